This is an optimization exercise on Yosys and OpenROAD, whose aim is small area and few clock cycles, not a production implementation.
RTL that was checked went through simulation tests only; none was proved equivalent to the original.
The runs stand in the order in which they began. Some may have run side by side, so a run need not build on the results above it, and the first need not be the original design.
The series may have gaps, and a smaller design here may also do less where the tests do not look.
Function not checked in runs 3, 6 and 13: the RTL went through the layout flow alone.
Power is estimated from default activity; no workload was simulated. The flow treats the clock pin as an ideal source, which a real chip does not have.

`flow/run.sh`:
```
#!/bin/bash
# synth_recipe.tcl (not shown) runs the flow's synth.tcl, then flattens the netlist and writes it again
# the make line also repeats each setting of config.mk as NAME=value (left out here)
make -C /OpenROAD-flow-scripts/flow DESIGN_CONFIG=/design/flow/config.mk WORK_HOME=/design/flow/orfs CLKGATE_MAP_FILE= SYNTH_SCRIPT=/design/flow/synth_recipe.tcl finish
```
`flow/config.mk`:
```
export PLATFORM = sky130hd
export DESIGN_NAME = ahb_mem_slave
export DESIGN_NICKNAME = ahb_mem_slave
export VERILOG_FILES = /design/flow/design.v
export SDC_FILE = /design/flow/constraint.sdc
export NUM_CORES = 4
export LEC_CHECK = 0
export CAP_MARGIN = 20
export CORE_MARGIN = 2
export CORE_UTILIZATION = 40
export SETUP_SLACK_MARGIN = 0.3
export SLEW_MARGIN = 20
export SYNTH_HIERARCHICAL = 1
```
`flow/constraint.sdc`:
```
create_clock -name core_clock -period 5.0 [get_ports {hclk}]
set_input_delay 1.0000 -clock core_clock [delete_from_list [all_inputs] [get_ports {hclk}]]
set_output_delay 1.0000 -clock core_clock [all_outputs]
set_load 0.01 [all_outputs]
```
`flow/design.v`:
```
module ahb_mem_slave (
   input  logic        hclk,
   input  logic        hreset,
   input  logic        hsel,
   input  logic [31:0] haddr,
   input  logic [1:0]  htrans,
   input  logic        hwrite,
   input  logic [2:0]  hsize,
   input  logic [2:0]  hburst,
   input  logic [31:0] hwdata,
   input  logic        hready,
   output logic        hreadyout,
   output logic [1:0]  hresp,
   output logic [31:0] hrdata
);
   logic        err1_q, err2_q;      
   logic [3:0]  wlane_q;             
   logic [5:0]  widx_q;              
   logic        accept, bad_req;
   logic [3:0]  lanes;
   logic unused_bits;
   assign unused_bits = ^{haddr[31:30], hburst};
   assign accept  = !err1_q && hsel && hready && htrans[1];
   assign bad_req = (hsize > 3'd2)
                 || ((hsize == 3'd1) && haddr[0])
                 || ((hsize == 3'd2) && (haddr[1:0] != 2'b00))
                 || (haddr[29:8] != 22'd0);
   always_comb begin
      case (hsize[1:0])
         2'd0:    lanes = 4'b0001 << haddr[1:0];
         2'd1:    lanes = haddr[1] ? 4'b1100 : 4'b0011;
         default: lanes = 4'b1111;
      endcase
   end
   always_ff @(posedge hclk or posedge hreset) begin
      if (hreset) begin
         err1_q  <= 1'b0;
         err2_q  <= 1'b0;
         wlane_q <= 4'b0000;
      end else begin
         err1_q  <= accept && bad_req;
         err2_q  <= err1_q;
         wlane_q <= (accept && !bad_req && hwrite) ? lanes : 4'b0000;
      end
   end
   always_ff @(posedge hclk) begin
      if (accept) widx_q <= haddr[7:2];
   end
   assign hreadyout = !err1_q;
   assign hresp     = {1'b0, err1_q | err2_q};
   logic [63:0] sel;
   always_comb begin
      for (int w = 0; w < 64; w++) sel[w] = (widx_q == 6'(w));
   end
   logic [31:0] word [64];
   for (genvar w = 0; w < 64; w++) begin : g_word
      for (genvar b = 0; b < 4; b++) begin : g_lane
         logic       we, nwe;
         logic [7:0] nxt;
         ahb_mem_we u_we (.sel(sel[w]), .lane(wlane_q[b]), .we(we), .nwe(nwe));
         for (genvar i = 0; i < 8; i++) begin : g_bit
            ahb_mem_hold u_hold (.q(word[w][8*b+i]), .d(hwdata[8*b+i]), .we(we), .nwe(nwe),
                                 .nxt(nxt[i]));
         end
         always_ff @(posedge hclk) word[w][8*b +: 8] <= nxt;
      end
   end
   logic [21:0][31:0] rterm_n;
   for (genvar k = 0; k < 21; k++) begin : g_rd
      for (genvar i = 0; i < 32; i++) begin : g_bit
         ahb_mem_rd3 u_rd (.a0(word[3*k][i]), .a1(word[3*k+1][i]), .a2(word[3*k+2][i]),
                           .s0(sel[3*k]), .s1(sel[3*k+1]), .s2(sel[3*k+2]),
                           .y_n(rterm_n[k][i]));
      end
   end
   assign rterm_n[21] = ~(word[63] & {32{sel[63]}});
   always_comb begin
      hrdata = '0;
      for (int k = 0; k < 22; k++) hrdata = hrdata | ~rterm_n[k];
   end
endmodule
module ahb_mem_we (
   input  logic sel,
   input  logic lane,
   output logic we,
   output logic nwe
);
   assign nwe = ~(sel & lane);
   ahb_mem_inv u_inv (.a(nwe), .y(we));
endmodule
module ahb_mem_inv (
   input  logic a,
   output logic y
);
   assign y = ~a;
endmodule
module ahb_mem_hold (
   input  logic q,
   input  logic d,
   input  logic we,
   input  logic nwe,
   output logic nxt
);
   assign nxt = (q & nwe) | (d & we);
endmodule
module ahb_mem_rd3 (
   input  logic a0, a1, a2,
   input  logic s0, s1, s2,
   output logic y_n
);
   assign y_n = ~((a0 & s0) | (a1 & s1) | (a2 & s2));
endmodule
```
==> results by group, run 1 <==
Timing
  – Worst Tran Pin Value: 1.159 ns
  – Setup TNS: -0.7988 ns
  – Relative slew slack: 0.2275
  – Final Cycle Share: 1.023
  – Final Skew: 0.04252 ns
  – Setup WS post-layout: -0.1167 ns
  – Finish-stage setup viols: 15
  – Max frequency: 195.4 MHz
  – Post-layout minimum cycle time: 5.117 ns
  – RSZ-0062 raised after global routing: yes
  – Final hold violations: 0
  – Slew Limit Fails: 0

Setup path
  – Reg-to-reg critical path startpoint: widx_q[0]
  – Most used cell, CP: buf_12
  – Worst reg2reg setup slack: 1.90 ns
  – Crit-path max FO: 14
  – R2R cell count: 9
  – WS Path Type: flop to output pin
  – Startpoint Class: flop
  – CP cell instances: buf_6 > nand2b_4 > buf_12 > buf_12 > nor2_4 > buf_12 > a222oi_1 > nand4_1 > or4_4 > a2111o_1 > buf_2
  – Setup crit start: widx_q[5]
  – Setup crit end kind: output pin
  – Worst setup endpoint: hrdata[4]
  – Critical Path AT: 4.12 ns
  – Critical R2R Capture: word[56][25]
  – WP data required: 4.00 ns
  – CP max-delay cell: or4_4
  – Largest stage delay, worst path: 0.68 ns

Synthesis
  – Ranking of synthesized cells by area: dfxtp_1, a22o_1, a222oi_1
  – Area leader, netlist: dfxtp_1
  – Flops & latches, synth: 2,060
  – Cell count after synthesis: 5,677
  – Synth top area share: 0.5843
  – Distinct cells, synth: 26
  – Post-synthesis sequential area ratio: 0.5890
  – Syn Std Cell Area: 0.07017 mm2
  – Yosys warning total: 9
  – Syn nets: 5,754
  – Mean Syn Cell Area: 12.36 um2

Floorplan
  – Floorplan row count: 153
  – DIE AREA: 0.1788 mm2
  – Initial core utilization: 0.4033
  – # IOs: 112
  – Die W: 422.9 um
  – Core box area: 0.1740 mm2
  – Die H: 422.9 um

Layout
  – Multi-input combinational cell area: 0.02864 mm2
  – Layout cell share with drive strength beyond 1: 0.1280
  – Non-Filler Instances: 8,769
  – Fin area: 0.08544 mm2
  – Fill count: 15,164
  – Layout net count: 6,350
  – Area Growth Syn to Fin: 21.75%
  – FF+latch area: 0.04133 mm2

Route
  – Initial DRC count: 8,478
  – DRT Pass-1 Iters: 14
  – Post-route antenna net violation count: 0
  – Final WL: 249.1 mm
  – Vias: 58,120
  – WL/cell: 28.40 um
  – # DRC: 0
  – Vias/cell: 6.628

Global routing
  – Vias in the first global route: 55,223
  – Initial antenna violation count: 4
  – Total track usage: 0.2629
  – First-pass GRT wire length: 364.3 mm
  – Largest net degree at the start of global routing: 65
  – Remaining Overflow, GRT: 0

Outcome
  – Violated Checks: setup timing
  – Status: finished with violations

Placement
  – Placed cells: 8,273
  – Routability cong.: 0.8744
  – Buffers added on ports: 104
  – DP Area: 0.07634 mm2
  – DP HPWL: 150.1 mm

CTS
  – CTS Buf Count: 203
  – Clk root buf: clkbuf_16
  – CTS Sinks: 2,060
  – Hold-fix buffer count after cts: 0
  – CTS tree: built
  – Clk latency of the worst-skew pair: 0.85 ns
  – # H-tree levels: 4
  – Clock tree buffer depth: 3
  – Reg clk slew, reported paths: 0.06 ns

Worst hold path
  – Worst Hold Class: input pin to asynchronous set/reset pin

Job
  – Max cap viols: 0

Pwr
  – Final Power: 33,220 uW
  – Power Dens Cells: 388.9 mW/mm2
  – Peak VDD IR: 0.3532 mV
  – P_leak: 0.03432 uW
==> cell type report <==
cell class                      instances  area share
Timing Repair Buffer                  395     0.05173
Antenna cell                            4   0.0001172
Tap cell                             2325     0.03405
Sequential cell                      2060      0.4838
Multi-Input combinational cell       3354      0.3352
Clock buffer                          287     0.06956
Inverter                              259     0.01138
Clock inverter                         85     0.01412
==> Yosys cell counts <==
cell      instances
nor2_2            1
or2_2             3
dfxtp_1        2048
clkbuf_1          7
nand2_1         299
nor2b_1           4
dfrtp_1           6
o211ai_1          1
conb_1            1
a2111o_1         32
nor3_1            2
nand2b_1          3
and4b_1           1
nand4_1         130
buf_2             3
nor4_1            9
nand3_1          38
nor2_1           65
inv_1           259
a22o_1         2048
a222oi_1        672
or4_1            32
a21oi_1           5
o21a_1            1
buf_4             1
edfxtp_1          6
==> per-stage QoR <==
step | hold WS, ns | setup slack (ns) | utilization
after floorplan | 0.3808 | 1.201 | -
after global placement | 0.3957 | 0.2128 | 0.4387
after detailed placement | 0.4154 | 0.1875 | 0.4387
after CTS | 0.3086 | -0.06620 | 0.4891
after global routing | 0.3678 | -0.1405 | 0.4909
final | 0.3564 | -0.1167 | 0.4910
==> report_power, final <==
part	switching [uW]	leakage, uW	internal [uW]
clock	6630	0.00351	9580
combinational	483	0.0142	105
sequential	1.78	0.0166	16400
total	7120	0.0343	26100
==> layer usage <==
metal  GRT usage  part of all wire  vias up
li1            -                 -    25670
met1      0.3706              0.44    29160
met2      0.3998              0.44     2868
met3     0.04389             0.085      420
met4      0.1040             0.041        2
met5           0          0.000048        -
==> modules after synthesis, one instance, submodules excluded <==
module,times used,cell area [um2]
ahb_mem_hold,2048,8.758
ahb_mem_rd3,672,10.01
ahb_mem_inv,256,3.754
ahb_mem_slave,1,43590
ahb_mem_we,256,3.754
==> how the worst min path moves through the flow <==
stage,start,endpoint,depth (start not counted)
floorplan,err1_q,err2_q,0
global placement,err1_q,err2_q,0
detailed placement,err1_q,err2_q,0
CTS,hreset,err1_q,2
global route,hreset,err2_q,2
finish,hreset,wlane_q[0],2
==> cell families (layout without fill, tap and decap cells) <==
family	after synthesis	in the layout	share of synthesized area
AO/OA/AOI/OAI	2759	2759	0.3572
flip-flops	2060	2060	0.5890
other	1	5	0.00005344
buffers and inverters	270	1026	0.01455
AND/OR/NAND/NOR	587	594	0.03926
==> repair_timing <==
item | 4_1_cts | 5_1_grt
gates resized for setup | 269 | 23
hold endpoints to repair | 0 | 0
setup buffers | 71 | 18
pin swaps | 179 | 85
setup endpoints to repair | 32 | 32
cloned | 28 | 3
==> placed cells by master, fill, tap and decap left out, types with 36 or more instances in the layout <==
cell             instances
a22o_1                2048
dfxtp_1               2048
a222oi_1               672
nand2_1                289
inv_1                  259
clkbuf_16              214
buf_4                  160
nand4_1                130
nor2_4                  68
buf_12                  66
buf_2                   58
clkbuf_8                42
clkdlybuf4s50_1         40
buf_6                   39
clkinv_2                36
clkbuf_1                36
==> worst max-delay path: cells and delay by family (launching register included) <==
family / cells / cell delay, ns
AO/OA/AOI/OAI: 2 / 0.92
buffers and inverters: 5 / 0.74
AND/OR/NAND/NOR: 4 / 1.09
flip-flops: 1 / 0.46
==> flip-flops by register name, indices dropped and copies added (netlist names) <==
register and cells:
widx_q 6, err1_q 1, err2_q 1, word 2048
wlane_q 4
Testbench counts, summed over its fixed seeds: cycles 33,002.
==> inputs of run 2 (changes only) <==
--- a/flow/design.v
+++ b/flow/design.v
@@ -17,3 +17,3 @@
    logic [3:0]  wlane_q;             
-   logic [5:0]  widx_q;              
+   logic [7:0]  hi_n_q, lo_n_q;      
    logic        accept, bad_req;
@@ -46,3 +46,4 @@
    always_ff @(posedge hclk) begin
-      if (accept) widx_q <= haddr[7:2];
+      hi_n_q <= ~(8'b1 << haddr[7:5]);
+      lo_n_q <= ~(8'b1 << haddr[4:2]);
    end
@@ -52,3 +53,3 @@
    always_comb begin
-      for (int w = 0; w < 64; w++) sel[w] = (widx_q == 6'(w));
+      for (int w = 0; w < 64; w++) sel[w] = ~(hi_n_q[w / 8] | lo_n_q[w % 8]);
    end
@@ -68,4 +69,6 @@
    logic [21:0][31:0] rterm_n;
-   for (genvar k = 0; k < 21; k++) begin : g_rd
-      for (genvar i = 0; i < 32; i++) begin : g_bit
+   logic [5:0][31:0]  rgrp;
+   logic [2:0][31:0]  rgrp_n;
+   for (genvar i = 0; i < 32; i++) begin : g_rbit
+      for (genvar k = 0; k < 21; k++) begin : g_rd
          ahb_mem_rd3 u_rd (.a0(word[3*k][i]), .a1(word[3*k+1][i]), .a2(word[3*k+2][i]),
@@ -74,7 +77,12 @@
       end
-   end
-   assign rterm_n[21] = ~(word[63] & {32{sel[63]}});
-   always_comb begin
-      hrdata = '0;
-      for (int k = 0; k < 22; k++) hrdata = hrdata | ~rterm_n[k];
+      ahb_mem_nand2 u_rd63 (.a(word[63][i]), .b(sel[63]), .y(rterm_n[21][i]));
+      for (genvar k = 0; k < 5; k++) begin : g_c1
+         ahb_mem_nand4 u_c1 (.a(rterm_n[4*k][i]), .b(rterm_n[4*k+1][i]),
+                             .c(rterm_n[4*k+2][i]), .d(rterm_n[4*k+3][i]), .y(rgrp[k][i]));
+      end
+      ahb_mem_nand2 u_c1l (.a(rterm_n[20][i]), .b(rterm_n[21][i]), .y(rgrp[5][i]));
+      for (genvar k = 0; k < 3; k++) begin : g_c2
+         ahb_mem_nor2 u_c2 (.a(rgrp[2*k][i]), .b(rgrp[2*k+1][i]), .y(rgrp_n[k][i]));
+      end
+      ahb_mem_nand3 u_c3 (.a(rgrp_n[0][i]), .b(rgrp_n[1][i]), .c(rgrp_n[2][i]), .y(hrdata[i]));
    end
@@ -87,3 +95,3 @@
 );
-   assign nwe = ~(sel & lane);
+   ahb_mem_nand2 u_nand (.a(sel), .b(lane), .y(nwe));
    ahb_mem_inv u_inv (.a(nwe), .y(we));
@@ -112 +120,25 @@
 endmodule
+module ahb_mem_nand2 (
+   input  logic a, b,
+   output logic y
+);
+   assign y = ~(a & b);
+endmodule
+module ahb_mem_nand4 (
+   input  logic a, b, c, d,
+   output logic y
+);
+   assign y = ~(a & b & c & d);
+endmodule
+module ahb_mem_nand3 (
+   input  logic a, b, c,
+   output logic y
+);
+   assign y = ~(a & b & c);
+endmodule
+module ahb_mem_nor2 (
+   input  logic a, b,
+   output logic y
+);
+   assign y = ~(a | b);
+endmodule
--- a/flow/config.mk
+++ b/flow/config.mk
@@ -7,7 +7,9 @@
 export LEC_CHECK = 0
-export CAP_MARGIN = 20
+export CAP_MARGIN = 10
 export CORE_MARGIN = 2
-export CORE_UTILIZATION = 40
+export CORE_UTILIZATION = 70
+export CTS_CLUSTER_DIAMETER = 60
+export CTS_CLUSTER_SIZE = 24
 export SETUP_SLACK_MARGIN = 0.3
-export SLEW_MARGIN = 20
+export SLEW_MARGIN = 10
 export SYNTH_HIERARCHICAL = 1
==> results by group, run 2 <==
Job
  – Max cap viols: 0 (unchanged)

Synthesis
  – XOR/XNOR Fraction of Synth Area: 0 (unchanged)
  – Simple-Gate Fraction of Synth Area: 0.04595 (was 0.03926)
  – Ranking of synthesized cells by area: dfxtp_1, a22o_1, a222oi_1 (unchanged)
  – Mean Syn Cell Area: 12.19 um2 (was 12.36 um2)
  – Mux cell area share after synthesis: 0 (unchanged)
  – Post-synthesis sequential area ratio: 0.5885 (was 0.5890)
  – Area leader, netlist: dfxtp_1 (unchanged)
  – Synth Flop Type: dfxtp_1 (unchanged)
  – Yosys warning total: 9 (unchanged)
  – Syn nets: 5,859 (was 5,754)
  – Cell count after synthesis: 5,782 (was 5,677)
  – Async S/R FF share, synth: 0.002899 (was 0.002913)
  – Syn Std Cell Area: 0.07046 mm2 (was 0.07017 mm2)
  – Post-synth top cells: dfxtp_1, a22o_1, a222oi_1 (was a22o_1, dfxtp_1, a222oi_1)
  – Most frequent cell after synthesis: dfxtp_1
  – Post-synth EDFFs: 0 (was 6)
  – Flops & latches, synth: 2,070 (was 2,060)
  – Distinct cells, synth: 26 (unchanged)
  – Compound-cell area share of the yosys netlist: 0.3507 (was 0.3572)
  – Synth top area share: 0.5864 (was 0.5843)
  – Largest family of logic cells by synthesized area: compound AO/OA/AOI/OAI gates (unchanged)
  – Adder-Cell Fraction of Synth Area: 0 (unchanged)

Floorplan
  – Core box area: 0.1000 mm2 (was 0.1740 mm2)
  – Initial core utilization: 0.7046 (was 0.4033)
  – Floorplan row count: 116 (was 153)
  – Die H: 321.3 um (was 422.9 um)
  – DIE AREA: 0.1032 mm2 (was 0.1788 mm2)
  – Die W: 321.3 um (was 422.9 um)
  – # IOs: 112 (unchanged)

Timing
  – RSZ-0062 raised after global routing: yes (unchanged)
  – Setup TNS: 0 ns (was -0.7988 ns)
  – Relative slew slack: 0.1101 (was 0.2275)
  – Worst Tran Pin Value: 1.332 ns (was 1.159 ns)
  – Max frequency: 208.4 MHz (was 195.4 MHz)
  – Final hold slack: 0.4315 ns (was 0.3564 ns)
  – Final Skew: 0.02788 ns (was 0.04252 ns)
  – Final Cycle Share: 0.9599 (was 1.023)
  – Final hold violations: 0 (unchanged)
  – Slew Limit Fails: 0 (unchanged)
  – Post-layout minimum cycle time: 4.799 ns (was 5.117 ns)
  – Finish-stage setup viols: 0 (was 15)

Layout
  – Commonest cells after routing, fill and taps aside: a22o_1, dfxtp_1, a222oi_1 (unchanged)
  – Top flop regs: word x2048, hi_n_q x8, lo_n_q x8 (was word x2048, widx_q x6, wlane_q x4)
  – Largest register FFs: 2,048 (unchanged)
  – Area Growth Syn to Fin: 11.64% (was 21.75%)
  – Layout cell share with drive strength beyond 1: 0.07449 (was 0.1280)
  – Layout net count: 6,179 (was 6,350)
  – Non-Filler Instances: 7,502 (was 8,769)
  – Largest reg by FF count: word (unchanged)

Outcome
  – Status: no timing/DRC/antenna violations (was finished with violations)

Global routing
  – Largest net degree at the start of global routing: 65 (unchanged)
  – First-pass GRT wire length: 333.2 mm (was 364.3 mm)
  – Total track usage: 0.4151 (was 0.2629)
  – Initial antenna violation count: 8 (was 4)
  – Vias in the first global route: 54,177 (was 55,223)
  – Remaining Overflow, GRT: 0 (unchanged)

Setup path
  – CP max-delay cell: nor2_4 (was or4_4)
  – CP cell instances: nor2_4 > a222oi_1 > nand4_1 > nor2_1 > nand3_1 > clkdlybuf4s50_1 (was buf_6 > nand2b_4 > buf_12 > buf_12 > nor2_4 > buf_12 > a222oi_1 > nand4_1 > or4_4 > a2111o_1 > buf_2)
  – Bufs and invs on worst path: 1 (was 5)
  – WS Path Type: flop to output pin (unchanged)
  – Crit-path max FO: 36 (was 14)
  – Startpoint Class: flop (unchanged)
  – WP data required: 4.00 ns (about the same)
  – Setup crit end kind: output pin (unchanged)
  – Crit-path leading delay family: simple AND/OR/NAND/NOR gates (unchanged)
  – Critical Path AT: 3.80 ns (was 4.12 ns)
  – Largest stage delay, worst path: 1.01 ns (was 0.68 ns)

Pwr
  – Comb pwr share: 0.020 (was 0.018)
  – Peak VDD IR: 0.3414 mV (was 0.3532 mV)
  – Cell Int Power: 22,200 uW (was 26,110 uW)
  – NetSw: 6498 uW (was 7117 uW)
  – P_leak: 0.03127 uW (was 0.03432 uW)
  – Part of the power in registers: 0.575 (was 0.494)
  – Power Dens Cells: 364.8 mW/mm2 (was 388.9 mW/mm2)
  – Clock group share of total power: 0.405 (was 0.488)
  – Net Sw Frac: 0.2264 (was 0.2142)

CTS
  – # Post-CTS Setup Buffers: 0 (was 71)
  – Hold-fix buffer count after cts: 0 (unchanged)
  – Clock tree buffer depth: 3 (unchanged)
  – CTS Buf Count: 131 (was 203)
  – CTS Sinks: 2,070 (was 2,060)
  – Reg clk slew, reported paths: 0.09 ns (was 0.06 ns)
  – # H-tree levels: 4 (unchanged)
  – Clk root buf: clkbuf_16 (unchanged)
  – CTS tree: built (unchanged)
  – Clk latency of the worst-skew pair: 0.79 ns (was 0.85 ns)

Placement
  – Placed cells: 7,264 (was 8,273)
  – Routability cong.: 0.9044 (was 0.8744)
  – Buffers added on ports: 104 (unchanged)
  – DP HPWL: 142.4 mm (was 150.1 mm)

Route
  – Vias: 58,467 (was 58,120)
  – Final WL: 223.5 mm (was 249.1 mm)
  – WL/cell: 29.79 um (was 28.40 um)
  – Initial DRC count: 11,185 (was 8,478)
  – Vias/cell: 7.794 (was 6.628)
  – Post-route antenna net violation count: 0 (unchanged)
  – DRT Pass-1 Iters: 14 (unchanged)
  – # DRC: 0 (unchanged)

Worst hold path
  – Worst Hold Class: input pin to asynchronous set/reset pin (unchanged)
## run 2: cell types whose count changed after synthesis, moves of 16 or more
cell,delta
nor2_1,+98
dfxtp_1,+16
nand4_1,+31
a2111o_1,-32
or4_1,-32
nand2_1,+24
## run 2: path summary, 6_finish.rpt
check                                 from           end  slack, ns  depth (start not counted)
worst max-delay path             hi_n_q[1]     hrdata[6]       0.20                          6
worst min-delay path                hreset    wlane_q[1]       0.43                          2
worst max register to register  wlane_q[3]  word[33][28]       2.34                          4
worst min register to register      err1_q        err2_q       0.46                          0
max in group asynchronous           hreset    wlane_q[0]       4.36                          2
min in group core_clock             err1_q        err2_q       0.46                          0
## run 2: metal layers
| layer | up-vias | GRT usage | wire, um |
|---|---|---|---|
| li1 | 25283 | - | - |
| met1 | 28462 | 0.5817 | 88000 |
| met2 | 4104 | 0.6060 | 95020 |
| met3 | 608 | 0.07921 | 27440 |
| met4 | 10 | 0.2291 | 12980 |
| met5 | - | 0 | 66 |
## run 2: metrics by stage
stage               utilization  cell area [um2]  worst slack [ns]  total power (uW)
finish                   0.7866            78660            0.2007             28690
global route             0.7866            78660            0.2064             29380
CTS                      0.7862            78620            0.2502             28700
detailed placement       0.7411            74110            0.7107             17420
global placement         0.7411            74110            0.7749             17410
floorplan                     -            70460             1.870             16920
## run 2: timing repair
action,in CTS,in global routing
pin swaps,6,10
hold endpoints to repair,0,0
gates cloned,2,1
setup endpoints to repair,32,27
gates resized for setup,26,13
## run 2: Yosys stat by module, one instance, submodules excluded, excerpt
module         times used  cells  flops+latches
ahb_mem_rd3           672      1              0
ahb_mem_slave           1   2198           2070
ahb_mem_nor2           96      1              0
ahb_mem_nand3          32      1              0
ahb_mem_nand4         160      1              0
ahb_mem_hold         2048      1              0
ahb_mem_nand2         320      1              0
ahb_mem_inv           256      1              0
## run 2: layout make-up
type | instances | area [um2]
diodes | 2 | 5.005
clock buffers | 151 | 3561
clock inverters | 82 | 869.6
fillers | 6366 | 21340
inverters | 259 | 972.2
multi-input cells | 3439 | 28490
flip-flops and latches | 2070 | 41520
well taps | 1298 | 1624
repair buffers | 201 | 1613
## run 2: power by group through the flow
stage / combinational (uW) / clock [uW] / sequential (uW)
3_3_place_gp: 520 / 0 / 16900
4_1_cts: 533 / 11700 / 16500
6_report: 564 / 11600 / 16500
5_1_grt: 565 / 12300 / 16500
3_5_place_dp: 529 / 0 / 16900
2_1_floorplan: 60.3 / 0 / 16900
## run 2: cell families (layout without fill, tap and decap cells)
kind of cell	Yosys count	count (layout)
buf+inv	276	693
compound gates	2727	2727
flops	2070	2070
other cells	1	3
simple gates	708	711
## run 2: worst register-to-register path: cells and delay by family (launching register included)
kind	cells	cell delay, ns
simple gates	1	0.41
buf+inv	2	1.02
flops	1	0.99
compound gates	1	0.19
Testbench counts for the RTL of run 2, summed over its fixed seeds: cycles 33,002.
==> inputs of run 3 (changes only) <==
--- a/flow/design.v
+++ b/flow/design.v
@@ -51,3 +51,3 @@
    assign hresp     = {1'b0, err1_q | err2_q};
-   logic [63:0] sel;
+   logic [63:0] sel, nsel;
    always_comb begin
@@ -55,15 +55,7 @@
    end
-   logic [31:0] word [64];
-   for (genvar w = 0; w < 64; w++) begin : g_word
-      for (genvar b = 0; b < 4; b++) begin : g_lane
-         logic       we, nwe;
-         logic [7:0] nxt;
-         ahb_mem_we u_we (.sel(sel[w]), .lane(wlane_q[b]), .we(we), .nwe(nwe));
-         for (genvar i = 0; i < 8; i++) begin : g_bit
-            ahb_mem_hold u_hold (.q(word[w][8*b+i]), .d(hwdata[8*b+i]), .we(we), .nwe(nwe),
-                                 .nxt(nxt[i]));
-         end
-         always_ff @(posedge hclk) word[w][8*b +: 8] <= nxt;
-      end
+   for (genvar w = 0; w < 64; w++) begin : g_nsel
+      ahb_mem_inv u_inv (.a(sel[w]), .y(nsel[w]));
    end
+   logic [31:0]       word [64];
+   logic [31:0]       rdata;
    logic [21:0][31:0] rterm_n;
@@ -86,13 +78,17 @@
       end
-      ahb_mem_nand3 u_c3 (.a(rgrp_n[0][i]), .b(rgrp_n[1][i]), .c(rgrp_n[2][i]), .y(hrdata[i]));
+      ahb_mem_nand3 u_c3 (.a(rgrp_n[0][i]), .b(rgrp_n[1][i]), .c(rgrp_n[2][i]), .y(rdata[i]));
    end
-endmodule
-module ahb_mem_we (
-   input  logic sel,
-   input  logic lane,
-   output logic we,
-   output logic nwe
-);
-   ahb_mem_nand2 u_nand (.a(sel), .b(lane), .y(nwe));
-   ahb_mem_inv u_inv (.a(nwe), .y(we));
+   assign hrdata = rdata;
+   logic [31:0] wback;
+   for (genvar i = 0; i < 32; i++) begin : g_wback
+      ahb_mem_mux2 u_mux (.a0(rdata[i]), .a1(hwdata[i]), .s(wlane_q[i / 8]), .y(wback[i]));
+   end
+   for (genvar w = 0; w < 64; w++) begin : g_word
+      logic [31:0] nxt;
+      for (genvar i = 0; i < 32; i++) begin : g_bit
+         ahb_mem_hold u_hold (.q(word[w][i]), .d(wback[i]), .we(sel[w]), .nwe(nsel[w]),
+                              .nxt(nxt[i]));
+      end
+      always_ff @(posedge hclk) word[w] <= nxt;
+   end
 endmodule
@@ -144 +140,7 @@
 endmodule
+module ahb_mem_mux2 (
+   input  logic a0, a1, s,
+   output logic y
+);
+   assign y = s ? a1 : a0;
+endmodule
--- a/flow/config.mk
+++ b/flow/config.mk
@@ -9,5 +9,5 @@
 export CORE_MARGIN = 2
-export CORE_UTILIZATION = 70
-export CTS_CLUSTER_DIAMETER = 60
-export CTS_CLUSTER_SIZE = 24
+export CORE_UTILIZATION = 60
+export CTS_CLUSTER_DIAMETER = 80
+export CTS_CLUSTER_SIZE = 30
 export SETUP_SLACK_MARGIN = 0.3
==> results by group, run 3 <==
Layout
  – Largest reg by FF count: word (unchanged)
  – Top flop regs: word x2048, hi_n_q x8, lo_n_q x8 (unchanged)
  – FF+latch area: 0.04152 mm2 (about the same)
  – Largest register FFs: 2,048 (unchanged)
  – Fin area: 0.07839 mm2 (was 0.07866 mm2)
  – Most common cell after layout, fill and taps aside: dfxtp_1
  – Fill count: 8,523 (was 6,366)
  – Commonest cells after routing, fill and taps aside: dfxtp_1, a22o_1, a222oi_1 (was a22o_1, dfxtp_1, a222oi_1)
  – Layout cell share with drive strength beyond 1: 0.1040 (was 0.07449)
  – Area Growth Syn to Fin: 13.17% (was 11.64%)
  – Multi-input combinational cell area: 0.02832 mm2 (was 0.02849 mm2)
  – Layout net count: 5,966 (was 6,179)

Pwr
  – Clock group share of total power: 0.339 (was 0.405)
  – NetSw: 5456 uW (was 6498 uW)
  – Final Power: 25,580 uW (was 28,690 uW)
  – Comb pwr share: 0.016 (was 0.020)
  – Power Dens Cells: 326.3 mW/mm2 (was 364.8 mW/mm2)
  – Net Sw Frac: 0.2133 (was 0.2264)
  – Part of the power in registers: 0.645 (was 0.575)
  – P_leak: 0.02892 uW (was 0.03127 uW)
  – Cell Int Power: 20,120 uW (was 22,200 uW)
  – Peak VDD IR: 0.2870 mV (was 0.3414 mV)

Synthesis
  – Synth top area share: 0.5966 (was 0.5864)
  – Post-synth EDFFs: 0 (unchanged)
  – Synth Flop Type: dfxtp_1 (unchanged)
  – Syn Std Cell Area: 0.06926 mm2 (was 0.07046 mm2)
  – Adder-Cell Fraction of Synth Area: 0 (unchanged)
  – Ranking of synthesized cells by area: dfxtp_1, a22o_1, a222oi_1 (unchanged)
  – Area leader, netlist: dfxtp_1 (unchanged)
  – Post-synthesis sequential area ratio: 0.5987 (was 0.5885)
  – Most frequent cell after synthesis: dfxtp_1 (unchanged)
  – Flops & latches, synth: 2,070 (unchanged)
  – Compound-cell area share of the yosys netlist: 0.3568 (was 0.3507)
  – Mean Syn Cell Area: 12.91 um2 (was 12.19 um2)
  – XOR/XNOR Fraction of Synth Area: 0 (unchanged)
  – Distinct cells, synth: 27 (was 26)
  – Yosys warning total: 9 (unchanged)
  – Async S/R FF share, synth: 0.002899 (unchanged)
  – Syn nets: 5,443 (was 5,859)
  – Cell count after synthesis: 5,366 (was 5,782)
  – Mux cell area share after synthesis: 0.006937 (was 0)
  – Simple-Gate Fraction of Synth Area: 0.03288 (was 0.04595)
  – Largest family of logic cells by synthesized area: compound AO/OA/AOI/OAI gates (unchanged)
  – Post-synth top cells: dfxtp_1, a22o_1, a222oi_1 (unchanged)

Global routing
  – Initial antenna violation count: 11 (was 8)
  – Largest net degree at the start of global routing: 66 (was 65)
  – First-pass GRT wire length: 337.4 mm (was 333.2 mm)
  – Remaining Overflow, GRT: 0 (unchanged)
  – Total track usage: 0.3738 (was 0.4151)
  – Vias in the first global route: 51,879 (was 54,177)

Setup path
  – Setup crit end kind: output pin (unchanged)
  – WP data required: 4.00 ns (about the same)
  – WS Path Type: flop to output pin (unchanged)
  – Critical Path AT: 3.75 ns (was 3.80 ns)
  – Crit-path max FO: 26 (was 36)
  – Startpoint Class: flop (unchanged)

Worst hold path
  – Worst Hold Class: flop to flop (was input pin to asynchronous set/reset pin)

Timing
  – Slew Limit Fails: 0 (unchanged)
  – Worst Tran Pin Value: 1.391 ns (was 1.332 ns)
  – Final Skew: 0.03683 ns (was 0.02788 ns)
  – Post-layout minimum cycle time: 4.755 ns (was 4.799 ns)
  – Final Cycle Share: 0.9510 (was 0.9599)
  – Setup TNS: 0 ns (unchanged)
  – Max frequency: 210.3 MHz (was 208.4 MHz)
  – RSZ-0062 raised after global routing: yes (unchanged)
  – Relative slew slack: 0.07144 (was 0.1101)
  – Final hold violations: 0 (unchanged)
  – Finish-stage setup viols: 0 (unchanged)

CTS
  – CTS tree: built (unchanged)
  – Clk latency of the worst-skew pair: 0.73 ns (was 0.79 ns)
  – CTS Sinks: 2,070 (unchanged)
  – CTS Buf Count: 82 (was 131)
  – Clk root buf: clkbuf_16 (unchanged)
  – # H-tree levels: 3 (was 4)
  – Clock tree buffer depth: 3 (unchanged)
  – Reg clk slew, reported paths: 0.12 ns (was 0.09 ns)

Placement
  – DP Area: 0.07505 mm2 (was 0.07411 mm2)
  – Routability cong.: 0.8362 (was 0.9044)
  – DP HPWL: 134.1 mm (was 142.4 mm)
  – Buffers added on ports: 104 (unchanged)

Route
  – DRT Pass-1 Iters: 9 (was 14)
  – Vias: 56,962 (was 58,467)
  – WL/cell: 31.72 um (was 29.79 um)
  – Final WL: 235.6 mm (was 223.5 mm)
  – # DRC: 0 (unchanged)
  – Initial DRC count: 10,611 (was 11,185)
  – Vias/cell: 7.669 (was 7.794)
  – Post-route antenna net violation count: 0 (unchanged)

Floorplan
  – Initial core utilization: 0.6057 (was 0.7046)
  – # IOs: 112 (unchanged)
  – Floorplan row count: 124 (was 116)
  – Die H: 343.8 um (was 321.3 um)
  – Die W: 343.8 um (was 321.3 um)
  – DIE AREA: 0.1182 mm2 (was 0.1032 mm2)
  – Core box area: 0.1143 mm2 (was 0.1000 mm2)

Job
  – Max cap viols: 0 (unchanged)

Outcome
  – Status: no timing/DRC/antenna violations (unchanged)
-- run 3: changes by cell type after synthesis, sizes merged --
cell and delta:
mux2 +32, nand2 -256, inv -192
-- run 3: per-module statistics from Yosys (local to each module, per instance) --
module	flops+latches	times used	area (um2)
ahb_mem_mux2	0	32	15.01
ahb_mem_rd3	0	672	10.01
ahb_mem_slave	2070	1	42120
ahb_mem_nand2	0	64	3.754
ahb_mem_nor2	0	96	3.754
ahb_mem_inv	0	64	3.754
ahb_mem_nand3	0	32	5.005
ahb_mem_nand4	0	160	6.256
ahb_mem_hold	0	2048	8.758
-- run 3: kinds of logic after synthesis --
kind of cell	Yosys count
buf+inv	84
simple gates	452
flops	2070
compound gates	2727
mux	32
other cells	1
-- run 3: per-stage QoR --
stage               std cells  hold WS, ns  setup WS [ns]  utilization
floorplan                5366       0.3876         0.8257            -
global placement         7245       0.4153         0.6336       0.6563
detailed placement       7245       0.4104         0.6244       0.6563
CTS                      7370       0.4364         0.2655       0.6807
global route             7427       0.4685         0.2406       0.6855
finish                   7428       0.4434         0.2452       0.6855
-- run 3: power by group through the flow --
stage	sequential [uW]	clock, uW	combinational [uW]
floorplan	16900	0	129
global placement	16900	0	334
detailed placement	16900	0	337
CTS	16500	8720	354
global route	16500	9260	414
finish	16500	8660	407
-- run 3: per-layer routing --
| metal | share of wire | GRT usage |
|---|---|---|
| met1 | 0.42 | 0.5395 |
| met3 | 0.12 | 0.08527 |
| met2 | 0.42 | 0.5421 |
| met5 | 0.00036 | 0 |
| met4 | 0.040 | 0.1478 |
-- run 3: worst max-delay path, cell delays in order (launching register included) --
cell and delay (ns):
dfxtp_4 0.48, buf_4 0.16, nor2_4 0.04, buf_4 0.23, a222oi_1 0.36, nand4_1 0.51, nor2_4 0.34, nand3_1 0.30
clkdlybuf4s50_1 0.59
-- run 3: final timing paths --
| kind | start | end | slack (ns) | cells after the start |
|---|---|---|---|---|
| worst min-delay path | err1_q | err2_q | 0.44 | 0 |
| worst max register to register | lo_n_q[4] | word[12][17] | 1.31 | 9 |
| worst min register to register | err1_q | err2_q | 0.44 | 0 |
| max in group asynchronous | hreset | wlane_q[0] | 4.19 | 2 |
| worst max-delay path | lo_n_q[4] | hrdata[17] | 0.25 | 8 |
| min in group asynchronous | hreset | err2_q | 0.54 | 2 |
-- run 3: cell type report --
class | count | area share
repair buffers | 424 | 0.04942
clock buffers | 93 | 0.02886
multi-input cells | 3244 | 0.3613
clock inverters | 14 | 0.003272
diodes | 4 | 0.0001277
well taps | 1512 | 0.02413
flip-flops and latches | 2070 | 0.5297
inverters | 67 | 0.003208
-- run 3: repair_timing --
item | CTS | global route
hold buffers | 0 | 0
setup buffers | 2 | 37
gates cloned | 16 | 16
endpoints found under the setup margin | 32 | 32
resized for setup | 57 | 29
endpoints found under the hold margin | 0 | 0
pin swaps | 26 | 30
==> inputs of run 4 (changes only) <==
--- a/flow/design.v
+++ b/flow/design.v
@@ -51,3 +51,3 @@
    assign hresp     = {1'b0, err1_q | err2_q};
-   logic [63:0] sel, nsel;
+   logic [63:0] sel;
    always_comb begin
@@ -55,7 +55,15 @@
    end
-   for (genvar w = 0; w < 64; w++) begin : g_nsel
-      ahb_mem_inv u_inv (.a(sel[w]), .y(nsel[w]));
+   logic [31:0] word [64];
+   for (genvar w = 0; w < 64; w++) begin : g_word
+      for (genvar b = 0; b < 4; b++) begin : g_lane
+         logic       we, nwe;
+         logic [7:0] nxt;
+         ahb_mem_we u_we (.sel(sel[w]), .lane(wlane_q[b]), .we(we), .nwe(nwe));
+         for (genvar i = 0; i < 8; i++) begin : g_bit
+            ahb_mem_hold u_hold (.q(word[w][8*b+i]), .d(hwdata[8*b+i]), .we(we), .nwe(nwe),
+                                 .nxt(nxt[i]));
+         end
+         always_ff @(posedge hclk) word[w][8*b +: 8] <= nxt;
+      end
    end
-   logic [31:0]       word [64];
-   logic [31:0]       rdata;
    logic [21:0][31:0] rterm_n;
@@ -78,17 +86,13 @@
       end
-      ahb_mem_nand3 u_c3 (.a(rgrp_n[0][i]), .b(rgrp_n[1][i]), .c(rgrp_n[2][i]), .y(rdata[i]));
+      ahb_mem_nand3 u_c3 (.a(rgrp_n[0][i]), .b(rgrp_n[1][i]), .c(rgrp_n[2][i]), .y(hrdata[i]));
    end
-   assign hrdata = rdata;
-   logic [31:0] wback;
-   for (genvar i = 0; i < 32; i++) begin : g_wback
-      ahb_mem_mux2 u_mux (.a0(rdata[i]), .a1(hwdata[i]), .s(wlane_q[i / 8]), .y(wback[i]));
-   end
-   for (genvar w = 0; w < 64; w++) begin : g_word
-      logic [31:0] nxt;
-      for (genvar i = 0; i < 32; i++) begin : g_bit
-         ahb_mem_hold u_hold (.q(word[w][i]), .d(wback[i]), .we(sel[w]), .nwe(nsel[w]),
-                              .nxt(nxt[i]));
-      end
-      always_ff @(posedge hclk) word[w] <= nxt;
-   end
+endmodule
+module ahb_mem_we (
+   input  logic sel,
+   input  logic lane,
+   output logic we,
+   output logic nwe
+);
+   ahb_mem_nand2 u_nand (.a(sel), .b(lane), .y(nwe));
+   ahb_mem_inv u_inv (.a(nwe), .y(we));
 endmodule
@@ -140,7 +144 @@
 endmodule
-module ahb_mem_mux2 (
-   input  logic a0, a1, s,
-   output logic y
-);
-   assign y = s ? a1 : a0;
-endmodule
--- a/flow/config.mk
+++ b/flow/config.mk
@@ -10,4 +10,4 @@
 export CORE_UTILIZATION = 60
-export CTS_CLUSTER_DIAMETER = 80
-export CTS_CLUSTER_SIZE = 30
+export CTS_CLUSTER_DIAMETER = 60
+export CTS_CLUSTER_SIZE = 36
 export SETUP_SLACK_MARGIN = 0.3
==> results by group, run 4 <==
Route
  – Final WL: 238.6 mm (was 235.6 mm)
  – Vias: 58,117 (was 56,962)
  – Vias/cell: 7.459 (was 7.669)
  – Initial DRC count: 9,455 (was 10,611)
  – DRT Pass-1 Iters: 14 (was 9)
  – WL/cell: 30.62 um (was 31.72 um)
  – Post-route antenna net violation count: 0 (unchanged)
  – # DRC: 0 (unchanged)

Placement
  – DP Area: 0.07440 mm2 (was 0.07505 mm2)
  – DP HPWL: 146.2 mm (was 134.1 mm)
  – Routability cong.: 0.8878 (was 0.8362)
  – Pre-CTS WS: 0.6754 ns (was 0.6244 ns)
  – Buffers added on ports: 104 (unchanged)

Pwr
  – Peak VDD IR: 0.3797 mV (was 0.2870 mV)
  – P_leak: 0.03162 uW (was 0.02892 uW)
  – Power Dens Cells: 367.9 mW/mm2 (was 326.3 mW/mm2)

Floorplan
  – Die H: 346.7 um (was 343.8 um)
  – Core box area: 0.1164 mm2 (was 0.1143 mm2)
  – DIE AREA: 0.1202 mm2 (was 0.1182 mm2)
  – Floorplan row count: 125 (was 124)
  – Die W: 346.7 um (was 343.8 um)
  – Initial core utilization: 0.6056 (was 0.6057)
  – # IOs: 112 (unchanged)

Timing
  – Final Skew: 0.02054 ns (was 0.03683 ns)
  – Setup TNS: 0 ns (unchanged)
  – Finish-stage setup viols: 0 (unchanged)
  – Worst Tran Pin Value: 1.384 ns (was 1.391 ns)
  – Relative slew slack: 0.07624 (was 0.07144)
  – RSZ-0062 raised after global routing: yes (unchanged)
  – Max frequency: 207.5 MHz (was 210.3 MHz)
  – Post-layout minimum cycle time: 4.820 ns (was 4.755 ns)
  – Slew Limit Fails: 0 (unchanged)
  – Final hold slack: 0.4373 ns (was 0.4434 ns)
  – Final Cycle Share: 0.9640 (was 0.9510)
  – Setup WS post-layout: 0.1798 ns (was 0.2452 ns)
  – Final hold violations: 0 (unchanged)

Global routing
  – Largest net degree at the start of global routing: 65 (was 66)
  – First-pass GRT wire length: 343.7 mm (was 337.4 mm)
  – Initial antenna violation count: 17 (was 11)
  – Total track usage: 0.3697 (was 0.3738)
  – Remaining Overflow, GRT: 0 (unchanged)
  – Vias in the first global route: 53,512 (was 51,879)

CTS
  – Clk root buf: clkbuf_16 (unchanged)
  – CTS Sinks: 2,070 (unchanged)
  – Hold-fix buffer count after cts: 0 (unchanged)
  – CTS tree: built (unchanged)
  – # H-tree levels: 4 (was 3)
  – Clock tree buffer depth: 3 (unchanged)
  – CTS Buf Count: 141 (was 82)
  – Reg clk slew, reported paths: 0.08 ns (was 0.12 ns)
  – Clk latency of the worst-skew pair: 0.80 ns (was 0.73 ns)

Synthesis
  – XOR/XNOR Fraction of Synth Area: 0 (unchanged)
  – Largest family of logic cells by synthesized area: compound AO/OA/AOI/OAI gates (unchanged)
  – Cell count after synthesis: 5,782 (was 5,366)
  – Most frequent cell after synthesis: dfxtp_1 (unchanged)
  – Flops & latches, synth: 2,070 (unchanged)
  – Ranking of synthesized cells by area: dfxtp_1, a22o_1, a222oi_1 (unchanged)
  – Synth Flop Type: dfxtp_1 (unchanged)
  – Post-synthesis sequential area ratio: 0.5885 (was 0.5987)
  – Post-synth EDFFs: 0 (unchanged)
  – Syn Std Cell Area: 0.07046 mm2 (was 0.06926 mm2)
  – Simple-Gate Fraction of Synth Area: 0.04595 (was 0.03288)
  – Syn nets: 5,859 (was 5,443)
  – Distinct cells, synth: 26 (was 27)
  – Async S/R FF share, synth: 0.002899 (unchanged)
  – Area leader, netlist: dfxtp_1 (unchanged)
  – Mean Syn Cell Area: 12.19 um2 (was 12.91 um2)
  – Mux cell area share after synthesis: 0 (was 0.006937)
  – Compound-cell area share of the yosys netlist: 0.3507 (was 0.3568)
  – Synth top area share: 0.5864 (was 0.5966)
  – Adder-Cell Fraction of Synth Area: 0 (unchanged)
  – Yosys warning total: 9 (unchanged)
  – Post-synth top cells: dfxtp_1, a22o_1, a222oi_1 (unchanged)

Layout
  – Fill count: 8,786 (was 8,523)
  – Most common cell after layout, fill and taps aside: dfxtp_1 (unchanged)
  – Fin area: 0.07974 mm2 (was 0.07839 mm2)
  – Top flop regs: word x2048, hi_n_q x8, lo_n_q x8 (unchanged)
  – Area Growth Syn to Fin: 13.16% (was 13.17%)
  – Commonest cells after routing, fill and taps aside: dfxtp_1, a22o_1, a222oi_1 (unchanged)
  – Layout cell share with drive strength beyond 1: 0.08574 (was 0.1040)
  – Layout net count: 6,235 (was 5,966)
  – Largest register FFs: 2,048 (unchanged)
  – Largest reg by FF count: word (unchanged)

Setup path
  – Critical R2R Capture: word[61][26] (was word[12][17])
  – WP data required: 4.00 ns (about the same)
  – Worst reg2reg setup slack: 2.27 ns (was 1.31 ns)
  – WS Path Type: flop to output pin (unchanged)
  – Startpoint Class: flop (unchanged)
  – R2R cell count: 5 (was 9)
  – Crit-path max FO: 13 (was 26)
  – Setup crit end kind: output pin (unchanged)
  – Critical Path AT: 3.82 ns (was 3.75 ns)
  – Reg-to-reg critical path startpoint: lo_n_q[5] (was lo_n_q[4])

Outcome
  – Status: no timing/DRC/antenna violations (unchanged)

Job
  – Max cap viols: 0 (unchanged)

Worst hold path
  – Worst Hold Class: input pin to asynchronous set/reset pin (was flop to flop)
run 4: cell count changes after synthesis:
cell	change
inv_1	+192
mux2_4	-32
nand2_1	+256
run 4: per-layer routing:
layer  GRT usage  vias up  wire length [um]
met3     0.07195      462             26930
met1      0.5303    28684            100000
li1            -    25427                 -
met5           0        -                73
met2      0.5570     3532            102000
met4      0.1294       12              9580
run 4: logic make-up after synthesis:
family / count (synthesis)
simple gates: 708
other cells: 1
flops: 2070
compound gates: 2727
buf+inv: 276
run 4: layout make-up:
cell class / count / area, um2 / area share
Multi-Input combinational cell: 3460 / 28720 / 0.3602
Timing Repair Buffer: 226 / 1837 / 0.02304
Clock buffer: 160 / 3785 / 0.04747
Antenna cell: 5 / 12.51 / 0.0001569
Tap cell: 1524 / 1907 / 0.02391
Clock inverter: 88 / 970.9 / 0.01218
Sequential cell: 2070 / 41530 / 0.5209
Inverter: 259 / 972.2 / 0.01219
run 4: modules after synthesis (local to each module, per instance), a selection:
module	flops+latches	cells inside	times used
ahb_mem_nor2	0	1	96
ahb_mem_inv	0	1	256
ahb_mem_nand3	0	1	32
ahb_mem_rd3	0	1	672
ahb_mem_hold	0	1	2048
ahb_mem_nand2	0	1	320
ahb_mem_slave	2070	2198	1
ahb_mem_nand4	0	1	160
run 4: per-stage QoR:
stage          std cells  utilization  power, uW
4_1_cts             7752       0.6817      29350
5_1_grt             7787       0.6851      30060
3_3_place_gp        7490       0.6394      17420
6_report            7792       0.6852      29330
2_1_floorplan       5782            -      16920
3_5_place_dp        7490       0.6394      17430
run 4: worst max path at each step:
stage | slack (ns) | end | cells past startpoint | startpoint
2_1_floorplan | 1.87 | hrdata[0] | 6 | lo_n_q[5]
3_3_place_gp | 0.68 | hrdata[29] | 6 | lo_n_q[3]
3_5_place_dp | 0.68 | hrdata[29] | 6 | lo_n_q[3]
4_1_cts | 0.12 | hrdata[30] | 6 | hi_n_q[5]
5_1_grt | 0.28 | hrdata[18] | 8 | hi_n_q[0]
6_report | 0.18 | hrdata[14] | 7 | lo_n_q[6]
run 4: what timing repair did:
action / CTS / global route
endpoints found under the setup margin: 32 / 29
resized for setup: 33 / 32
pin swaps: 11 / 24
cloned: 12 / 12
setup buffers: 2 / 23
run 4: report_power, final:
part | internal, uW | leakage (uW) | switching [uW] | total (uW)
Combinational | 86.9 | 0.0126 | 508 | 595
Clock | 6050 | 0.00231 | 6180 | 12200
Sequential | 16500 | 0.0167 | 37.5 | 16500
run 4: worst max-delay path: stages, from the launching register on:
cell and delay (ns):
dfxtp_4 0.46, buf_12 0.18, nor2_2 0.89, a222oi_1 0.31
nand4_1 0.26, nor2_1 0.14, nand3_1 0.20, clkdlybuf4s50_1 0.58
Testbench counts for the RTL of run 4, summed over its fixed seeds: cycles 33,002.
==> inputs of run 5 (changes only) <==
--- a/flow/config.mk
+++ b/flow/config.mk
@@ -7,9 +7,9 @@
 export LEC_CHECK = 0
-export CAP_MARGIN = 10
+export CAP_MARGIN = 3
 export CORE_MARGIN = 2
 export CORE_UTILIZATION = 60
-export CTS_CLUSTER_DIAMETER = 60
-export CTS_CLUSTER_SIZE = 36
+export CTS_CLUSTER_DIAMETER = 80
+export CTS_CLUSTER_SIZE = 30
 export SETUP_SLACK_MARGIN = 0.3
-export SLEW_MARGIN = 10
+export SLEW_MARGIN = 3
 export SYNTH_HIERARCHICAL = 1
==> results by group, run 5 <==
CTS
  – Hold-fix buffer count after cts: 0 (unchanged)
  – # H-tree levels: 3 (was 4)
  – Clk root buf: clkbuf_16 (unchanged)
  – CTS Buf Count: 80 (was 141)
  – Clk latency of the worst-skew pair: 0.72 ns (was 0.80 ns)
  – CTS Sinks: 2,070 (unchanged)
  – Reg clk slew, reported paths: 0.11 ns (was 0.08 ns)
  – CTS tree: built (unchanged)
  – Clock tree buffer depth: 3 (unchanged)

Synthesis
  – Flops & latches, synth: 2,070 (unchanged)
  – Syn Std Cell Area: 0.07046 mm2 (unchanged)
  – Post-synth top cells: dfxtp_1, a22o_1, a222oi_1 (unchanged)
  – Synth top area share: 0.5864 (unchanged)
  – Ranking of synthesized cells by area: dfxtp_1, a22o_1, a222oi_1 (unchanged)
  – Cell count after synthesis: 5,782 (unchanged)
  – Syn nets: 5,859 (unchanged)
  – Most frequent cell after synthesis: dfxtp_1 (unchanged)
  – Post-synth EDFFs: 0 (unchanged)
  – Post-synthesis sequential area ratio: 0.5885 (unchanged)
  – Mean Syn Cell Area: 12.19 um2 (unchanged)
  – Yosys warning total: 9 (unchanged)
  – Synth Flop Type: dfxtp_1 (unchanged)
  – Area leader, netlist: dfxtp_1 (unchanged)
  – Distinct cells, synth: 26 (unchanged)
  – Async S/R FF share, synth: 0.002899 (unchanged)

Timing
  – Worst Tran Pin Value: 1.314 ns (was 1.384 ns)
  – Setup TNS: 0 ns (unchanged)
  – Max frequency: 203.3 MHz (was 207.5 MHz)
  – Slew Limit Fails: 0 (unchanged)
  – Final Cycle Share: 0.9838 (was 0.9640)
  – Relative slew slack: 0.1217 (was 0.07624)
  – Finish-stage setup viols: 0 (unchanged)
  – Final hold violations: 0 (unchanged)
  – RSZ-0062 raised after global routing: yes (unchanged)
  – Final Skew: 0.03087 ns (was 0.02054 ns)
  – Post-layout minimum cycle time: 4.919 ns (was 4.820 ns)

Layout
  – Largest register FFs: 2,048 (unchanged)
  – Non-Filler Instances: 7,615 (was 7,792)
  – Layout net count: 6,143 (was 6,235)
  – Fin area: 0.07692 mm2 (was 0.07974 mm2)
  – Top flop regs: word x2048, hi_n_q x8, lo_n_q x8 (unchanged)
  – Commonest cells after routing, fill and taps aside: dfxtp_1, a22o_1, a222oi_1 (unchanged)
  – Area Growth Syn to Fin: 9.161% (was 13.16%)
  – Largest reg by FF count: word (unchanged)
  – Fill count: 9,049 (was 8,786)
  – Most common cell after layout, fill and taps aside: dfxtp_1 (unchanged)
  – Layout cell share with drive strength beyond 1: 0.05621 (was 0.08574)

Pwr
  – Cell Int Power: 19,780 uW (was 22,600 uW)
  – Net Sw Frac: 0.2197 (was 0.2294)
  – Clock group share of total power: 0.326 (was 0.417)
  – Comb pwr share: 0.022 (was 0.020)
  – Peak VDD IR: 0.3167 mV (was 0.3797 mV)
  – NetSw: 5567 uW (was 6729 uW)
  – Power Dens Cells: 329.5 mW/mm2 (was 367.9 mW/mm2)
  – Part of the power in registers: 0.652 (was 0.563)
  – P_leak: 0.03026 uW (was 0.03162 uW)

Global routing
  – Total track usage: 0.3598 (was 0.3697)
  – Initial antenna violation count: 19 (was 17)
  – Vias in the first global route: 52,289 (was 53,512)
  – Largest net degree at the start of global routing: 65 (unchanged)
  – Remaining Overflow, GRT: 0 (unchanged)
  – First-pass GRT wire length: 336.8 mm (was 343.7 mm)

Floorplan
  – Floorplan row count: 125 (unchanged)
  – # IOs: 112 (unchanged)
  – DIE AREA: 0.1202 mm2 (unchanged)
  – Initial core utilization: 0.6056 (unchanged)
  – Die W: 346.7 um (unchanged)
  – Core box area: 0.1164 mm2 (unchanged)
  – Die H: 346.7 um (unchanged)

Worst hold path
  – Worst hold path depth: 0
  – Worst Hold Class: flop to flop (was input pin to asynchronous set/reset pin)
  – Hold_sp: err1_q
  – Worst Hold End: err2_q

Setup path
  – Worst reg2reg setup slack: 2.27 ns (about the same)
  – Setup crit end kind: output pin (unchanged)
  – Reg-to-reg critical path startpoint: lo_n_q[3] (was lo_n_q[5])
  – WS Path Type: flop to output pin (unchanged)
  – Critical Path AT: 3.92 ns (was 3.82 ns)
  – WP data required: 4.00 ns (about the same)
  – Critical R2R Capture: word[19][28] (was word[61][26])
  – R2R cell count: 5 (unchanged)
  – Crit-path max FO: 36 (was 13)
  – Startpoint Class: flop (unchanged)

Placement
  – Buffers added on ports: 104 (unchanged)
  – DP HPWL: 146.2 mm (unchanged)
  – Routability cong.: 0.8878 (unchanged)
  – Placed cells: 7,490 (unchanged)
  – DP Area: 0.07440 mm2 (unchanged)

Route
  – Post-route antenna net violation count: 0 (unchanged)
  – DRT Pass-1 Iters: 13 (was 14)
  – Initial DRC count: 9,495 (was 9,455)
  – Vias: 56,829 (was 58,117)
  – Vias/cell: 7.463 (was 7.459)
  – # DRC: 0 (unchanged)
  – WL/cell: 30.13 um (was 30.62 um)
  – Final WL: 229.4 mm (was 238.6 mm)

Outcome
  – Status: no timing/DRC/antenna violations (unchanged)

Job
  – Max cap viols: 0 (unchanged)
[run 5: cell counts after synthesis]
Identical to the previous run, type by type.
[run 5: logic make-up after synthesis]
kind of cell | Yosys count | share of synthesized area
DFF | 2070 | 0.5885
buffers and inverters | 276 | 0.01476
other | 1 | 0.00005322
AOI/OAI and AO/OA | 2727 | 0.3507
and+or+nand+nor | 708 | 0.04595
[run 5: Yosys stat by module, one instance, submodules excluded, a selection]
| module | cell area [um2] | flops+latches | times used | cells inside |
|---|---|---|---|---|
| ahb_mem_slave | 42120 | 2070 | 1 | 2198 |
| ahb_mem_nand3 | 5.005 | 0 | 32 | 1 |
| ahb_mem_nor2 | 3.754 | 0 | 96 | 1 |
| ahb_mem_nand4 | 6.256 | 0 | 160 | 1 |
| ahb_mem_hold | 8.758 | 0 | 2048 | 1 |
| ahb_mem_inv | 3.754 | 0 | 256 | 1 |
| ahb_mem_rd3 | 10.01 | 0 | 672 | 1 |
| ahb_mem_nand2 | 3.754 | 0 | 320 | 1 |
[run 5: power by group through the flow]
stage	Sequential (uW)	Clock (uW)	Combinational, uW
2_1_floorplan	16900	0	60.3
3_3_place_gp	16900	0	529
3_5_place_dp	16900	0	534
4_1_cts	16500	8320	541
5_1_grt	16500	8890	577
6_report	16500	8260	569
[run 5: final cells by class]
cell class | instances | area [um2] | share of cell area
tap | 1524 | 1907 | 0.02479
clock inverter | 9 | 110.1 | 0.001431
antenna | 7 | 17.52 | 0.0002277
inverter | 259 | 972.2 | 0.01264
sequential | 2070 | 41520 | 0.5398
timing repair buffer | 207 | 1654 | 0.02150
clock buffer | 91 | 2180 | 0.02834
multi-input combinational | 3448 | 28560 | 0.3713
[run 5: how the worst max path moves through the flow]
stage              start          to  slack (ns)  cells past startpoint
6_report       lo_n_q[5]  hrdata[30]        0.08                      6
3_3_place_gp   lo_n_q[3]  hrdata[29]        0.68                      6
3_5_place_dp   lo_n_q[3]  hrdata[29]        0.68                      6
2_1_floorplan  lo_n_q[5]   hrdata[0]        1.87                      6
4_1_cts        hi_n_q[5]  hrdata[30]        0.19                      6
5_1_grt        hi_n_q[5]  hrdata[30]        0.09                      6
[run 5: per-stage QoR]
step / util / setup WS (ns) / total power (uW) / hold slack, ns
global route: 0.6609 / 0.09478 / 25990 / 0.4749
finish: 0.6610 / 0.08098 / 25340 / 0.4577
detailed placement: 0.6394 / 0.6754 / 17430 / 0.4276
global placement: 0.6394 / 0.6812 / 17420 / 0.4112
floorplan: - / 1.870 / 16920 / 0.3876
CTS: 0.6600 / 0.1896 / 25380 / 0.4650
[run 5: what timing repair did]
| action | CTS | global route |
|---|---|---|
| gates cloned | 7 | 5 |
| pin swaps | 9 | 2 |
| gates resized for setup | 29 | 7 |
| endpoints found under the setup margin | 32 | 21 |
| setup buffers | 0 | 6 |
[run 5: metal layers]
layer  track usage  up-vias  part of all wire
met5             0        -           0.00041
met4        0.1137       14             0.032
met3       0.06563      349              0.11
met2        0.5429     3151              0.44
met1        0.5229    28188              0.43
li1              -    25127                 -
[run 5: critical path, stage by stage, from the launching register on]
cell             delay, ns
dfxtp_4               0.48
nor2_4                1.00
a222oi_1              0.33
nand4_1               0.20
nor2_1                0.09
nand3_1               0.41
clkdlybuf4s50_1       0.66
==> inputs of run 6 (changes only) <==
--- a/flow/design.v
+++ b/flow/design.v
@@ -18,2 +18,4 @@
    logic [7:0]  hi_n_q, lo_n_q;      
+   logic [63:0] sel;                 
+   logic        ph_q;                
    logic        accept, bad_req;
@@ -49,7 +51,13 @@
    end
+   always_comb begin
+      for (int w = 0; w < 64; w++) sel[w] = ~(hi_n_q[w / 8] | lo_n_q[w % 8]);
+   end
+   always_ff @(posedge hclk) begin
+      ph_q <= ~ph_q;
+   end
    assign hreadyout = !err1_q;
    assign hresp     = {1'b0, err1_q | err2_q};
-   logic [63:0] sel;
-   always_comb begin
-      for (int w = 0; w < 64; w++) sel[w] = ~(hi_n_q[w / 8] | lo_n_q[w % 8]);
+   logic [31:0] wenc;
+   for (genvar i = 0; i < 32; i++) begin : g_wenc
+      ahb_mem_xor2 u_x (.a(hwdata[i]), .b(ph_q), .y(wenc[i]));
    end
@@ -62,3 +70,3 @@
          for (genvar i = 0; i < 8; i++) begin : g_bit
-            ahb_mem_hold u_hold (.q(word[w][8*b+i]), .d(hwdata[8*b+i]), .we(we), .nwe(nwe),
+            ahb_mem_hold u_hold (.q(word[w][8*b+i]), .d(wenc[8*b+i]), .we(we), .nwe(nwe),
                                  .nxt(nxt[i]));
@@ -71,2 +79,3 @@
    logic [2:0][31:0]  rgrp_n;
+   logic [31:0]       rraw;
    for (genvar i = 0; i < 32; i++) begin : g_rbit
@@ -86,3 +95,4 @@
       end
-      ahb_mem_nand3 u_c3 (.a(rgrp_n[0][i]), .b(rgrp_n[1][i]), .c(rgrp_n[2][i]), .y(hrdata[i]));
+      ahb_mem_nand3 u_c3 (.a(rgrp_n[0][i]), .b(rgrp_n[1][i]), .c(rgrp_n[2][i]), .y(rraw[i]));
+      ahb_mem_xor2 u_dec (.a(rraw[i]), .b(ph_q), .y(hrdata[i]));
    end
@@ -111,3 +121,9 @@
 );
-   assign nxt = (q & nwe) | (d & we);
+   assign nxt = ~((q | we) & (d | nwe));
+endmodule
+module ahb_mem_xor2 (
+   input  logic a, b,
+   output logic y
+);
+   assign y = a ^ b;
 endmodule
--- a/flow/config.mk
+++ b/flow/config.mk
@@ -7,3 +7,3 @@
 export LEC_CHECK = 0
-export CAP_MARGIN = 3
+export CAP_MARGIN = 10
 export CORE_MARGIN = 2
@@ -13,3 +13,3 @@
 export SETUP_SLACK_MARGIN = 0.3
-export SLEW_MARGIN = 3
+export SLEW_MARGIN = 10
 export SYNTH_HIERARCHICAL = 1
==> results by group, run 6 <==
Synthesis
  – Distinct cells, synth: 27 (was 26)
  – Async S/R FF share, synth: 0.002897 (was 0.002899)
  – Syn nets: 5,925 (was 5,859)
  – Post-synth top cells: dfxtp_1, o22ai_1, a222oi_1 (was dfxtp_1, a22o_1, a222oi_1)
  – Cell count after synthesis: 5,848 (was 5,782)
  – Most frequent cell after synthesis: dfxtp_1 (unchanged)
  – Syn Std Cell Area: 0.06592 mm2 (was 0.07046 mm2)
  – Post-synth EDFFs: 0 (unchanged)
  – Yosys warning total: 9 (unchanged)
  – Ranking of synthesized cells by area: dfxtp_1, o22ai_1, a222oi_1 (was dfxtp_1, a22o_1, a222oi_1)
  – Mean Syn Cell Area: 11.27 um2 (was 12.19 um2)
  – Synth top area share: 0.6271 (was 0.5864)
  – Post-synthesis sequential area ratio: 0.6294 (was 0.5885)
  – Synth Flop Type: dfxtp_1 (unchanged)
  – Flops & latches, synth: 2,071 (was 2,070)
  – Area leader, netlist: dfxtp_1 (unchanged)

Worst hold path
  – Worst Hold End: word[58][3] (was err2_q)
  – Worst Hold Class: flop to flop (unchanged)
  – Hold_sp: word[58][3] (was err1_q)
  – Worst hold path depth: 1 (was 0)

Timing
  – Worst Tran Pin Value: 1.255 ns (was 1.314 ns)
  – Slew Limit Fails: 0 (unchanged)
  – Final hold violations: 0 (unchanged)
  – Final Cycle Share: 0.9440 (was 0.9838)
  – RSZ-0062 raised after global routing: yes (unchanged)
  – Setup TNS: 0 ns (unchanged)
  – Post-layout minimum cycle time: 4.720 ns (was 4.919 ns)
  – Finish-stage setup viols: 0 (unchanged)
  – Relative slew slack: 0.1621 (was 0.1217)
  – Final Skew: 0.01886 ns (was 0.03087 ns)
  – Max frequency: 211.9 MHz (was 203.3 MHz)

CTS
  – CTS Buf Count: 79 (was 80)
  – Clock tree buffer depth: 3 (unchanged)
  – Clk root buf: clkbuf_16 (unchanged)
  – Reg clk slew, reported paths: 0.10 ns (was 0.11 ns)
  – CTS Sinks: 2,071 (was 2,070)
  – Clk latency of the worst-skew pair: 0.71 ns (was 0.72 ns)
  – # H-tree levels: 3 (unchanged)
  – CTS tree: built (unchanged)

Placement
  – DP HPWL: 137.6 mm (was 146.2 mm)
  – Buffers added on ports: 104 (unchanged)
  – DP Area: 0.07081 mm2 (was 0.07440 mm2)
  – Routability cong.: 0.8867 (was 0.8878)

Floorplan
  – Die H: 335.5 um (was 346.7 um)
  – Initial core utilization: 0.6056 (about the same)
  – Floorplan row count: 121 (was 125)
  – # IOs: 112 (unchanged)
  – Core box area: 0.1089 mm2 (was 0.1164 mm2)
  – Die W: 335.5 um (was 346.7 um)
  – DIE AREA: 0.1125 mm2 (was 0.1202 mm2)

Pwr
  – P_leak: 0.02823 uW (was 0.03026 uW)
  – Peak VDD IR: 0.2804 mV (was 0.3167 mV)
  – Power Dens Cells: 341.5 mW/mm2 (was 329.5 mW/mm2)

Route
  – Initial DRC count: 9,417 (was 9,495)
  – Final WL: 219.7 mm (was 229.4 mm)
  – DRT Pass-1 Iters: 14 (was 13)
  – WL/cell: 28.79 um (was 30.13 um)
  – Vias/cell: 7.547 (was 7.463)
  – # DRC: 0 (unchanged)
  – Vias: 57,574 (was 56,829)
  – Post-route antenna net violation count: 0 (unchanged)

Setup path
  – Critical Path AT: 3.72 ns (was 3.92 ns)
  – WS Path Type: flop to output pin (unchanged)
  – Worst reg2reg setup slack: 1.96 ns (was 2.27 ns)
  – R2R cell count: 4 (was 5)
  – Startpoint Class: flop (unchanged)
  – Setup crit end kind: output pin (unchanged)
  – Critical R2R Capture: word[54][30] (was word[19][28])
  – Reg-to-reg critical path startpoint: ph_q (was lo_n_q[3])
  – Crit-path max FO: 18 (was 36)
  – WP data required: 4.00 ns (about the same)

Layout
  – Most common cell after layout, fill and taps aside: dfxtp_1 (unchanged)
  – Top flop regs: word x2048, hi_n_q x8, lo_n_q x8 (unchanged)
  – Layout net count: 6,278 (was 6,143)
  – Fin area: 0.07408 mm2 (was 0.07692 mm2)
  – Largest register FFs: 2,048 (unchanged)
  – Largest reg by FF count: word (unchanged)
  – Area Growth Syn to Fin: 12.37% (was 9.161%)
  – Layout cell share with drive strength beyond 1: 0.07531 (was 0.05621)
  – Commonest cells after routing, fill and taps aside: dfxtp_1, o22ai_1, a222oi_1 (was dfxtp_1, a22o_1, a222oi_1)

Job
  – Max cap viols: 0 (unchanged)

Global routing
  – Total track usage: 0.3736 (was 0.3598)
  – Remaining Overflow, GRT: 0 (unchanged)
  – Largest net degree at the start of global routing: 65 (unchanged)
  – Vias in the first global route: 52,632 (was 52,289)
  – Initial antenna violation count: 3 (was 19)
  – First-pass GRT wire length: 327.4 mm (was 336.8 mm)

Outcome
  – Status: no timing/DRC/antenna violations (unchanged)
==> run 6: cell types whose count changed in the layout (fill, tap and decap cells not counted), moves of 16 or more <==
| cell | change |
|---|---|
| clkdlybuf4s50_1 | +17 |
| o22ai_1 | +2048 |
| buf_4 | +26 |
| xor2_4 | +33 |
| nor2_4 | +16 |
| buf_12 | +22 |
| a22o_1 | -2048 |
| buf_2 | -32 |
| xor2_1 | +24 |
| nor2_2 | +32 |
| nor2_1 | -39 |
==> run 6: how the worst max path moves through the flow <==
stage	slack, ns	start	cells past startpoint	to
after global placement	0.38	hi_n_q[3]	7	hrdata[1]
final	0.28	lo_n_q[7]	8	hrdata[20]
after global routing	0.28	lo_n_q[5]	9	hrdata[10]
after CTS	0.17	lo_n_q[4]	9	hrdata[1]
after detailed placement	0.37	hi_n_q[3]	7	hrdata[1]
after floorplan	1.08	ph_q	2	word[0][10]
==> run 6: report_power, final <==
group | total [uW] | switching, uW | internal (uW) | leakage (uW)
clock | 8020 | 4940 | 3080 | 0.00107
combinational | 767 | 546 | 221 | 0.00815
sequential | 16500 | 12.9 | 16500 | 0.0190
==> run 6: cell type report <==
cell class / instances / area [um2]
Sequential cell: 2071 / 41550
Fill cell: 8449 / 34780
Multi-Input combinational cell: 3521 / 24980
Timing Repair Buffer: 268 / 2623
Clock buffer: 89 / 2130
Tap cell: 1414 / 1769
Inverter: 260 / 975.9
Clock inverter: 5 / 51.30
Antenna cell: 1 / 2.502
==> run 6: cell families (layout without fill, tap and decap cells) <==
family / after synthesis / after routing / share of synthesized area
xor gates and xnor gates: 64 / 64 / 0.008503
and+or+nand+nor: 708 / 729 / 0.04912
buffers and inverters: 277 / 622 / 0.01583
DFF: 2071 / 2071 / 0.6294
other: 1 / 2 / 0.00005688
AOI/OAI and AO/OA: 2727 / 2727 / 0.2971
==> run 6: through the flow <==
step / power (uW) / hold WS, ns / setup WS [ns] / utilization / instances
after floorplan: 17190 / 0.3876 / 1.077 / - / 5848
after global placement: 17560 / 0.4284 / 0.3781 / 0.6505 / 7476
after detailed placement: 17560 / 0.4363 / 0.3659 / 0.6505 / 7476
after CTS: 25310 / 0.4508 / 0.1741 / 0.6776 / 7609
after global routing: 25950 / 0.4605 / 0.2805 / 0.6805 / 7628
final: 25290 / 0.4477 / 0.2802 / 0.6805 / 7629
==> run 6: per-module statistics from Yosys (local to each module, per instance), excerpt <==
module | cell area, um2 | flip-flops and latches | times used
ahb_mem_hold | 6.256 | 0 | 2048
ahb_mem_inv | 3.754 | 0 | 256
ahb_mem_nand2 | 3.754 | 0 | 320
ahb_mem_nand3 | 5.005 | 0 | 32
ahb_mem_nand4 | 6.256 | 0 | 160
ahb_mem_nor2 | 3.754 | 0 | 96
ahb_mem_rd3 | 10.01 | 0 | 672
ahb_mem_slave | 42140 | 2071 | 1
ahb_mem_xor2 | 8.758 | 0 | 64
==> run 6: critical path, cell delays in order (launching register included) <==
cell,delay [ns]
dfxtp_4,0.40
buf_12,0.16
nor2_2,0.91
a222oi_1,0.22
nand4_1,0.30
nor2_4,0.11
nand3_2,0.15
xor2_1,0.17
clkdlybuf4s50_1,0.56
==> run 6: metal layers <==
layer	wire, um	global-route usage	vias to the layer above	part of all wire
met3	20810	0.05313	467	0.095
met1	89250	0.5217	28292	0.41
met5	0	0	-	0
met4	11530	0.1691	0	0.052
met2	98080	0.5772	3258	0.45
li1	-	-	25557	-
==> run 6: timing repair <==
| item | CTS | global route |
|---|---|---|
| resized for setup | 132 | 37 |
| hold buffers | 0 | 0 |
| setup buffers | 18 | 18 |
| endpoints found under the setup margin | 32 | 28 |
| gates cloned | 21 | 0 |
| pin swaps | 66 | 41 |
==> inputs of run 7 (changes only) <==
--- a/flow/design.v
+++ b/flow/design.v
@@ -17,3 +17,2 @@
    logic [3:0]  wlane_q;             
-   logic [7:0]  hi_n_q, lo_n_q;      
    logic [63:0] sel;                 
@@ -48,7 +47,3 @@
    always_ff @(posedge hclk) begin
-      hi_n_q <= ~(8'b1 << haddr[7:5]);
-      lo_n_q <= ~(8'b1 << haddr[4:2]);
-   end
-   always_comb begin
-      for (int w = 0; w < 64; w++) sel[w] = ~(hi_n_q[w / 8] | lo_n_q[w % 8]);
+      sel <= 64'b1 << haddr[7:2];
    end
==> results by group, run 7 <==
Setup path
  – WP data required: 4.00 ns (about the same)
  – Crit-path leading delay family: buffers and inverters (was simple AND/OR/NAND/NOR gates)
  – Bufs and invs on worst path: 2 (unchanged)
  – Crit-path max FO: 19 (was 18)
  – CP cell instances: buf_4 > a222oi_1 > nand4_1 > nor2_2 > nand3_1 > xor2_1 > clkdlybuf4s50_1 (was buf_12 > nor2_2 > a222oi_1 > nand4_1 > nor2_4 > nand3_2 > xor2_1 > clkdlybuf4s50_1)
  – WS Path Type: flop to output pin (unchanged)
  – Critical Path AT: 3.75 ns (was 3.72 ns)
  – Cell depth of the worst setup path: 7 (was 8)
  – R2R cell count: 4 (unchanged)
  – Setup crit end kind: output pin (unchanged)
  – Startpoint Class: flop (unchanged)
  – CP max-delay cell: clkdlybuf4s50_1 (was nor2_2)
  – Largest stage delay, worst path: 0.62 ns (was 0.91 ns)

Timing
  – Final Skew: 0.01901 ns (was 0.01886 ns)
  – Worst Tran Pin Value: 1.105 ns (was 1.255 ns)
  – Setup TNS: 0 ns (unchanged)
  – Final Cycle Share: 0.9497 (was 0.9440)
  – Post-layout minimum cycle time: 4.749 ns (was 4.720 ns)
  – Finish-stage setup viols: 0 (unchanged)
  – Max frequency: 210.6 MHz (was 211.9 MHz)
  – RSZ-0062 raised after global routing: yes (unchanged)
  – Relative slew slack: 0.2636 (was 0.1621)
  – Final hold violations: 0 (unchanged)
  – Slew Limit Fails: 0 (unchanged)

Layout
  – Area Growth Syn to Fin: 10.13% (was 12.37%)
  – Fill count: 8,779 (was 8,449)
  – Top flop regs: word x2048, sel x64, wlane_q x4 (was word x2048, hi_n_q x8, lo_n_q x8)
  – Layout net count: 6,263 (was 6,278)
  – # diodes: 0 (was 1)
  – Commonest cells after routing, fill and taps aside: dfxtp_1, o22ai_1, a222oi_1 (unchanged)
  – Largest reg by FF count: word (unchanged)
  – Largest register FFs: 2,048 (unchanged)
  – Most common cell after layout, fill and taps aside: dfxtp_1 (unchanged)
  – Layout cell share with drive strength beyond 1: 0.05115 (was 0.07531)

Pwr
  – Comb pwr share: 0.025 (was 0.030)
  – Part of the power in registers: 0.657 (was 0.652)
  – Net Sw Frac: 0.2144 (was 0.2176)
  – P_leak: 0.02800 uW (was 0.02823 uW)
  – Cell Int Power: 20,220 uW (was 19,790 uW)
  – Clock group share of total power: 0.318 (was 0.317)
  – Peak VDD IR: 0.3283 mV (was 0.2804 mV)
  – NetSw: 5520 uW (was 5503 uW)
  – Power Dens Cells: 349.5 mW/mm2 (was 341.5 mW/mm2)
  – Final Power: 25,740 uW (was 25,290 uW)

Placement
  – Routability cong.: 0.8804 (was 0.8867)
  – Buffers added on ports: 104 (unchanged)
  – DP HPWL: 134.4 mm (was 137.6 mm)

Synthesis
  – Synth top area share: 0.6325 (was 0.6271)
  – Flops & latches, synth: 2,119 (was 2,071)
  – Cell count after synthesis: 5,891 (was 5,848)
  – Syn nets: 5,968 (was 5,925)
  – Async S/R FF share, synth: 0.002832 (was 0.002897)
  – Synth Flop Type: dfxtp_1 (unchanged)
  – Post-synth EDFFs: 0 (unchanged)
  – Post-synth top cells: dfxtp_1, o22ai_1, a222oi_1 (unchanged)
  – Post-synthesis sequential area ratio: 0.6347 (was 0.6294)
  – Yosys warning total: 9 (unchanged)
  – Syn Std Cell Area: 0.06688 mm2 (was 0.06592 mm2)
  – Mean Syn Cell Area: 11.35 um2 (was 11.27 um2)
  – Most frequent cell after synthesis: dfxtp_1 (unchanged)
  – Distinct cells, synth: 28 (was 27)
  – Ranking of synthesized cells by area: dfxtp_1, o22ai_1, a222oi_1 (unchanged)
  – Area leader, netlist: dfxtp_1 (unchanged)

Global routing
  – Largest net degree at the start of global routing: 65 (unchanged)
  – Vias in the first global route: 50,886 (was 52,632)
  – Total track usage: 0.3391 (was 0.3736)
  – Remaining Overflow, GRT: 0 (unchanged)
  – Initial antenna violation count: 3 (unchanged)
  – First-pass GRT wire length: 307.0 mm (was 327.4 mm)

CTS
  – # Post-CTS Setup Buffers: 0 (was 18)
  – # H-tree levels: 3 (unchanged)
  – Clock tree buffer depth: 3 (unchanged)
  – Hold-fix buffer count after cts: 0 (unchanged)
  – Reg clk slew, reported paths: 0.11 ns (was 0.10 ns)
  – Clk latency of the worst-skew pair: 0.71 ns (about the same)
  – CTS tree: built (unchanged)
  – CTS Buf Count: 81 (was 79)
  – CTS Sinks: 2,119 (was 2,071)
  – Clk root buf: clkbuf_16 (unchanged)

Worst hold path
  – Worst Hold Class: flop to flop (unchanged)
  – Worst hold path depth: 0 (was 1)

Route
  – WL/cell: 26.36 um (was 28.79 um)
  – DRT Pass-1 Iters: 13 (was 14)
  – # DRC: 0 (unchanged)
  – Post-route antenna net violation count: 0 (unchanged)
  – Final WL: 202.6 mm (was 219.7 mm)
  – Initial DRC count: 9,210 (was 9,417)
  – Vias/cell: 7.353 (was 7.547)
  – Vias: 56,507 (was 57,574)

Outcome
  – Status: no timing/DRC/antenna violations (unchanged)

Floorplan
  – Floorplan row count: 122 (was 121)
  – DIE AREA: 0.1142 mm2 (was 0.1125 mm2)
  – Core box area: 0.1107 mm2 (was 0.1089 mm2)
  – # IOs: 112 (unchanged)
  – Die H: 337.9 um (was 335.5 um)
  – Die W: 337.9 um (was 335.5 um)
  – Initial core utilization: 0.6044 (was 0.6056)

Job
  – Max cap viols: 0 (unchanged)
-- run 7: area by class of cell --
cell class              instances  area (um2)  area share
clock buffers                  89        2185     0.02966
clock inverters                 5       58.81   0.0007984
inverters                     260       975.9     0.01325
multi-input cells            3499       24120      0.3274
flip-flops and latches       2119       42500      0.5770
well taps                    1488        1862     0.02528
repair buffers                225        1962     0.02664
-- run 7: power groups by stage --
stage | registers, uW | clock network, uW | logic [uW]
after detailed placement | 17300 | 0 | 618
after CTS | 16900 | 8300 | 619
after global routing | 16900 | 8860 | 654
final | 16900 | 8200 | 639
after global placement | 17300 | 0 | 612
after floorplan | 17300 | 0 | 286
-- run 7: metal layers --
| metal | part of all wire | vias up | GRT usage |
|---|---|---|---|
| li1 | - | 25589 | - |
| met1 | 0.43 | 27758 | 0.4951 |
| met2 | 0.45 | 2838 | 0.5272 |
| met3 | 0.092 | 318 | 0.05194 |
| met4 | 0.025 | 4 | 0.08596 |
| met5 | 0.00010 | - | 0 |
-- run 7: stage by stage --
step	hold slack, ns	util	worst slack, ns	instance area [um2]	instances
floorplan	0.3876	-	1.077	66880	5891
global placement	0.4187	0.6438	0.7332	71250	7591
detailed placement	0.4137	0.6438	0.7616	71250	7591
CTS	0.4496	0.6649	0.3045	73580	7685
global route	0.4595	0.6656	0.2273	73660	7685
finish	0.4461	0.6656	0.2514	73660	7685
-- run 7: per-module statistics from Yosys (local to each module, per instance), excerpt --
module / area (um2) / flip-flops and latches / times used / cells
ahb_mem_nand2: 3.754 / 0 / 320 / 1
ahb_mem_inv: 3.754 / 0 / 256 / 1
ahb_mem_nor2: 3.754 / 0 / 96 / 1
ahb_mem_nand4: 6.256 / 0 / 160 / 1
ahb_mem_slave: 43100 / 2119 / 1 / 2243
ahb_mem_nand3: 5.005 / 0 / 32 / 1
ahb_mem_xor2: 8.758 / 0 / 64 / 1
ahb_mem_rd3: 10.01 / 0 / 672 / 1
ahb_mem_hold: 6.256 / 0 / 2048 / 1
-- run 7: final timing paths --
path                         start      endpoint  slack, ns
setup / recovery           sel[36]    hrdata[12]       0.25
hold / removal              err1_q        err2_q       0.45
setup reg to reg              ph_q  word[40][22]       1.81
hold reg to reg             err1_q        err2_q       0.45
max in group asynchronous   hreset    wlane_q[2]       4.32
min in group asynchronous   hreset    wlane_q[1]       0.48
-- run 7: logic make-up after synthesis --
kind of cell,count (synthesis),synth area share
AOI/OAI and AO/OA,2727,0.2929
xor gates and xnor gates,64,0.008381
buffers and inverters,273,0.01556
DFF,2119,0.6347
other,1,0.00005607
and+or+nand+nor,707,0.04843
-- run 7: timing repair --
action	in CTS	in global routing
resized for setup	33	31
setup endpoints to repair	24	27
pin swaps	3	9
Testbench counts for the RTL of run 7, summed over its fixed seeds: cycles 33,002.
==> inputs of run 8 (changes only) <==
--- a/flow/config.mk
+++ b/flow/config.mk
@@ -12,3 +12,3 @@
 export CTS_CLUSTER_SIZE = 30
-export SETUP_SLACK_MARGIN = 0.3
+export SETUP_SLACK_MARGIN = 0.1
 export SLEW_MARGIN = 10
==> results by group, run 8 <==
Layout
  – Largest reg by FF count: word (unchanged)
  – Layout net count: 6,261 (was 6,263)
  – Fin area: 0.07362 mm2 (was 0.07366 mm2)
  – Fill count: 8,732 (was 8,779)
  – Top flop regs: word x2048, sel x64, wlane_q x4 (unchanged)
  – Largest register FFs: 2,048 (unchanged)
  – Non-Filler Instances: 7,686 (was 7,685)
  – Layout cell share with drive strength beyond 1: 0.04582 (was 0.05115)
  – Most common cell after layout, fill and taps aside: dfxtp_1 (unchanged)
  – Area Growth Syn to Fin: 10.07% (was 10.13%)
  – Commonest cells after routing, fill and taps aside: dfxtp_1, o22ai_1, a222oi_1 (unchanged)
  – # diodes: 0 (unchanged)

Placement
  – Placed cells: 7,589 (was 7,591)
  – Pre-CTS WS: 0.7069 ns (was 0.7616 ns)
  – DP HPWL: 134.7 mm (was 134.4 mm)
  – DP Area: 0.07125 mm2 (about the same)
  – Buffers added on ports: 104 (unchanged)
  – Routability cong.: 0.8854 (was 0.8804)

CTS
  – CTS Buf Count: 81 (unchanged)
  – Reg clk slew, reported paths: 0.11 ns (about the same)
  – # H-tree levels: 3 (unchanged)
  – Clk root buf: clkbuf_16 (unchanged)
  – CTS tree: built (unchanged)
  – # Post-CTS Setup Buffers: 0 (unchanged)
  – Clk latency of the worst-skew pair: 0.71 ns (about the same)
  – Clock tree buffer depth: 3 (unchanged)
  – CTS Sinks: 2,119 (unchanged)

Setup path
  – Worst reg2reg setup slack: 1.79 ns (was 1.81 ns)
  – Critical R2R Capture: word[41][3] (was word[40][22])
  – WS Path Type: flop to output pin (unchanged)
  – CP max-delay cell: a222oi_1 (was clkdlybuf4s50_1)
  – Startpoint Class: flop (unchanged)
  – Critical Path AT: 3.85 ns (was 3.75 ns)
  – Reg-to-reg critical path startpoint: ph_q (unchanged)
  – Largest stage delay, worst path: 0.67 ns (was 0.62 ns)
  – Crit-path max FO: 25 (was 19)
  – R2R cell count: 4 (unchanged)
  – Setup crit end kind: output pin (unchanged)
  – Worst setup endpoint: hrdata[12] (unchanged)
  – Setup crit start: sel[24] (was sel[36])
  – CP cell instances: a222oi_1 > nand4_1 > nor2_2 > nand3_1 > xor2_1 > clkdlybuf4s50_1 (was buf_4 > a222oi_1 > nand4_1 > nor2_2 > nand3_1 > xor2_1 > clkdlybuf4s50_1)
  – WP data required: 4.00 ns (about the same)

Pwr
  – P_leak: 0.02798 uW (was 0.02800 uW)
  – Part of the power in registers: 0.655 (was 0.657)
  – Clock group share of total power: 0.320 (was 0.318)
  – Power Dens Cells: 350.5 mW/mm2 (was 349.5 mW/mm2)
  – Comb pwr share: 0.025 (about the same)
  – NetSw: 5511 uW (was 5520 uW)
  – Cell Int Power: 20,290 uW (was 20,220 uW)
  – Peak VDD IR: 0.3067 mV (was 0.3283 mV)
  – Net Sw Frac: 0.2136 (was 0.2144)

Timing
  – Final Skew: 0.02547 ns (was 0.01901 ns)
  – Max frequency: 206.4 MHz (was 210.6 MHz)
  – Finish-stage setup viols: 0 (unchanged)
  – Final hold violations: 0 (unchanged)
  – Slew Limit Fails: 0 (unchanged)
  – Setup WS post-layout: 0.1541 ns (was 0.2514 ns)
  – Setup TNS: 0 ns (unchanged)
  – RSZ-0062 raised after global routing: yes (unchanged)
  – Worst Tran Pin Value: 1.233 ns (was 1.105 ns)
  – Post-layout minimum cycle time: 4.846 ns (was 4.749 ns)
  – Final Cycle Share: 0.9692 (was 0.9497)
  – Relative slew slack: 0.1766 (was 0.2636)

Global routing
  – Largest net degree at the start of global routing: 65 (unchanged)
  – Total track usage: 0.3415 (was 0.3391)
  – Vias in the first global route: 51,587 (was 50,886)
  – Initial antenna violation count: 1 (was 3)
  – Remaining Overflow, GRT: 0 (unchanged)
  – First-pass GRT wire length: 308.9 mm (was 307.0 mm)

Route
  – Initial DRC count: 9,126 (was 9,210)
  – Vias/cell: 7.374 (was 7.353)
  – Final WL: 203.0 mm (was 202.6 mm)
  – DRT Pass-1 Iters: 14 (was 13)
  – # DRC: 0 (unchanged)
  – Vias: 56,678 (was 56,507)
  – WL/cell: 26.42 um (was 26.36 um)
  – Post-route antenna net violation count: 0 (unchanged)

Synthesis
  – Syn nets: 5,968 (unchanged)
  – Adder-Cell Fraction of Synth Area: 0 (unchanged)
  – Cell count after synthesis: 5,891 (unchanged)
  – Synth Flop Type: dfxtp_1 (unchanged)
  – Simple-Gate Fraction of Synth Area: 0.04843 (unchanged)
  – Most frequent cell after synthesis: dfxtp_1 (unchanged)
  – Post-synth top cells: dfxtp_1, o22ai_1, a222oi_1 (unchanged)
  – Mux cell area share after synthesis: 0 (unchanged)
  – Area leader, netlist: dfxtp_1 (unchanged)
  – Post-synth EDFFs: 0 (unchanged)
  – XOR/XNOR Fraction of Synth Area: 0.008381 (unchanged)
  – Ranking of synthesized cells by area: dfxtp_1, o22ai_1, a222oi_1 (unchanged)
  – Async S/R FF share, synth: 0.002832 (unchanged)
  – Yosys warning total: 9 (unchanged)
  – Largest family of logic cells by synthesized area: compound AO/OA/AOI/OAI gates (unchanged)
  – Syn Std Cell Area: 0.06688 mm2 (unchanged)
  – Mean Syn Cell Area: 11.35 um2 (unchanged)
  – Post-synthesis sequential area ratio: 0.6347 (unchanged)
  – Flops & latches, synth: 2,119 (unchanged)
  – Compound-cell area share of the yosys netlist: 0.2929 (unchanged)
  – Distinct cells, synth: 28 (unchanged)
  – Synth top area share: 0.6325 (unchanged)

Floorplan
  – Core box area: 0.1107 mm2 (unchanged)
  – Floorplan row count: 122 (unchanged)
  – Die W: 337.9 um (unchanged)
  – DIE AREA: 0.1142 mm2 (unchanged)
  – Die H: 337.9 um (unchanged)
  – # IOs: 112 (unchanged)
  – Initial core utilization: 0.6044 (unchanged)

Outcome
  – Status: no timing/DRC/antenna violations (unchanged)

Worst hold path
  – Worst Hold Class: flop to flop (unchanged)

Job
  – Max cap viols: 0 (unchanged)
## run 8: cell counts after synthesis
No cell type changed its count.
## run 8: worst min path at each step
stage / end / depth (start not counted) / start
2_1_floorplan: err2_q / 0 / err1_q
3_3_place_gp: err2_q / 0 / err1_q
3_5_place_dp: err2_q / 0 / err1_q
4_1_cts: word[17][26] / 1 / word[17][26]
5_1_grt: word[36][17] / 1 / word[36][17]
6_report: word[60][3] / 1 / word[60][3]
## run 8: layout make-up
| type | instances | area [um2] | area share |
|---|---|---|---|
| clock buffers | 92 | 2206 | 0.02996 |
| clock inverters | 5 | 80.08 | 0.001088 |
| inverters | 260 | 975.9 | 0.01326 |
| multi-input cells | 3499 | 24060 | 0.3269 |
| flip-flops and latches | 2119 | 42470 | 0.5769 |
| well taps | 1488 | 1862 | 0.02529 |
| repair buffers | 223 | 1959 | 0.02662 |
## run 8: kinds of logic after synthesis
family | Yosys count
flip-flops | 2119
XOR/XNOR | 64
AO/OA/AOI/OAI | 2727
buffers and inverters | 273
other | 1
AND/OR/NAND/NOR | 707
## run 8: routing by layer
metal  track usage  vias up  part of all wire
met5             0        -                 0
met4       0.09286        0             0.028
met3       0.04771      341             0.087
met2        0.5370     2830              0.46
met1        0.4940    27918              0.43
li1              -    25589                 -
## run 8: per-module statistics from Yosys (local to each module, per instance), excerpt
module | cell area [um2] | flops+latches | cells
ahb_mem_slave | 43100 | 2119 | 2243
ahb_mem_rd3 | 10.01 | 0 | 1
ahb_mem_xor2 | 8.758 | 0 | 1
ahb_mem_nand4 | 6.256 | 0 | 1
ahb_mem_nand3 | 5.005 | 0 | 1
ahb_mem_nor2 | 3.754 | 0 | 1
ahb_mem_nand2 | 3.754 | 0 | 1
## run 8: power groups by stage
stage               registers (uW)  clock network, uW  logic [uW]
finish                       16900               8260         643
global route                 16900               8970         660
CTS                          16900               8360         623
detailed placement           17300                  0         622
global placement             17300                  0         616
floorplan                    17300                  0         286
## run 8: critical path, delay by kind of cell (launching register included)
| family | cells | cell delay [ns] |
|---|---|---|
| DFF | 1 | 0.66 |
| buffers and inverters | 1 | 0.67 |
| and+or+nand+nor | 3 | 0.69 |
| AOI/OAI and AO/OA | 1 | 0.67 |
| xor gates and xnor gates | 1 | 0.43 |
## run 8: stage by stage
stage	util	total power (uW)	hold WS [ns]
6_report	0.6652	25800	0.4502
2_1_floorplan	-	17580	0.3876
5_1_grt	0.6652	26550	0.4611
4_1_cts	0.6647	25880	0.4506
3_5_place_dp	0.6438	17910	0.4331
3_3_place_gp	0.6438	17900	0.4160
## run 8: what timing repair did
action,in CTS,in global routing
resized for setup,12,16
hold buffers,0,0
pin swaps,1,4
hold endpoints to repair,0,0
endpoints found under the setup margin,11,15
==> inputs of run 9 (changes only) <==
--- a/flow/config.mk
+++ b/flow/config.mk
@@ -10,4 +10,6 @@
 export CORE_UTILIZATION = 60
-export CTS_CLUSTER_DIAMETER = 80
-export CTS_CLUSTER_SIZE = 30
+export CTS_BUF_LIST = sky130_fd_sc_hd__clkbuf_8
+export CTS_CLUSTER_DIAMETER = 60
+export CTS_CLUSTER_SIZE = 20
+export GPL_TIMING_DRIVEN = 0
 export SETUP_SLACK_MARGIN = 0.1
==> results by group, run 9 <==
Outcome
  – Status: no timing/DRC/antenna violations (unchanged)

Synthesis
  – Synth Flop Type: dfxtp_1 (unchanged)
  – Syn nets: 5,968 (unchanged)
  – Cell count after synthesis: 5,891 (unchanged)
  – Mean Syn Cell Area: 11.35 um2 (unchanged)
  – Async S/R FF share, synth: 0.002832 (unchanged)
  – Flops & latches, synth: 2,119 (unchanged)
  – Syn Std Cell Area: 0.06688 mm2 (unchanged)
  – Post-synth top cells: dfxtp_1, o22ai_1, a222oi_1 (unchanged)
  – Synth top area share: 0.6325 (unchanged)
  – Distinct cells, synth: 28 (unchanged)
  – Yosys warning total: 9 (unchanged)
  – Post-synth EDFFs: 0 (unchanged)
  – Ranking of synthesized cells by area: dfxtp_1, o22ai_1, a222oi_1 (unchanged)
  – Post-synthesis sequential area ratio: 0.6347 (unchanged)
  – Most frequent cell after synthesis: dfxtp_1 (unchanged)
  – Area leader, netlist: dfxtp_1 (unchanged)

CTS
  – Clock tree buffer depth: 3 (unchanged)
  – # H-tree levels: 4 (was 3)
  – # Post-CTS Setup Buffers: 0 (unchanged)
  – Hold-fix buffer count after cts: 0 (unchanged)
  – Reg clk slew, reported paths: 0.11 ns (about the same)
  – CTS Sinks: 2,119 (unchanged)
  – Clk latency of the worst-skew pair: 0.87 ns (was 0.71 ns)
  – CTS tree: built (unchanged)
  – Clk root buf: clkbuf_8 (was clkbuf_16)
  – CTS Buf Count: 141 (was 81)

Global routing
  – Vias in the first global route: 52,941 (was 51,587)
  – Initial antenna violation count: 2 (was 1)
  – Remaining Overflow, GRT: 0 (unchanged)
  – Largest net degree at the start of global routing: 65 (unchanged)
  – Total track usage: 0.3526 (was 0.3415)
  – First-pass GRT wire length: 316.7 mm (was 308.9 mm)

Layout
  – Largest reg by FF count: word (unchanged)
  – Largest register FFs: 2,048 (unchanged)
  – Area Growth Syn to Fin: 13.38% (was 10.07%)
  – Multi-input combinational cell area: 0.02412 mm2 (was 0.02406 mm2)
  – FF+latch area: 0.04257 mm2 (was 0.04247 mm2)
  – Layout net count: 6,305 (was 6,261)
  – Layout cell share with drive strength beyond 1: 0.07402 (was 0.04582)
  – Top flop regs: word x2048, sel x64, wlane_q x4 (unchanged)
  – Commonest cells after routing, fill and taps aside: o22ai_1, dfxtp_1, a222oi_1 (was dfxtp_1, o22ai_1, a222oi_1)
  – Fill count: 8,517 (was 8,732)
  – Fin util: 0.6852 (was 0.6652)

Placement
  – Buffers added on ports: 98 (was 104)
  – Routability cong.: 0.8638 (was 0.8854)
  – DP HPWL: 141.0 mm (was 134.7 mm)

Setup path
  – WP data required: 4.00 ns (about the same)
  – Startpoint Class: flop (unchanged)
  – Crit-path max FO: 36 (was 25)
  – Setup crit end kind: output pin (unchanged)
  – Critical Path AT: 3.94 ns (was 3.85 ns)
  – Worst reg2reg setup slack: 1.82 ns (was 1.79 ns)
  – WS Path Type: flop to output pin (unchanged)

Floorplan
  – Die H: 337.9 um (unchanged)
  – DIE AREA: 0.1142 mm2 (unchanged)
  – Floorplan row count: 122 (unchanged)
  – Core box area: 0.1107 mm2 (unchanged)
  – Initial core utilization: 0.6044 (unchanged)
  – Die W: 337.9 um (unchanged)
  – # IOs: 112 (unchanged)

Worst hold path
  – Worst Hold Class: input pin to asynchronous set/reset pin (was flop to flop)

Timing
  – Slew Limit Fails: 0 (unchanged)
  – Final hold violations: 0 (unchanged)
  – Max frequency: 202.3 MHz (was 206.4 MHz)
  – Relative slew slack: 0.3773 (was 0.1766)
  – Final Cycle Share: 0.9889 (was 0.9692)
  – RSZ-0062 raised after global routing: yes (unchanged)
  – Final Skew: 0.04120 ns (was 0.02547 ns)
  – Worst Tran Pin Value: 0.9341 ns (was 1.233 ns)
  – Post-layout minimum cycle time: 4.944 ns (was 4.846 ns)
  – Setup TNS: 0 ns (unchanged)
  – Finish-stage setup viols: 0 (unchanged)
  – Final hold slack: 0.3418 ns (was 0.4502 ns)

Route
  – DRT Pass-1 Iters: 13 (was 14)
  – WL/cell: 26.85 um (was 26.42 um)
  – Post-route antenna net violation count: 0 (unchanged)
  – Final WL: 209.8 mm (was 203.0 mm)
  – Vias/cell: 7.370 (was 7.374)
  – # DRC: 0 (unchanged)
  – Vias: 57,584 (was 56,678)
  – Initial DRC count: 9,233 (was 9,126)

Job
  – Max cap viols: 0 (unchanged)

Pwr
  – P_leak: 0.02888 uW (was 0.02798 uW)
  – Net Sw Frac: 0.2237 (was 0.2136)
  – Final Power: 26,720 uW (was 25,800 uW)
  – Part of the power in registers: 0.633 (was 0.655)
  – Peak VDD IR: 0.2849 mV (was 0.3067 mV)
  – Clock group share of total power: 0.338 (was 0.320)
  – Comb pwr share: 0.029 (was 0.025)
  – Power Dens Cells: 352.3 mW/mm2 (was 350.5 mW/mm2)
  – NetSw: 5977 uW (was 5511 uW)
  – Cell Int Power: 20,740 uW (was 20,290 uW)
==> run 9: changes by cell type in the layout (fill, tap and decap cells not counted), moves of 49 or more <==
cell / delta
dfxtp_1: -57
clkbuf_16: -87
buf_16: +50
buf_4: -116
clkbuf_8: +163
dfxtp_2: +49
==> run 9: modules after synthesis, one instance, submodules excluded, excerpt <==
module | flops+latches | cell area, um2 | cells | times used
ahb_mem_hold | 0 | 6.256 | 1 | 2048
ahb_mem_xor2 | 0 | 8.758 | 1 | 64
ahb_mem_nand4 | 0 | 6.256 | 1 | 160
ahb_mem_inv | 0 | 3.754 | 1 | 256
ahb_mem_nand3 | 0 | 5.005 | 1 | 32
ahb_mem_rd3 | 0 | 10.01 | 1 | 672
ahb_mem_nor2 | 0 | 3.754 | 1 | 96
ahb_mem_slave | 2119 | 43100 | 2243 | 1
ahb_mem_nand2 | 0 | 3.754 | 1 | 320
==> run 9: cell type report <==
| class | instances | area share |
|---|---|---|
| buffer | 13 | 0.0008580 |
| clock inverter | 74 | 0.009356 |
| clock buffer | 164 | 0.02977 |
| timing repair buffer | 194 | 0.04310 |
| inverter | 260 | 0.01287 |
| tap | 1488 | 0.02455 |
| sequential | 2119 | 0.5614 |
| multi-input combinational | 3499 | 0.3181 |
| antenna | 2 | 0.00006600 |
==> run 9: metal layers <==
layer,vias up,share of wire,global-route usage
met2,3074,0.45,0.5456
li1,25720,-,-
met1,28392,0.43,0.5090
met5,-,0.000062,0
met3,396,0.089,0.05005
met4,2,0.033,0.1161
==> run 9: repair_timing <==
action                                  CTS  global route
cloned                                    0             0
pin swaps                                 4             6
gates resized for setup                  25            14
endpoints found under the setup margin   19            15
==> run 9: through the flow <==
stage	area [um2]	setup slack [ns]	cells
finish	75830	0.05572	7813
detailed placement	72710	0.6209	7573
CTS	75770	0.06350	7811
floorplan	66880	0.2149	5891
global placement	69730	-3.280	7477
global route	75830	0.02758	7813
==> run 9: cell families after synthesis <==
logic type	share of synthesized area
buf+inv	0.01556
other cells	0.00005607
compound gates	0.2929
flops	0.6347
simple gates	0.04843
xor+xnor	0.008381
==> run 9: critical path, stage by stage, from the launching register on <==
cell and delay (ns):
dfxtp_2 0.60, a222oi_1 0.49, nand4_1 0.31, nor2_2 0.41
nand3_1 0.18, xor2_1 0.41, clkdlybuf4s50_1 0.66
==> run 9: power groups by stage <==
| stage | clock [uW] | combinational [uW] | sequential [uW] |
|---|---|---|---|
| 2_1_floorplan | 0 | 286 | 17300 |
| 3_3_place_gp | 0 | 550 | 17300 |
| 3_5_place_dp | 0 | 743 | 17300 |
| 4_1_cts | 9140 | 744 | 16900 |
| 5_1_grt | 9800 | 781 | 16900 |
| 6_report | 9030 | 764 | 16900 |
==> run 9: final timing paths <==
check,endpoint,start,cells past startpoint
worst min-delay path,wlane_q[3],hreset,2
worst max register to register,word[44][29],ph_q,7
worst max-delay path,hrdata[8],sel[44],6
worst min register to register,word[56][4],word[56][4],1
min in group core_clock,word[56][4],word[56][4],1
max in group asynchronous,wlane_q[0],hreset,2
==> inputs of run 10 (changes only) <==
--- a/flow/config.mk
+++ b/flow/config.mk
@@ -10,5 +10,4 @@
 export CORE_UTILIZATION = 60
-export CTS_BUF_LIST = sky130_fd_sc_hd__clkbuf_8
-export CTS_CLUSTER_DIAMETER = 60
-export CTS_CLUSTER_SIZE = 20
+export CTS_CLUSTER_DIAMETER = 80
+export CTS_CLUSTER_SIZE = 30
 export GPL_TIMING_DRIVEN = 0
==> results by group, run 10 <==
Worst hold path
  – Worst Hold Class: flop to flop (was input pin to asynchronous set/reset pin)
  – Worst hold path depth: 0
  – Worst Hold End: err2_q
  – Hold_sp: err1_q

Setup path
  – R2R cell count: 7 (unchanged)
  – Worst reg2reg setup slack: 1.83 ns (was 1.82 ns)
  – WS Path Type: flop to output pin (unchanged)
  – Reg-to-reg critical path startpoint: ph_q (unchanged)
  – Crit-path max FO: 36 (unchanged)
  – WP data required: 4.00 ns (about the same)
  – Critical R2R Capture: word[47][29] (was word[44][29])
  – Setup crit end kind: output pin (unchanged)
  – Startpoint Class: flop (unchanged)
  – Critical Path AT: 3.90 ns (was 3.94 ns)

Timing
  – Final hold slack: 0.4151 ns (was 0.3418 ns)
  – Post-layout minimum cycle time: 4.900 ns (was 4.944 ns)
  – Final hold violations: 0 (unchanged)
  – Final Skew: 0.02628 ns (was 0.04120 ns)
  – Setup WS post-layout: 0.09997 ns (was 0.05572 ns)
  – Max frequency: 204.1 MHz (was 202.3 MHz)
  – Setup TNS: 0 ns (unchanged)
  – Slew Limit Fails: 0 (unchanged)
  – Finish-stage setup viols: 0 (unchanged)
  – RSZ-0062 raised after global routing: yes (unchanged)
  – Final Cycle Share: 0.9800 (was 0.9889)
  – Relative slew slack: 0.3747 (was 0.3773)
  – Worst Tran Pin Value: 0.9364 ns (was 0.9341 ns)

Global routing
  – Total track usage: 0.3506 (was 0.3526)
  – Initial antenna violation count: 2 (unchanged)
  – Vias in the first global route: 52,545 (was 52,941)
  – Remaining Overflow, GRT: 0 (unchanged)
  – First-pass GRT wire length: 315.5 mm (was 316.7 mm)
  – Largest net degree at the start of global routing: 65 (unchanged)

Route
  – WL/cell: 27.29 um (was 26.85 um)
  – DRT Pass-1 Iters: 13 (unchanged)
  – Initial DRC count: 9,264 (was 9,233)
  – Final WL: 209.1 mm (was 209.8 mm)
  – # DRC: 0 (unchanged)
  – Vias: 57,156 (was 57,584)
  – Vias/cell: 7.459 (was 7.370)
  – Post-route antenna net violation count: 0 (unchanged)

Pwr
  – Cell Int Power: 20,210 uW (was 20,740 uW)
  – Comb pwr share: 0.030 (was 0.029)
  – Net Sw Frac: 0.2152 (was 0.2237)
  – Peak VDD IR: 0.2791 mV (was 0.2849 mV)
  – Clock group share of total power: 0.313 (was 0.338)
  – Power Dens Cells: 343.7 mW/mm2 (was 352.3 mW/mm2)
  – NetSw: 5539 uW (was 5977 uW)
  – P_leak: 0.02835 uW (was 0.02888 uW)
  – Part of the power in registers: 0.657 (was 0.633)
  – Final Power: 25,750 uW (was 26,720 uW)

Synthesis
  – Adder-Cell Fraction of Synth Area: 0 (unchanged)
  – Post-synth top cells: dfxtp_1, o22ai_1, a222oi_1 (unchanged)
  – Cell count after synthesis: 5,891 (unchanged)
  – Synth Flop Type: dfxtp_1 (unchanged)
  – Area leader, netlist: dfxtp_1 (unchanged)
  – Syn nets: 5,968 (unchanged)
  – Flops & latches, synth: 2,119 (unchanged)
  – Compound-cell area share of the yosys netlist: 0.2929 (unchanged)
  – Ranking of synthesized cells by area: dfxtp_1, o22ai_1, a222oi_1 (unchanged)
  – Post-synth EDFFs: 0 (unchanged)
  – Simple-Gate Fraction of Synth Area: 0.04843 (unchanged)
  – Async S/R FF share, synth: 0.002832 (unchanged)
  – Most frequent cell after synthesis: dfxtp_1 (unchanged)
  – Yosys warning total: 9 (unchanged)
  – XOR/XNOR Fraction of Synth Area: 0.008381 (unchanged)
  – Mux cell area share after synthesis: 0 (unchanged)
  – Distinct cells, synth: 28 (unchanged)
  – Syn Std Cell Area: 0.06688 mm2 (unchanged)
  – Synth top area share: 0.6325 (unchanged)
  – Largest family of logic cells by synthesized area: compound AO/OA/AOI/OAI gates (unchanged)
  – Post-synthesis sequential area ratio: 0.6347 (unchanged)
  – Mean Syn Cell Area: 11.35 um2 (unchanged)

CTS
  – Reg clk slew, reported paths: 0.11 ns (about the same)
  – # H-tree levels: 3 (was 4)
  – Clk latency of the worst-skew pair: 0.71 ns (was 0.87 ns)
  – CTS Sinks: 2,119 (unchanged)
  – Clock tree buffer depth: 3 (unchanged)
  – Clk root buf: clkbuf_16 (was clkbuf_8)
  – CTS Buf Count: 81 (was 141)
  – CTS tree: built (unchanged)

Floorplan
  – Floorplan row count: 122 (unchanged)
  – Core box area: 0.1107 mm2 (unchanged)
  – Die H: 337.9 um (unchanged)
  – # IOs: 112 (unchanged)
  – DIE AREA: 0.1142 mm2 (unchanged)
  – Initial core utilization: 0.6044 (unchanged)
  – Die W: 337.9 um (unchanged)

Layout
  – Largest register FFs: 2,048 (unchanged)
  – Largest reg by FF count: word (unchanged)
  – Fin util: 0.6769 (was 0.6852)
  – # diodes: 0 (was 2)
  – Commonest cells after routing, fill and taps aside: o22ai_1, dfxtp_1, a222oi_1 (unchanged)
  – Top flop regs: word x2048, sel x64, wlane_q x4 (unchanged)
  – Layout net count: 6,245 (was 6,305)
  – Layout cell share with drive strength beyond 1: 0.05215 (was 0.07402)
  – Area Growth Syn to Fin: 12.00% (was 13.38%)

Placement
  – Routability cong.: 0.8638 (unchanged)
  – DP HPWL: 141.0 mm (unchanged)
  – Buffers added on ports: 98 (unchanged)
  – Pre-CTS WS: 0.6209 ns (unchanged)

Job
  – Max cap viols: 0 (unchanged)

Outcome
  – Status: no timing/DRC/antenna violations (unchanged)
run 10: power groups by stage:
stage	combinational (uW)	sequential (uW)	clock, uW
global placement	550	17300	0
floorplan	286	17300	0
CTS	744	16900	8130
finish	764	16900	8060
detailed placement	743	17300	0
global route	780	16900	8730
run 10: cell type report:
cell class / count / area, um2
Multi-Input combinational cell: 3499 / 24070
Inverter: 260 / 975.9
Clock inverter: 5 / 71.32
Sequential cell: 2119 / 42550
Clock buffer: 85 / 2052
Buffer: 13 / 65.06
Timing Repair Buffer: 194 / 3268
Tap cell: 1488 / 1862
Fill cell: 8550 / 35760
run 10: critical path, cell delays in order (launching register included):
cell	delay, ns
dfxtp_2	0.60
a222oi_1	0.56
nand4_1	0.32
nor2_2	0.44
nand3_1	0.21
xor2_1	0.37
clkdlybuf4s50_1	0.68
run 10: logic make-up (layout without fill, tap and decap cells):
| kind of cell | Yosys count | count (layout) |
|---|---|---|
| AOI/OAI and AO/OA | 2727 | 2727 |
| DFF | 2119 | 2119 |
| and+or+nand+nor | 707 | 707 |
| buffers and inverters | 273 | 557 |
| xor gates and xnor gates | 64 | 64 |
| other | 1 | 1 |
run 10: per-stage QoR:
| step | area (um2) | cells |
|---|---|---|
| 2_1_floorplan | 66880 | 5891 |
| 3_3_place_gp | 69730 | 7477 |
| 3_5_place_dp | 72710 | 7573 |
| 4_1_cts | 74870 | 7663 |
| 5_1_grt | 74910 | 7663 |
| 6_report | 74910 | 7663 |
run 10: per-module statistics from Yosys, one instance, submodules excluded, excerpt:
module / copies in the design / area (um2) / cells
ahb_mem_inv: 256 / 3.754 / 1
ahb_mem_nand4: 160 / 6.256 / 1
ahb_mem_rd3: 672 / 10.01 / 1
ahb_mem_nor2: 96 / 3.754 / 1
ahb_mem_nand2: 320 / 3.754 / 1
ahb_mem_nand3: 32 / 5.005 / 1
ahb_mem_hold: 2048 / 6.256 / 1
ahb_mem_slave: 1 / 43100 / 2243
ahb_mem_xor2: 64 / 8.758 / 1
run 10: worst max-delay path by stage:
stage          startpoint           end  slack (ns)  depth (start not counted)
6_report          sel[42]     hrdata[1]         0.1                          6
5_1_grt           sel[42]     hrdata[6]        0.07                          6
4_1_cts           sel[45]     hrdata[6]        0.10                          6
3_5_place_dp      sel[45]     hrdata[6]        0.62                          6
3_3_place_gp         ph_q  word[21][30]       -3.28                          2
2_1_floorplan        ph_q    word[0][0]        0.21                          2
run 10: metal layers:
layer | global-route usage | part of all wire
met3 | 0.04937 | 0.092
met1 | 0.5060 | 0.42
met2 | 0.5463 | 0.45
met4 | 0.1081 | 0.033
met5 | 0 | 0.00013
run 10: what timing repair did:
| action | 4_1_cts | 5_1_grt |
|---|---|---|
| setup buffers | 0 | 0 |
| pin swaps | 0 | 1 |
| endpoints found under the setup margin | 10 | 11 |
| resized for setup | 10 | 11 |
| hold buffers | 0 | 0 |
==> inputs of run 11 (changes only) <==
--- a/flow/config.mk
+++ b/flow/config.mk
@@ -9,6 +9,5 @@
 export CORE_MARGIN = 2
-export CORE_UTILIZATION = 60
+export CORE_UTILIZATION = 66
 export CTS_CLUSTER_DIAMETER = 80
 export CTS_CLUSTER_SIZE = 30
-export GPL_TIMING_DRIVEN = 0
 export SETUP_SLACK_MARGIN = 0.1
==> results by group, run 11 <==
Timing
  – Post-layout minimum cycle time: 4.896 ns (was 4.900 ns)
  – Final Cycle Share: 0.9792 (was 0.9800)
  – Final Skew: 0.02528 ns (was 0.02628 ns)
  – Setup TNS: 0 ns (unchanged)
  – Finish-stage setup viols: 0 (unchanged)
  – Slew Limit Fails: 0 (unchanged)
  – Setup WS post-layout: 0.1042 ns (was 0.09997 ns)
  – Worst Tran Pin Value: 1.059 ns (was 0.9364 ns)
  – Max frequency: 204.3 MHz (was 204.1 MHz)
  – RSZ-0062 raised after global routing: yes (unchanged)
  – Final hold violations: 0 (unchanged)
  – Relative slew slack: 0.2937 (was 0.3747)

Pwr
  – Cell Int Power: 20,000 uW (was 20,210 uW)
  – Peak VDD IR: 0.3200 mV (was 0.2791 mV)
  – P_leak: 0.02790 uW (was 0.02835 uW)
  – Comb pwr share: 0.025 (was 0.030)
  – NetSw: 5366 uW (was 5539 uW)
  – Power Dens Cells: 346.3 mW/mm2 (was 343.7 mW/mm2)
  – Net Sw Frac: 0.2116 (was 0.2152)
  – Clock group share of total power: 0.308 (was 0.313)
  – Final Power: 25,370 uW (was 25,750 uW)
  – Part of the power in registers: 0.666 (was 0.657)

Placement
  – Routability cong.: 0.8814 (was 0.8638)
  – Pre-CTS WS: 0.9318 ns (was 0.6209 ns)
  – Buffers added on ports: 104 (was 98)
  – DP HPWL: 133.7 mm (was 141.0 mm)
  – Placed cells: 7,461 (was 7,573)

Route
  – WL/cell: 26.77 um (was 27.29 um)
  – Vias/cell: 7.630 (was 7.459)
  – # DRC: 0 (unchanged)
  – Post-route antenna net violation count: 0 (unchanged)
  – DRT Pass-1 Iters: 15 (was 13)
  – Vias: 57,564 (was 57,156)
  – Initial DRC count: 9,703 (was 9,264)
  – Final WL: 201.9 mm (was 209.1 mm)

Setup path
  – CP cell instances: buf_4 > a222oi_1 > nand4_1 > nor2_1 > nand3_1 > xor2_1 > clkdlybuf4s50_1 (was a222oi_1 > nand4_1 > nor2_2 > nand3_1 > xor2_1 > clkdlybuf4s50_1)
  – WP data required: 4.00 ns (about the same)
  – WS Path Type: flop to output pin (unchanged)
  – Setup crit end kind: output pin (unchanged)
  – Setup crit start: sel[42] (unchanged)
  – Startpoint Class: flop (unchanged)
  – CP max-delay cell: dfxtp_1 (was clkdlybuf4s50_1)
  – Reg-to-reg critical path startpoint: ph_q (unchanged)
  – Crit-path max FO: 22 (was 36)
  – Critical Path AT: 3.90 ns (about the same)
  – Largest stage delay, worst path: 0.63 ns (was 0.68 ns)

Global routing
  – Total track usage: 0.3738 (was 0.3506)
  – Initial antenna violation count: 1 (was 2)
  – Vias in the first global route: 52,946 (was 52,545)
  – Remaining Overflow, GRT: 0 (unchanged)
  – Largest net degree at the start of global routing: 65 (unchanged)
  – First-pass GRT wire length: 309.2 mm (was 315.5 mm)

CTS
  – CTS tree: built (unchanged)
  – Clock tree buffer depth: 3 (unchanged)
  – Reg clk slew, reported paths: 0.11 ns (about the same)
  – CTS Sinks: 2,119 (unchanged)
  – CTS Buf Count: 80 (was 81)
  – Clk root buf: clkbuf_16 (unchanged)
  – Clk latency of the worst-skew pair: 0.71 ns (about the same)
  – # H-tree levels: 3 (unchanged)

Layout
  – Largest register FFs: 2,048 (unchanged)
  – Fin util: 0.7303 (was 0.6769)
  – Non-Filler Instances: 7,544 (was 7,663)
  – Most common cell after layout, fill and taps aside: dfxtp_1
  – Fill count: 7,298 (was 8,550)
  – Layout cell share with drive strength beyond 1: 0.04267 (was 0.05215)
  – Largest reg by FF count: word (unchanged)
  – Commonest cells after routing, fill and taps aside: dfxtp_1, o22ai_1, a222oi_1 (was o22ai_1, dfxtp_1, a222oi_1)
  – Layout net count: 6,263 (was 6,245)
  – Top flop regs: word x2048, sel x64, wlane_q x4 (unchanged)
  – Area Growth Syn to Fin: 9.505% (was 12.00%)
  – # diodes: 0 (unchanged)

Floorplan
  – # IOs: 112 (unchanged)
  – DIE AREA: 0.1039 mm2 (was 0.1142 mm2)
  – Die W: 322.3 um (was 337.9 um)
  – Die H: 322.3 um (was 337.9 um)
  – Core box area: 0.1003 mm2 (was 0.1107 mm2)
  – Floorplan row count: 116 (was 122)
  – Initial core utilization: 0.6669 (was 0.6044)

Synthesis
  – Async S/R FF share, synth: 0.002832 (unchanged)
  – Synth Flop Type: dfxtp_1 (unchanged)
  – Area leader, netlist: dfxtp_1 (unchanged)
  – Synth top area share: 0.6325 (unchanged)
  – Syn Std Cell Area: 0.06688 mm2 (unchanged)
  – Largest family of logic cells by synthesized area: compound AO/OA/AOI/OAI gates (unchanged)
  – Most frequent cell after synthesis: dfxtp_1 (unchanged)
  – Mux cell area share after synthesis: 0 (unchanged)
  – Cell count after synthesis: 5,891 (unchanged)
  – Distinct cells, synth: 28 (unchanged)
  – Post-synth EDFFs: 0 (unchanged)
  – Post-synthesis sequential area ratio: 0.6347 (unchanged)
  – Compound-cell area share of the yosys netlist: 0.2929 (unchanged)
  – XOR/XNOR Fraction of Synth Area: 0.008381 (unchanged)
  – Adder-Cell Fraction of Synth Area: 0 (unchanged)
  – Simple-Gate Fraction of Synth Area: 0.04843 (unchanged)
  – Ranking of synthesized cells by area: dfxtp_1, o22ai_1, a222oi_1 (unchanged)
  – Yosys warning total: 9 (unchanged)
  – Syn nets: 5,968 (unchanged)
  – Post-synth top cells: dfxtp_1, o22ai_1, a222oi_1 (unchanged)
  – Flops & latches, synth: 2,119 (unchanged)
  – Mean Syn Cell Area: 11.35 um2 (unchanged)

Outcome
  – Status: no timing/DRC/antenna violations (unchanged)

Job
  – Max cap viols: 0 (unchanged)

Worst hold path
  – Hold_sp: err1_q (unchanged)
  – Worst Hold Class: flop to flop (unchanged)
[run 11: cell types whose count changed in the layout (fill, tap and decap cells not counted), sizes merged]
cell | before | now
buf | 107 | 122
clkinv | 2 | 0
inv | 262 | 261
clkdlybuf4s50 | 98 | 104
clkbuf | 87 | 82
bufinv | 1 | 0
[run 11: power by group through the flow]
stage	Sequential (uW)	Clock [uW]	Combinational, uW
4_1_cts	16900	7880	615
3_3_place_gp	17300	0	607
6_report	16900	7820	642
3_5_place_dp	17300	0	614
5_1_grt	16900	8470	654
2_1_floorplan	17300	0	286
[run 11: modules after synthesis, one instance, submodules excluded, excerpt]
module | cells | area [um2]
ahb_mem_nand3 | 1 | 5.005
ahb_mem_hold | 1 | 6.256
ahb_mem_slave | 2243 | 43100
ahb_mem_nor2 | 1 | 3.754
ahb_mem_rd3 | 1 | 10.01
ahb_mem_nand4 | 1 | 6.256
ahb_mem_inv | 1 | 3.754
ahb_mem_xor2 | 1 | 8.758
ahb_mem_nand2 | 1 | 3.754
[run 11: metrics by stage]
| step | hold slack (ns) | instance area [um2] |
|---|---|---|
| finish | 0.4347 | 73240 |
| global route | 0.4601 | 73240 |
| CTS | 0.4377 | 73200 |
| detailed placement | 0.4224 | 71160 |
| global placement | 0.4036 | 71160 |
| floorplan | 0.3876 | 66880 |
[run 11: final timing paths]
| kind | slack, ns | cells past startpoint | end |
|---|---|---|---|
| min in group asynchronous | 0.51 | 2 | err1_q |
| max reg2reg | 1.71 | 4 | word[41][18] |
| max | 0.10 | 7 | hrdata[30] |
| min reg2reg | 0.43 | 0 | err2_q |
| min | 0.43 | 0 | err2_q |
| max in group asynchronous | 4.28 | 2 | wlane_q[1] |
[run 11: per-layer routing]
layer  vias to the layer above  track usage  wire [um]
met2                      3540       0.5803      90390
li1                      25555            -          -
met5                         -            0         18
met4                         2       0.1191       7084
met3                       463      0.06605      22780
met1                     28004       0.5326      81670
[run 11: kinds of logic after synthesis]
logic type             after synthesis
AO/OA/AOI/OAI                     2727
XOR/XNOR                            64
buffers and inverters              273
flip-flops                        2119
other                                1
AND/OR/NAND/NOR                    707
[run 11: area by class of cell]
cell class / count / area (um2) / area share
clock buffer: 82 / 2031 / 0.02773
clock inverter: 1 / 11.26 / 0.0001538
inverter: 260 / 975.9 / 0.01333
multi-input combinational: 3499 / 24030 / 0.3281
sequential: 2119 / 42460 / 0.5797
tap: 1357 / 1698 / 0.02318
timing repair buffer: 226 / 2032 / 0.02774
[run 11: repair_timing]
item	4_1_cts	5_1_grt
endpoints found under the setup margin	0	14
resized for setup	0	14
hold buffers	0	0
setup buffers	0	0
[run 11: critical path, delay by kind of cell, from the launching register on]
kind	cells	cell delay, ns
AND/OR/NAND/NOR	3	0.99
AO/OA/AOI/OAI	1	0.45
buffers and inverters	2	0.94
flip-flops	1	0.63
XOR/XNOR	1	0.19
==> inputs of run 12 (changes only) <==
--- a/flow/config.mk
+++ b/flow/config.mk
@@ -9,6 +9,6 @@
 export CORE_MARGIN = 2
-export CORE_UTILIZATION = 66
+export CORE_UTILIZATION = 72
 export CTS_CLUSTER_DIAMETER = 80
 export CTS_CLUSTER_SIZE = 30
-export SETUP_SLACK_MARGIN = 0.1
+export SETUP_SLACK_MARGIN = 0.2
 export SLEW_MARGIN = 10
==> results by group, run 12 <==
Global routing
  – Remaining Overflow, GRT: 0 (unchanged)
  – Initial antenna violation count: 2 (was 1)
  – Largest net degree at the start of global routing: 65 (unchanged)
  – Total track usage: 0.3931 (was 0.3738)
  – Vias in the first global route: 53,370 (was 52,946)
  – First-pass GRT wire length: 300.8 mm (was 309.2 mm)

Job
  – Max cap viols: 0 (unchanged)

CTS
  – Clk latency of the worst-skew pair: 0.72 ns (was 0.71 ns)
  – Clock tree buffer depth: 3 (unchanged)
  – CTS Sinks: 2,119 (unchanged)
  – CTS Buf Count: 80 (unchanged)
  – Hold-fix buffer count after cts: 0 (unchanged)
  – Reg clk slew, reported paths: 0.11 ns (about the same)
  – # H-tree levels: 3 (unchanged)
  – Clk root buf: clkbuf_16 (unchanged)
  – CTS tree: built (unchanged)

Floorplan
  – Die W: 308.8 um (was 322.3 um)
  – Die H: 308.8 um (was 322.3 um)
  – Core box area: 0.09180 mm2 (was 0.1003 mm2)
  – Initial core utilization: 0.7286 (was 0.6669)
  – Floorplan row count: 111 (was 116)
  – # IOs: 112 (unchanged)
  – DIE AREA: 0.09535 mm2 (was 0.1039 mm2)

Pwr
  – P_leak: 0.02791 uW (was 0.02790 uW)
  – Comb pwr share: 0.025 (about the same)
  – NetSw: 5413 uW (was 5366 uW)
  – Net Sw Frac: 0.2119 (was 0.2116)
  – Power Dens Cells: 349.2 mW/mm2 (was 346.3 mW/mm2)
  – Clock group share of total power: 0.314 (was 0.308)
  – Cell Int Power: 20,140 uW (was 20,000 uW)
  – Peak VDD IR: 0.3187 mV (was 0.3200 mV)
  – Part of the power in registers: 0.661 (was 0.666)

Synthesis
  – Area leader, netlist: dfxtp_1 (unchanged)
  – Post-synthesis sequential area ratio: 0.6347 (unchanged)
  – Syn nets: 5,968 (unchanged)
  – Ranking of synthesized cells by area: dfxtp_1, o22ai_1, a222oi_1 (unchanged)
  – Synth Flop Type: dfxtp_1 (unchanged)
  – Post-synth top cells: dfxtp_1, o22ai_1, a222oi_1 (unchanged)
  – Synth top area share: 0.6325 (unchanged)
  – Flops & latches, synth: 2,119 (unchanged)
  – Cell count after synthesis: 5,891 (unchanged)
  – Yosys warning total: 9 (unchanged)
  – Most frequent cell after synthesis: dfxtp_1 (unchanged)
  – Distinct cells, synth: 28 (unchanged)
  – Mean Syn Cell Area: 11.35 um2 (unchanged)
  – Post-synth EDFFs: 0 (unchanged)
  – Async S/R FF share, synth: 0.002832 (unchanged)
  – Syn Std Cell Area: 0.06688 mm2 (unchanged)

Placement
  – DP Area: 0.07091 mm2 (was 0.07116 mm2)
  – Routability cong.: 0.8987 (was 0.8814)
  – Buffers added on ports: 104 (unchanged)
  – DP HPWL: 131.0 mm (was 133.7 mm)

Worst hold path
  – Worst Hold Class: flop to flop (unchanged)
  – Worst hold path depth: 0 (unchanged)

Timing
  – Worst Tran Pin Value: 1.307 ns (was 1.059 ns)
  – Final hold violations: 0 (unchanged)
  – Setup TNS: 0 ns (unchanged)
  – Post-layout minimum cycle time: 4.859 ns (was 4.896 ns)
  – Max frequency: 205.8 MHz (was 204.3 MHz)
  – Relative slew slack: 0.1271 (was 0.2937)
  – RSZ-0062 raised after global routing: yes (unchanged)
  – Final Skew: 0.03165 ns (was 0.02528 ns)
  – Final Cycle Share: 0.9719 (was 0.9792)
  – Slew Limit Fails: 0 (unchanged)
  – Finish-stage setup viols: 0 (unchanged)

Route
  – Vias/cell: 7.785 (was 7.630)
  – Post-route antenna net violation count: 0 (unchanged)
  – Final WL: 197.1 mm (was 201.9 mm)
  – DRT Pass-1 Iters: 14 (was 15)
  – WL/cell: 26.53 um (was 26.77 um)
  – Vias: 57,841 (was 57,564)
  – Initial DRC count: 10,259 (was 9,703)
  – # DRC: 0 (unchanged)

Layout
  – Largest register FFs: 2,048 (unchanged)
  – Largest reg by FF count: word (unchanged)
  – Layout cell share with drive strength beyond 1: 0.04316 (was 0.04267)
  – Top flop regs: word x2048, sel x64, wlane_q x4 (unchanged)
  – Layout net count: 6,256 (was 6,263)
  – Area Growth Syn to Fin: 9.404% (was 9.505%)
  – Most common cell after layout, fill and taps aside: dfxtp_1 (unchanged)
  – # diodes: 0 (unchanged)
  – Commonest cells after routing, fill and taps aside: dfxtp_1, o22ai_1, a222oi_1 (unchanged)
  – Fin area: 0.07317 mm2 (was 0.07324 mm2)

Setup path
  – R2R cell count: 5 (was 4)
  – WP data required: 4.00 ns (about the same)
  – Critical Path AT: 3.86 ns (was 3.90 ns)
  – Setup crit end kind: output pin (unchanged)
  – Crit-path max FO: 18 (was 22)
  – Startpoint Class: flop (unchanged)
  – WS Path Type: flop to output pin (unchanged)

Outcome
  – Status: no timing/DRC/antenna violations (unchanged)
## run 12: cell counts after synthesis
No cell type changed its count.
## run 12: metrics by stage
step	instances	total power, uW	setup WS, ns	utilization	hold WS [ns]
after floorplan	5891	17580	0.2149	-	0.3876
after global placement	7340	17880	0.9139	0.7724	0.4013
after detailed placement	7340	17890	0.8954	0.7724	0.4116
after CTS	7430	25500	0.2138	0.7962	0.4358
after global routing	7430	26110	0.1364	0.7971	0.4590
final	7430	25550	0.1407	0.7971	0.4330
## run 12: path summary, 6_finish.rpt
check                        start            to  slack (ns)
setup / recovery           sel[27]     hrdata[0]        0.14
max in group asynchronous   hreset    wlane_q[3]        4.25
setup reg to reg              ph_q  word[40][19]        1.52
hold / removal              err1_q        err2_q        0.43
min in group asynchronous   hreset        err1_q        0.51
hold reg to reg             err1_q        err2_q        0.43
## run 12: modules after synthesis, one instance, submodules excluded, a selection
module / times used / area, um2
ahb_mem_nand2: 320 / 3.754
ahb_mem_nand4: 160 / 6.256
ahb_mem_nor2: 96 / 3.754
ahb_mem_rd3: 672 / 10.01
ahb_mem_slave: 1 / 43100
ahb_mem_inv: 256 / 3.754
ahb_mem_nand3: 32 / 5.005
## run 12: final cells by class
cell class	instances	area [um2]
clock buffers	87	2135
clock inverters	3	33.78
inverters	260	975.9
fillers	5849	18630
multi-input cells	3499	24080
flip-flops and latches	2119	42460
repair buffers	219	1929
well taps	1243	1555
## run 12: power groups by stage
stage | clock [uW] | sequential, uW | combinational [uW]
final | 8020 | 16900 | 639
after CTS | 8000 | 16900 | 609
after detailed placement | 0 | 17300 | 608
after global routing | 8560 | 16900 | 647
after floorplan | 0 | 17300 | 286
after global placement | 0 | 17300 | 597
## run 12: metal layers
layer / track usage / part of all wire / vias up
met5: 0 / 0.00011 / -
met4: 0.1499 / 0.041 / 4
met3: 0.07187 / 0.12 / 531
met2: 0.6201 / 0.45 / 3969
met1: 0.5417 / 0.39 / 27793
li1: - / - / 25544
## run 12: cells by family (layout without fill, tap and decap cells)
| family | after synthesis | in the layout | synth area share |
|---|---|---|---|
| compound gates | 2727 | 2727 | 0.2929 |
| other cells | 1 | 1 | 0.00005607 |
| xor+xnor | 64 | 64 | 0.008381 |
| flops | 2119 | 2119 | 0.6347 |
| simple gates | 707 | 707 | 0.04843 |
| buf+inv | 273 | 569 | 0.01556 |
## run 12: repair_timing
action                                  CTS  global route
pin swaps                                 0             3
cloned                                    0             0
setup buffers                             0             0
endpoints found under the setup margin    7            15
gates resized for setup                   5            20
## run 12: worst max-delay path, cell delays in order, from the launching register on
cell,delay (ns)
dfxtp_1,0.58
a222oi_1,0.44
nand4_1,0.16
nor2_1,0.50
nand3_1,0.19
xor2_1,0.59
clkdlybuf4s50_1,0.68
==> inputs of run 13 (changes only) <==
--- a/flow/design.v
+++ b/flow/design.v
@@ -56,3 +56,13 @@
    for (genvar i = 0; i < 32; i++) begin : g_wenc
-      ahb_mem_xor2 u_x (.a(hwdata[i]), .b(ph_q), .y(wenc[i]));
+      logic x_n;
+      ahb_mem_xnor2 u_x (.a(hwdata[i]), .b(ph_q), .y(x_n));
+      ahb_mem_nand2 u_g (.a(x_n), .b(wlane_q[i / 8]), .y(wenc[i]));
+   end
+   logic [63:0] nsel;
+   logic [3:0]  nlane;
+   for (genvar w = 0; w < 64; w++) begin : g_nsel
+      ahb_mem_inv u_inv (.a(sel[w]), .y(nsel[w]));
+   end
+   for (genvar b = 0; b < 4; b++) begin : g_nlane
+      ahb_mem_inv u_inv (.a(wlane_q[b]), .y(nlane[b]));
    end
@@ -61,7 +71,7 @@
       for (genvar b = 0; b < 4; b++) begin : g_lane
-         logic       we, nwe;
+         logic       we;
          logic [7:0] nxt;
-         ahb_mem_we u_we (.sel(sel[w]), .lane(wlane_q[b]), .we(we), .nwe(nwe));
+         ahb_mem_nor2 u_we (.a(nsel[w]), .b(nlane[b]), .y(we));
          for (genvar i = 0; i < 8; i++) begin : g_bit
-            ahb_mem_hold u_hold (.q(word[w][8*b+i]), .d(wenc[8*b+i]), .we(we), .nwe(nwe),
+            ahb_mem_hold u_hold (.q(word[w][8*b+i]), .d(wenc[8*b+i]), .we(we), .nsel(nsel[w]),
                                  .nxt(nxt[i]));
@@ -94,11 +104,2 @@
 endmodule
-module ahb_mem_we (
-   input  logic sel,
-   input  logic lane,
-   output logic we,
-   output logic nwe
-);
-   ahb_mem_nand2 u_nand (.a(sel), .b(lane), .y(nwe));
-   ahb_mem_inv u_inv (.a(nwe), .y(we));
-endmodule
 module ahb_mem_inv (
@@ -113,6 +114,12 @@
    input  logic we,
-   input  logic nwe,
+   input  logic nsel,
    output logic nxt
 );
-   assign nxt = ~((q | we) & (d | nwe));
+   assign nxt = ~((q | we) & (d | nsel));
+endmodule
+module ahb_mem_xnor2 (
+   input  logic a, b,
+   output logic y
+);
+   assign y = ~(a ^ b);
 endmodule
--- a/flow/config.mk
+++ b/flow/config.mk
@@ -9,6 +9,6 @@
 export CORE_MARGIN = 2
-export CORE_UTILIZATION = 72
+export CORE_UTILIZATION = 66
 export CTS_CLUSTER_DIAMETER = 80
 export CTS_CLUSTER_SIZE = 30
-export SETUP_SLACK_MARGIN = 0.2
+export SETUP_SLACK_MARGIN = 0.3
 export SLEW_MARGIN = 10
==> results by group, run 13 <==
Outcome
  – Status: no timing/DRC/antenna violations (unchanged)

Timing
  – Finish-stage setup viols: 0 (unchanged)
  – Post-layout minimum cycle time: 4.845 ns (was 4.859 ns)
  – Setup WS post-layout: 0.1546 ns (was 0.1407 ns)
  – Worst Tran Pin Value: 1.096 ns (was 1.307 ns)
  – RSZ-0062 raised after global routing: yes (unchanged)
  – Final hold slack: 0.4498 ns (was 0.4330 ns)
  – Slew Limit Fails: 0 (unchanged)
  – Final Skew: 0.03139 ns (was 0.03165 ns)
  – Setup TNS: 0 ns (unchanged)
  – Max frequency: 206.4 MHz (was 205.8 MHz)
  – Final Cycle Share: 0.9691 (was 0.9719)
  – Relative slew slack: 0.2691 (was 0.1271)
  – Final hold violations: 0 (unchanged)

Global routing
  – First-pass GRT wire length: 332.1 mm (was 300.8 mm)
  – Initial antenna violation count: 11 (was 2)
  – Remaining Overflow, GRT: 0 (unchanged)
  – Total track usage: 0.4160 (was 0.3931)
  – Vias in the first global route: 54,651 (was 53,370)
  – Largest net degree at the start of global routing: 65 (unchanged)

Floorplan
  – # IOs: 112 (unchanged)
  – Die H: 320.9 um (was 308.8 um)
  – Initial core utilization: 0.6639 (was 0.7286)
  – Floorplan row count: 116 (was 111)
  – Die W: 320.9 um (was 308.8 um)
  – DIE AREA: 0.1030 mm2 (was 0.09535 mm2)
  – Core box area: 0.09986 mm2 (was 0.09180 mm2)

Layout
  – Non-Filler Instances: 7,426 (was 7,430)
  – Commonest cells after routing, fill and taps aside: dfxtp_1, o22ai_1, a222oi_1 (unchanged)
  – Most common cell after layout, fill and taps aside: dfxtp_1 (unchanged)
  – Largest reg by FF count: word (unchanged)
  – Layout cell share with drive strength beyond 1: 0.07103 (was 0.04316)
  – Area Growth Syn to Fin: 10.40% (was 9.404%)
  – Top flop regs: word x2048, sel x64, wlane_q x4 (unchanged)
  – Layout net count: 6,193 (was 6,256)
  – Largest register FFs: 2,048 (unchanged)

CTS
  – Clk root buf: clkbuf_16 (unchanged)
  – Hold-fix buffer count after cts: 0 (unchanged)
  – # Post-CTS Setup Buffers: 0 (unchanged)
  – CTS tree: built (unchanged)
  – Reg clk slew, reported paths: 0.11 ns (about the same)
  – # H-tree levels: 3 (unchanged)
  – CTS Sinks: 2,119 (unchanged)
  – CTS Buf Count: 80 (unchanged)
  – Clock tree buffer depth: 3 (unchanged)
  – Clk latency of the worst-skew pair: 0.73 ns (was 0.72 ns)

Setup path
  – Crit-path max FO: 21 (was 18)
  – Startpoint Class: flop (unchanged)
  – WP data required: 4.00 ns (about the same)
  – Setup crit end kind: output pin (unchanged)
  – WS Path Type: flop to output pin (unchanged)
  – Critical Path AT: 3.85 ns (was 3.86 ns)

Placement
  – Buffers added on ports: 104 (unchanged)
  – DP HPWL: 142.8 mm (was 131.0 mm)
  – Placed cells: 7,332 (was 7,340)
  – Pre-CTS WS: 0.7087 ns (was 0.8954 ns)
  – Routability cong.: 0.9187 (was 0.8987)

Synthesis
  – Most frequent cell after synthesis: dfxtp_1 (unchanged)
  – Mean Syn Cell Area: 11.56 um2 (was 11.35 um2)
  – Syn Std Cell Area: 0.06630 mm2 (was 0.06688 mm2)
  – Distinct cells, synth: 29 (was 28)
  – Area leader, netlist: dfxtp_1 (unchanged)
  – Flops & latches, synth: 2,119 (unchanged)
  – Syn nets: 5,812 (was 5,968)
  – Adder-Cell Fraction of Synth Area: 0 (unchanged)
  – Compound-cell area share of the yosys netlist: 0.2954 (was 0.2929)
  – Synth top area share: 0.6380 (was 0.6325)
  – Simple-Gate Fraction of Synth Area: 0.05067 (was 0.04843)
  – Mux cell area share after synthesis: 0 (unchanged)
  – Post-synth EDFFs: 0 (unchanged)
  – Synth Flop Type: dfxtp_1 (unchanged)
  – Largest family of logic cells by synthesized area: compound AO/OA/AOI/OAI gates (unchanged)
  – Post-synth top cells: dfxtp_1, o22ai_1, a222oi_1 (unchanged)
  – Post-synthesis sequential area ratio: 0.6403 (was 0.6347)
  – Async S/R FF share, synth: 0.002832 (unchanged)
  – Ranking of synthesized cells by area: dfxtp_1, o22ai_1, a222oi_1 (unchanged)
  – Cell count after synthesis: 5,735 (was 5,891)
  – Yosys warning total: 9 (unchanged)
  – XOR/XNOR Fraction of Synth Area: 0.008455 (was 0.008381)

Route
  – Post-route antenna net violation count: 0 (unchanged)
  – Vias: 59,143 (was 57,841)
  – WL/cell: 30.26 um (was 26.53 um)
  – Initial DRC count: 11,294 (was 10,259)
  – # DRC: 0 (unchanged)
  – DRT Pass-1 Iters: 12 (was 14)
  – Vias/cell: 7.964 (was 7.785)
  – Final WL: 224.7 mm (was 197.1 mm)

Job
  – Max cap viols: 0 (unchanged)

Worst hold path
  – Worst Hold Class: flop to flop (unchanged)
## run 13: what timing repair did
item,CTS,global route
resized for setup,62,52
endpoints found under the setup margin,32,30
pin swaps,12,39
## run 13: layout make-up
cell class / count / area (um2)
sequential: 2119 / 42520
clock buffer: 87 / 2135
inverter: 72 / 270.3
multi-input combinational: 3531 / 23990
antenna: 4 / 10.01
fill: 7233 / 26670
timing repair buffer: 312 / 2615
tap: 1298 / 1624
clock inverter: 3 / 28.78
## run 13: cell families (layout without fill, tap and decap cells)
group / count (synthesis) / count (layout)
AND/OR/NAND/NOR: 739 / 739
XOR/XNOR: 64 / 64
flip-flops: 2119 / 2119
other: 1 / 5
AO/OA/AOI/OAI: 2727 / 2727
buffers and inverters: 85 / 474
## run 13: final timing paths
path | start | end | cells past startpoint | slack, ns
setup / recovery | sel[38] | hrdata[9] | 6 | 0.15
hold / removal | word[36][28] | word[36][28] | 1 | 0.45
setup reg to reg | ph_q | word[13][16] | 5 | 1.88
hold reg to reg | word[36][28] | word[36][28] | 1 | 0.45
max in group asynchronous | hreset | wlane_q[2] | 2 | 4.32
min in group asynchronous | hreset | wlane_q[3] | 2 | 0.49
## run 13: per-stage QoR
stage / utilization / cell area (um2)
2_1_floorplan: - / 66300
3_3_place_gp: 0.7081 / 70710
3_5_place_dp: 0.7081 / 70710
4_1_cts: 0.7313 / 73020
5_1_grt: 0.7329 / 73190
6_report: 0.7330 / 73190
## run 13: critical path, cell delays in order (launching register included)
cell,delay (ns)
dfxtp_2,0.50
a222oi_1,0.58
nand4_1,0.43
nor2_2,0.40
nand3_1,0.18
xor2_2,0.39
clkdlybuf4s50_1,0.63
## run 13: Yosys stat by module (local to each module, per instance)
| module | cells | copies in the design |
|---|---|---|
| ahb_mem_nand3 | 1 | 32 |
| ahb_mem_nand2 | 1 | 96 |
| ahb_mem_hold | 1 | 2048 |
| ahb_mem_slave | 2243 | 1 |
| ahb_mem_rd3 | 1 | 672 |
| ahb_mem_xor2 | 1 | 32 |
| ahb_mem_nand4 | 1 | 160 |
| ahb_mem_xnor2 | 1 | 32 |
| ahb_mem_nor2 | 1 | 352 |
| ahb_mem_inv | 1 | 68 |
## run 13: layer usage
| layer | up-vias | wire length [um] | track usage |
|---|---|---|---|
| met5 | - | 74 | 0 |
| met4 | 8 | 12260 | 0.2137 |
| met3 | 597 | 29260 | 0.1043 |
| met2 | 4086 | 96800 | 0.6081 |
| met1 | 28999 | 86350 | 0.5728 |
| li1 | 25453 | - | - |
Power of run 13 is not shown: the default activity estimate is doubtful for this run.

[what the ideal ports hide]
In the flow no input, the clock included, has a driving cell. The finished layouts below were timed again as built, in two steps.
Step 1 sets driving cells, clkbuf_16 on the clock port and buf_2 on the other inputs (assumed; they add their load-dependent delay and slew).
Step 2 times the ports against the registers' clock, not the clock port: input delays grow and output delays shrink by t, the midpoint of the rising clock arrivals with the driver on.
a / b / c = no drivers / after step 1 / after step 2; a / b = the first two.
run	shift t [ns]	setup WS [ns]	hold WS [ns]	worst setup path at the end	latest minus earliest clock arrival (ns)
run 1	0.924	-0.117 / -0.206 / 0.718	0.356 / 0.292 / 0.422	register to output	0.045 / 0.044
run 2	0.851	0.201 / 0.120 / 0.971	0.432 / 0.375 / 0.457	register to output	0.034 / 0.034
run 3	0.792	0.245 / 0.165 / 0.958	0.443 / 0.443 / 0.443	register to output	0.039 / 0.039
run 4	0.878	0.180 / 0.092 / 0.970	0.437 / 0.376 / 0.448	register to output	0.024 / 0.024
run 5	0.795	0.081 / -0.006 / 0.790	0.458 / 0.434 / 0.458	register to output	0.035 / 0.035
run 6	0.785	0.280 / 0.205 / 0.990	0.448 / 0.442 / 0.448	register to output	0.028 / 0.028
run 7	0.776	0.251 / 0.176 / 0.952	0.446 / 0.433 / 0.446	register to output	0.028 / 0.029
run 8	0.788	0.154 / 0.070 / 0.857	0.450 / 0.417 / 0.450	register to output	0.029 / 0.029
run 9	0.921	0.056 / -0.018 / 0.903	0.342 / 0.291 / 0.450	register to output	0.043 / 0.042
run 10	0.766	0.100 / 0.028 / 0.794	0.415 / 0.415 / 0.415	register to output	0.029 / 0.029
run 11	0.770	0.104 / 0.028 / 0.798	0.435 / 0.435 / 0.435	register to output	0.031 / 0.031
run 12	0.774	0.141 / 0.069 / 0.843	0.433 / 0.433 / 0.433	register to output	0.033 / 0.032
run 13	0.793	0.155 / 0.073 / 0.866	0.450 / 0.429 / 0.450	register to output	0.042 / 0.042
